This is an optimization exercise on Yosys and OpenROAD, whose aim is small area, not a production implementation. Function was checked by simulation only, so behaviour that the tests miss may differ from the original. The runs stand in the order in which they began. Some may have run side by side, so a run need not build on the results above it, and the first need not be the original design. Not every run is shown, and edits may drop behaviour that the tests do not exercise. Power is estimated from default activity; no workload was simulated. The clock port is modelled as an ideal driver; clocking choices that lean on that would not hold on a real chip.

[flow/run.sh]
#!/bin/bash
# synth_recipe.tcl (not shown) runs the flow's synth.tcl, then flattens the netlist and writes it again
# the make line also repeats each setting of config.mk as NAME=value (left out here)
make -C /OpenROAD-flow-scripts/flow DESIGN_CONFIG=/design/flow/config.mk WORK_HOME=/design/flow/orfs CLKGATE_MAP_FILE= SYNTH_SCRIPT=/design/flow/synth_recipe.tcl finish
[flow/config.mk]
export PLATFORM = sky130hd
export DESIGN_NAME = neuron_writeback
export DESIGN_NICKNAME = neuron_writeback
export VERILOG_FILES = /design/flow/design.v
export SDC_FILE = /design/flow/constraint.sdc
export NUM_CORES = 4
export LEC_CHECK = 0
export CAP_MARGIN = 20
export CORE_MARGIN = 2
export CORE_UTILIZATION = 30
export SLEW_MARGIN = 20
[flow/constraint.sdc]
create_clock -name core_clock -period 6.0 [get_ports {clk}]
set_input_delay 1.2000 -clock core_clock [delete_from_list [all_inputs] [get_ports {clk}]]
set_output_delay 1.2000 -clock core_clock [all_outputs]
set_load 0.01 [all_outputs]
[flow/design.v]
module neuron_writeback #(
  parameter int LANES = 16,
  parameter int DW    = 16,
  parameter int AW    = 16,
  parameter int ROWS  = 4
) (
  input  logic                  clk,
  input  logic                  reset,
  input  logic [DW-1:0]         neuron_in,
  input  logic                  neuron_valid,
  input  logic                  layer_start,
  input  logic [AW-1:0]         base_addr,
  input  logic                  layer_flush,
  input  logic                  bram_wr_ready,
  output logic                  bram_wr_en,
  output logic [AW-1:0]         bram_wr_addr,
  output logic [LANES*DW-1:0]   bram_wr_data,
  output logic [LANES-1:0]      bram_wr_mask,
  output logic                  busy,
  output logic                  overflow,
  output logic [AW-1:0]         rows_written
);
  localparam int LW = $clog2(LANES);
  localparam int PW = $clog2(ROWS);
  localparam logic [LW-1:0] LAST_LANE = LW'(LANES - 1);
  localparam logic [PW:0]   FIFO_DEPTH = (PW+1)'(ROWS);
  typedef enum logic {IDLE, WRITE} state_t;
  state_t                state, state_n;
  logic [LW-1:0]         lane_cnt;
  logic [LANES*DW-1:0]   pack_data;
  logic [LANES-1:0]      pack_mask;
  logic [AW-1:0]         row_cnt;
  logic [AW-1:0]         base_r;
  logic                  overflow_r;
  logic [AW-1:0]         rows_r;
  logic [LANES*DW-1:0]   mem_data [ROWS];
  logic [AW-1:0]         mem_addr [ROWS];
  logic [LANES-1:0]      mem_mask [ROWS];
  logic [PW:0]           wr_ptr, rd_ptr;
  logic [PW:0]           count, count_n;
  logic                  empty, full;
  logic [LW-1:0]         lane_eff;
  logic [LANES-1:0]      mask_eff;
  logic [AW-1:0]         row_eff;
  logic [AW-1:0]         base_eff;
  logic [LANES*DW-1:0]   data_n;
  logic [LANES-1:0]      mask_n;
  logic                  row_done;
  logic                  push;
  logic                  push_ok;
  logic                  drop;
  logic                  pop;
  logic [LANES*DW-1:0]   push_data;
  logic [AW-1:0]         push_addr;
  assign count = wr_ptr - rd_ptr;
  assign empty = (count == '0);
  assign full  = (count == FIFO_DEPTH);
  always_comb begin
    lane_eff = layer_start ? '0 : lane_cnt;
    mask_eff = layer_start ? '0 : pack_mask;
    row_eff  = layer_start ? '0 : row_cnt;
    base_eff = layer_start ? base_addr : base_r;
    data_n   = pack_data;
    mask_n   = mask_eff;
    if (neuron_valid) begin
      data_n[lane_eff*DW +: DW] = neuron_in;
      mask_n[lane_eff]          = 1'b1;
    end
    row_done = neuron_valid && (lane_eff == LAST_LANE);
    push     = row_done || (layer_flush && (mask_n != '0));
    for (int i = 0; i < LANES; i++) begin
      push_data[i*DW +: DW] = mask_n[i] ? data_n[i*DW +: DW] : '0;
    end
    push_addr = base_eff + row_eff;
  end
  assign pop     = bram_wr_en && bram_wr_ready;
  assign push_ok = push && (!full || pop);
  assign drop    = push && full && !pop;
  assign count_n = count + (PW+1)'(push_ok) - (PW+1)'(pop);
  always_ff @(posedge clk) begin
    if (reset) begin
      lane_cnt   <= '0;
      pack_data  <= '0;
      pack_mask  <= '0;
      row_cnt    <= '0;
      base_r     <= '0;
      overflow_r <= 1'b0;
      rows_r     <= '0;
    end else begin
      pack_data <= data_n;
      base_r    <= base_eff;
      if (push) begin
        lane_cnt  <= '0;
        pack_mask <= '0;
        row_cnt   <= row_eff + AW'(1);
      end else begin
        lane_cnt  <= lane_eff + LW'(neuron_valid);
        pack_mask <= mask_n;
        row_cnt   <= row_eff;
      end
      overflow_r <= (layer_start ? 1'b0 : overflow_r) | drop;
      rows_r     <= (layer_start ? '0 : rows_r) + AW'(pop);
    end
  end
  always_ff @(posedge clk) begin
    if (reset) begin
      wr_ptr <= '0;
      rd_ptr <= '0;
    end else begin
      if (push_ok) wr_ptr <= wr_ptr + 1'b1;
      if (pop)     rd_ptr <= rd_ptr + 1'b1;
    end
  end
  always_ff @(posedge clk) begin
    if (push_ok) begin
      mem_data[wr_ptr[PW-1:0]] <= push_data;
      mem_addr[wr_ptr[PW-1:0]] <= push_addr;
      mem_mask[wr_ptr[PW-1:0]] <= mask_n;
    end
  end
  always_ff @(posedge clk) begin
    if (reset) state <= IDLE;
    else       state <= state_n;
  end
  always_comb begin
    state_n = state;
    case (state)
      IDLE:    if (!empty || push_ok) state_n = WRITE;
      WRITE:   if (pop && (count_n == '0)) state_n = IDLE;
      default: state_n = IDLE;
    endcase
  end
  always_comb begin
    bram_wr_en   = (state == WRITE);
    bram_wr_addr = '0;
    bram_wr_data = '0;
    bram_wr_mask = '0;
    if (bram_wr_en) begin
      bram_wr_addr = mem_addr[rd_ptr[PW-1:0]];
      bram_wr_data = mem_data[rd_ptr[PW-1:0]];
      bram_wr_mask = mem_mask[rd_ptr[PW-1:0]];
    end
    busy         = (lane_cnt != '0) || !empty;
    overflow     = overflow_r;
    rows_written = rows_r;
  end
endmodule
==> impl_metrics.ini, run 1 <==
[outcome]
status = no timing/DRC/antenna violations

[worst_setup_path]
crit_path_top_delay_cell = dfxtp_4
cp-start-kind = register
arrival_ns = 3.59
cp.required_ns = 4.80
max_stage_delay_ns = 0.92
crit_buf_inv = 2
worstSetupEndpointType = primary output
crit_fanout = 57
critical-path-top-delay-family = buffers and inverters
cp_cell_sequence = buf_12, mux4_2, and2_1, clkdlybuf4s50_1
critical_path_class = reg2out

[layout]
stdcell_count = 6577
fin_util_pct = 36.2
fin_nets = 3993
postLayoutCellArea_sq_um = 69600
drive_gt1_share_pct = 17.4
area_growth_pct = 20.1

[timing]
setup_ws_ns = 1.21
hold_viol_final = 0
skew_ns = 0.0354
tns_ns = 0
slew-limit-headroom_pct = 23.9
slew_violations = 0
timing.fmax_ghz = 0.209
hold-worst-slack_ns = 0.474
final-setup-viol-count = 0
fin_crit_sh_pct = 79.8
min_period_ns = 4.79
tightestPinTransition_ns = 1.14
rsz0062_at_grt = no

[placed_design]
place_inst = 6291
io_buffers = 344
post-place-ws_ns = 0.477
place.gp.congestion = 0.759
dp_hpwl_mm = 96.8
placed_cell_area_sq_um = 64600

[drt]
wl_per_cell_um = 24.2
dr_wl_met3_mm = 11.0
vias = 32400
routed_wl_mm = 159
routed.top_layer = met4
drtPass1Iterations = 5
drcViolationCount = 0
detail_route.vias_per_cell = 4.93
met1Wirelength_mm = 63.5
route.met2.wl_mm = 79.3
ant_nets = 0
drt_iter0_markers = 3183

[yosys]
ys_seq_area_share_pct = 71.3
ys.flop_type = edfxtp_1
ys_async_sr_fraction_pct = 0
synth.cell_area_sq_um = 57900
synth-edff-count = 1152
avgSynthCellArea_sq_um = 16.2
synth_cell_types = 71
synth_warnings = 1
synth_nets = 3641
synth-seq-cells = 1486
syn_inst = 3566

[die]
die_width_um = 443
die_y_um = 443
placementRows = 161
pin_count = 345
die-area_sq_um = 197000
coreArea_sq_um = 192000
initial_utilization_pct = 30.1

[power_and_ir_drop]
power.density_nw_per_um2 = 355
switching_share_pct = 25.2
cellInternalPower_mw = 18.4
power_mw = 24.7
peakVddDrop_mv = 0.289
p_seq_share_pct = 46.5
combPwrFrac_pct = 16.1
leakage_nw = 23.0
netSwitchingPower_mw = 6.23
clkPwrFrac_pct = 37.4

[clocking]
post_cts_buffers = 0
clk_pin_slew_worst_paths_ns = 0.06
hold_buffers = 0
cts-htree-levels = 4
clock_path_buffers = 3
clk_latency_ns = 0.79
cts.repair.resized = 0
cts_buffers = 150
clock-sinks = 1486
root_buffer = clkbuf_16
cts_tree = built

[worst_hold_path]
hp-class = reg2reg

[job]
maxCapViolCount = 0

[grt]
antenna_found_initial = 19
grt_use_total_pct = 16.0
grt_pass1_vias = 32500
grt_start_max_net_pins = 173
grt_overflow_total = 0
grt_pass1_wl_mm = 229
-- registers in the layout, summed over array words and instances, names as in the netlist, named ones only --
signal and count:
mem_data 1024, pack_data 256, mem_addr 64, mem_mask 64, base_r 16, pack_mask 16
row_cnt 16, rows_r 16, lane_cnt 4, rd_ptr 3, wr_ptr 3, overflow_r 1
state 1
-- Yosys cell counts, types with 10 or more instances --
master	number	area share, %
mux2_2	17	0.33
xor2_1	11	0.17
nor3_1	18	0.16
dfxtp_1	334	12
nor2_1	580	3.8
nand2b_1	10	0.11
a32oi_1	128	1.9
nand3_1	25	0.22
nor2_2	10	0.11
nand4_1	11	0.12
mux2i_1	54	0.93
and2_1	292	3.2
o21ai_0	13	0.11
buf_1	47	0.30
and3_1	23	0.25
nand2_1	37	0.24
clkbuf_1	176	1.1
a21oi_1	33	0.29
ha_1	34	0.73
edfxtp_1	1152	60
mux4_2	288	11
nor2b_1	39	0.42
inv_1	41	0.27
xnor2_1	16	0.24
a22oi_1	77	1.0
-- kinds of logic after synthesis --
group           synth area share [%]
compound gates                  4.03
xor+xnor                       0.436
fa+ha+maj                      0.838
buf+inv                         1.86
flops                           71.3
mux                             12.6
simple gates                    8.95
-- power groups by stage --
stage / Clock [mW] / Combinational (mW) / Sequential [mW]
floorplan: 0 / 2.18 / 11.6
global placement: 0 / 4.09 / 11.7
detailed placement: 0 / 4.08 / 11.7
CTS: 9.43 / 4.10 / 11.5
global route: 9.83 / 4.24 / 11.5
finish: 9.23 / 3.96 / 11.5
-- cells in the final DEF (no fill, tap or decap), drive strengths merged, types with 10 or more instances in the layout --
cell type,instances
clkinv,38
buf,108
mux2,23
a32oi,128
edfxtp,1152
mux2i,54
nand3,26
nand2,38
nand2b,10
nor2,590
inv,53
nand4,11
dfxtp,334
nor2b,40
xnor2,17
a21oi,34
and2,294
clkdlybuf4s50,326
a22oi,78
ha,34
nor3,18
mux4,288
xor2,11
o21ai,13
and3,24
clkbuf,226
-- final cells by class --
type / count / area (sq um)
diodes: 3 / 7.51
clock buffers: 226 / 4410
clock inverters: 56 / 502
fillers: 18100 / 123000
inverters: 44 / 165
multi-input cells: 1802 / 15700
flip-flops and latches: 1486 / 41300
well taps: 2526 / 3160
repair buffers: 434 / 4360
-- metal layers --
metal / GRT usage (%) / vias to the layer above
met5: 0 / -
met4: 6.03 / 0
met3: 3.26 / 230
met2: 26.8 / 1115
met1: 20.2 / 16800
li1: - / 14300
-- tightest hold or removal path, stage by stage, from the launching register on --
cell     delay, ns
dfxtp_1       0.31
a21oi_1       0.06
nor2_1        0.07
-- worst paths after layout --
check | from | to | slack, ns | cells after the start
setup / recovery | register | bram_wr_data[192] | 1.21 | 4
hold / removal | pack_data[9] | pack_data[9] | 0.47 | 2
setup reg to reg | lane_cnt[0] | state | 1.58 | 19
hold reg to reg | pack_data[9] | pack_data[9] | 0.47 | 2
==> run 2: changes to the inputs <==
==> flow/design.v (replaced) <==
module neuron_writeback #(
  parameter int LANES = 16,
  parameter int DW    = 16,
  parameter int AW    = 16,
  parameter int ROWS  = 4
) (
  input  logic                  clk,
  input  logic                  reset,
  input  logic [DW-1:0]         neuron_in,
  input  logic                  neuron_valid,
  input  logic                  layer_start,
  input  logic [AW-1:0]         base_addr,
  input  logic                  layer_flush,
  input  logic                  bram_wr_ready,
  output logic                  bram_wr_en,
  output logic [AW-1:0]         bram_wr_addr,
  output logic [LANES*DW-1:0]   bram_wr_data,
  output logic [LANES-1:0]      bram_wr_mask,
  output logic                  busy,
  output logic                  overflow,
  output logic [AW-1:0]         rows_written
);
  localparam int LW    = $clog2(LANES);
  localparam int PW    = $clog2(ROWS);
  localparam int SLOTS = ROWS + 1;
  localparam int SW    = $clog2(SLOTS);
  localparam logic [LW-1:0] LAST_LANE  = LW'(LANES - 1);
  localparam logic [PW:0]   FIFO_DEPTH = (PW+1)'(ROWS);
  localparam logic [SW-1:0] LAST_SLOT  = SW'(SLOTS - 1);
  logic [LW-1:0]         lane_cnt;
  logic [AW-1:0]         addr_r;       
  logic                  overflow_r;
  logic [AW-1:0]         rows_r;
  logic [DW-1:0]         slot_data [SLOTS][LANES];
  logic [SW-1:0]         wr_slot, rd_slot;
  logic [AW-1:0]         meta_addr [ROWS];
  logic [LW-1:0]         meta_last [ROWS];   
  logic [PW-1:0]         wr_ptr, rd_ptr;
  logic [PW:0]           count;
  logic                  empty, full;
  logic [LW-1:0]         lane_eff;
  logic [AW-1:0]         addr_eff;
  logic [LW-1:0]         last_n;
  logic                  row_done;
  logic                  push;
  logic                  push_ok;
  logic                  drop;
  logic                  pop;
  assign empty = (count == '0);
  assign full  = (count == FIFO_DEPTH);
  assign lane_eff = layer_start ? '0 : lane_cnt;
  assign addr_eff = layer_start ? base_addr : addr_r;
  assign row_done = neuron_valid && (lane_eff == LAST_LANE);
  assign push     = row_done || (layer_flush && (neuron_valid || (lane_eff != '0)));
  assign last_n   = neuron_valid ? lane_eff : lane_eff - LW'(1);
  assign pop     = bram_wr_en && bram_wr_ready;
  assign push_ok = push && (!full || pop);
  assign drop    = push && full && !pop;
  always_ff @(posedge clk) begin
    if (reset) begin
      lane_cnt   <= '0;
      addr_r     <= '0;
      overflow_r <= 1'b0;
      rows_r     <= '0;
    end else begin
      if (push) begin
        lane_cnt <= '0;
        addr_r   <= addr_eff + AW'(1);
      end else begin
        lane_cnt <= lane_eff + LW'(neuron_valid);
        addr_r   <= addr_eff;
      end
      overflow_r <= (layer_start ? 1'b0 : overflow_r) | drop;
      rows_r     <= (layer_start ? '0 : rows_r) + AW'(pop);
    end
  end
  always_ff @(posedge clk) begin
    if (reset) begin
      wr_slot <= '0;
      rd_slot <= '0;
      wr_ptr  <= '0;
      rd_ptr  <= '0;
      count   <= '0;
    end else begin
      if (push_ok) begin
        wr_slot <= (wr_slot == LAST_SLOT) ? '0 : wr_slot + SW'(1);
        wr_ptr  <= wr_ptr + PW'(1);
      end
      if (pop) begin
        rd_slot <= (rd_slot == LAST_SLOT) ? '0 : rd_slot + SW'(1);
        rd_ptr  <= rd_ptr + PW'(1);
      end
      count <= count + (PW+1)'(push_ok) - (PW+1)'(pop);
    end
  end
  always_ff @(posedge clk) begin
    for (int s = 0; s < SLOTS; s++)
      for (int i = 0; i < LANES; i++)
        if (neuron_valid && (wr_slot == SW'(s)) && (lane_eff == LW'(i)))
          slot_data[s][i] <= neuron_in;
  end
  always_ff @(posedge clk) begin
    if (push_ok) begin
      meta_addr[wr_ptr] <= addr_eff;
      meta_last[wr_ptr] <= last_n;
    end
  end
  logic [LW-1:0]         head_last;
  logic [LANES-1:0]      head_mask;
  logic [SLOTS-1:0]      rd_oh;
  logic [LANES-1:0]      sel [SLOTS];
  always_comb begin
    head_last = meta_last[rd_ptr];
    for (int i = 0; i < LANES; i++)
      head_mask[i] = (LW'(i) <= head_last);
    for (int s = 0; s < SLOTS; s++) begin
      rd_oh[s] = (rd_slot == SW'(s));
      sel[s]   = rd_oh[s] ? head_mask : '0;
    end
    for (int i = 0; i < LANES; i++) begin
      bram_wr_data[i*DW +: DW] = '0;
      for (int s = 0; s < SLOTS; s++)
        bram_wr_data[i*DW +: DW] = bram_wr_data[i*DW +: DW] |
                                   (slot_data[s][i] & {DW{sel[s][i]}});
    end
    bram_wr_en   = !empty;
    bram_wr_addr = meta_addr[rd_ptr];
    bram_wr_mask = head_mask;
    busy         = (lane_cnt != '0) || !empty;
    overflow     = overflow_r;
    rows_written = rows_r;
  end
endmodule
==> impl_metrics.ini, run 2 <==
[placed_design]
io_buffers = 343
post-place-ws_ns = 1.17
placed_cell_area_sq_um = 59200
place.gp.congestion = 0.736
dp_hpwl_mm = 90.4

[timing]
timing.fmax_ghz = 0.176
setup_ws_ns = 0.317
final-setup-viol-count = 0
slew-limit-headroom_pct = 23.5
tns_ns = 0
min_period_ns = 5.68
skew_ns = 0.0357
tightestPinTransition_ns = 1.15
slew_violations = 0
fin_crit_sh_pct = 94.7
rsz0062_at_grt = no
hold_viol_final = 0

[clocking]
clock-sinks = 1412
root_buffer = clkbuf_16
cts.repair.resized = 0
hold_buffers = 0
post_cts_buffers = 0
cts-htree-levels = 4
cts_tree = built
clk_latency_ns = 0.78
clk_pin_slew_worst_paths_ns = 0.06
cts_buffers = 150
clock_path_buffers = 3

[yosys]
synth-edff-count = 1360
syn_inst = 3064
ys_async_sr_fraction_pct = 0
ys_seq_area_share_pct = 79.8
synth_cell_types = 68
ys.flop_type = edfxtp_1
synth-seq-cells = 1412
avgSynthCellArea_sq_um = 17.1
synth_area_leader_cell = edfxtp_1
synth_commonest_cells = edfxtp_1 (1360), nand2_1 (245), nor2_1 (200)
yosysMostFrequentCell = edfxtp_1
synth_warnings = 3
synth_nets = 3122
synth.cell_area_sq_um = 52500
synth_area_leaders = edfxtp_1 (78%), a222oi_1 (3.4%), a22oi_1 (2.4%), dfxtp_1 (2.0%), a22o_1 (1.9%)
synth_top_area_share_pct = 77.8

[worst_setup_path]
worstSetupEndpointType = primary output
critical_path_class = reg2out
regToRegStartpoint = lane_cnt[1]
arrival_ns = 4.48
cp-start-kind = register
crit_fanout = 57
startpoint = rd_slot[0]
cp.required_ns = 4.80

[grt]
grt_use_total_pct = 16.8
antenna_found_initial = 11
grt_start_max_net_pins = 116
grt_pass1_wl_mm = 219
grt_pass1_vias = 30300
grt_overflow_total = 0

[layout]
fin_nets = 3565
multi_input_area_sq_um = 9670
postLayoutCellArea_sq_um = 64000
layout_common_cells = edfxtp_1 (1360), clkdlybuf4s50_1 (326), nand2_1 (245), nor2_1 (200), a222oi_1 (176)
area_growth_pct = 22.0
regArea_sq_um = 41900
final_common_cell = edfxtp_1
fillerInstances = 16300
largest_register_ffs = 1280
drive_gt1_share_pct = 13.1

[power_and_ir_drop]
netSwitchingPower_mw = 7.21
combPwrFrac_pct = 21.9
switching_share_pct = 28.3
p_seq_share_pct = 43.0
peakVddDrop_mv = 0.264
clkPwrFrac_pct = 35.1
leakage_nw = 20.3
power.density_nw_per_um2 = 398
cellInternalPower_mw = 18.2

[drt]
wl_per_cell_um = 26.0
ant_nets = 0
routed_wl_mm = 155
drt_iter0_markers = 3884
vias = 30900
detail_route.vias_per_cell = 5.19
drtPass1Iterations = 9
drcViolationCount = 0

[die]
pin_count = 345
die_width_um = 422
die-area_sq_um = 178000
placementRows = 153
initial_utilization_pct = 30.2
die_y_um = 422
coreArea_sq_um = 174000

[worst_hold_path]
hp-class = reg2reg
min-delay-start = wr_slot[0]

[outcome]
status = no timing/DRC/antenna violations

[job]
maxCapViolCount = 0
-- run 2: cell types whose count changed after synthesis, moves of 208 or more --
cell / delta
mux4_2: -269
and2_1: -282
edfxtp_1: +208
nor2_1: -380
dfxtp_1: -282
nand2_1: +208
-- run 2: metrics by stage --
step / utilization, % / hold WS (ns) / cells / power, mW
after floorplan: - / 0.469 / 3064 / 13.7
after global placement: 34.1 / 0.500 / 5678 / 16.8
after detailed placement: 34.1 / 0.508 / 5678 / 16.8
after CTS: 36.8 / 0.516 / 5948 / 25.8
after global routing: 36.8 / 0.548 / 5951 / 26.4
final: 36.8 / 0.517 / 5957 / 25.5
-- run 2: area by class of cell --
class / instances / area share (%)
Antenna cell: 7 / 0.0274
Multi-Input combinational cell: 1414 / 15.1
Timing Repair Buffer: 492 / 7.29
Clock buffer: 188 / 6.20
Clock inverter: 82 / 1.17
Tap cell: 2325 / 4.54
Inverter: 37 / 0.231
Sequential cell: 1412 / 65.4
-- run 2: power groups by stage --
stage | Combinational (mW) | Clock (mW) | Sequential (mW)
after CTS | 5.70 | 9.14 | 10.9
final | 5.59 | 8.93 | 10.9
after global placement | 5.67 | 0 | 11.2
after detailed placement | 5.66 | 0 | 11.2
after global routing | 5.93 | 9.49 | 10.9
after floorplan | 2.55 | 0 | 11.1
-- run 2: path summary, 6_finish.rpt --
kind         slack [ns]                 to  cells past startpoint
max reg2reg        2.69           count[2]                     13
min                0.52         wr_slot[0]                      2
max                0.32  bram_wr_data[210]                      8
min reg2reg        0.52         wr_slot[0]                      2
-- run 2: critical path, cell delays in order (launching register included) --
cell and delay (ns):
dfxtp_1 0.37, inv_1 0.18, ha_4 0.68, nor2b_4 0.60
buf_12 0.25, buf_4 0.34, a22oi_1 0.11, a31oi_1 0.41
clkdlybuf4s50_1 0.64
-- run 2: logic make-up after synthesis --
family | share of synthesized area (%)
flops | 79.8
compound gates | 10.9
simple gates | 4.56
buf+inv | 1.89
mux | 1.95
xor+xnor | 0.367
fa+ha+maj | 0.491
other cells | 0.00715
-- run 2: per-layer routing --
metal	routed length [um]	track usage [%]	share of wire, %	up-vias
li1	-	-	-	13300
met1	65300	22.5	42	16200
met2	76900	28.2	50	1257
met3	9560	2.71	6.2	166
met4	2840	4.40	1.8	6
met5	45	0	0.029	-
==> run 3: changes to the inputs <==
--- a/flow/design.v
+++ b/flow/design.v
@@ -110,4 +110,12 @@
   logic [SLOTS-1:0]      rd_oh;
   logic [LANES-1:0]      sel [SLOTS];
+  for (genvar i = 0; i < LANES; i++) begin : g_rd
+    nw_lane_rd #(.DW(DW)) u_rd (
+      .d0(slot_data[0][i]), .d1(slot_data[1][i]), .d2(slot_data[2][i]),
+      .d3(slot_data[3][i]), .d4(slot_data[4][i]),
+      .s({sel[4][i], sel[3][i], sel[2][i], sel[1][i], sel[0][i]}),
+      .q(bram_wr_data[i*DW +: DW])
+    );
+  end
   always_comb begin
     head_last = meta_last[rd_ptr];
@@ -117,10 +125,4 @@
       rd_oh[s] = (rd_slot == SW'(s));
       sel[s]   = rd_oh[s] ? head_mask : '0;
-    end
-    for (int i = 0; i < LANES; i++) begin
-      bram_wr_data[i*DW +: DW] = '0;
-      for (int s = 0; s < SLOTS; s++)
-        bram_wr_data[i*DW +: DW] = bram_wr_data[i*DW +: DW] |
-                                   (slot_data[s][i] & {DW{sel[s][i]}});
     end
     bram_wr_en   = !empty;
@@ -132,2 +134,12 @@
   end
 endmodule
+module nw_lane_rd #(
+  parameter int DW = 16
+) (
+  input  logic [DW-1:0] d0, d1, d2, d3, d4,
+  input  logic [4:0]    s,
+  output logic [DW-1:0] q
+);
+  assign q = (d0 & {DW{s[0]}}) | (d1 & {DW{s[1]}}) | (d2 & {DW{s[2]}}) |
+             (d3 & {DW{s[3]}}) | (d4 & {DW{s[4]}});
+endmodule
==> flow/flow/run.sh (new file) <==
#!/bin/bash
# Standard ORFS layout with two changes to how cells are chosen:
#  - port buffers use the smallest buffer (buf_1) instead of the resizer's default pick
#  - CTS clusters up to 30 sinks per clkbuf_16 leaf buffer and adds no dummy loads
set -euo pipefail
export BUFFER_PORTS_ARGS="-buffer_cell sky130_fd_sc_hd__buf_1"
export CTS_ARGS="-sink_clustering_enable -repair_clock_nets -dont_use_dummy_load -buf_list sky130_fd_sc_hd__clkbuf_16 -sink_clustering_size 30 -sink_clustering_max_diameter 100"
bash standard.sh finish > standard.log 2>&1
==> flow/standard.sh (new file) <==
#!/bin/bash
# synth_recipe.tcl (not shown) runs the flow's synth.tcl, then flattens the netlist and writes it again
# the make line also repeats each setting of config.mk as NAME=value (left out here)
make -C /OpenROAD-flow-scripts/flow DESIGN_CONFIG=/design/flow/config.mk WORK_HOME=/design/flow/orfs CLKGATE_MAP_FILE= SYNTH_SCRIPT=/design/flow/synth_recipe.tcl "${@:-finish}"
--- a/flow/config.mk
+++ b/flow/config.mk
@@ -8,4 +8,6 @@
 export CAP_MARGIN = 20
 export CORE_MARGIN = 2
-export CORE_UTILIZATION = 30
+export CORE_UTILIZATION = 40
 export SLEW_MARGIN = 20
+export SYNTH_HIERARCHICAL = 1
+export SYNTH_MINIMUM_KEEP_SIZE = 0
removed: flow/run.sh
==> impl_metrics.ini, run 3 <==
[outcome]
status = no timing/DRC/antenna violations

[yosys]
synth-edff-count = 1360
yosysMostFrequentCell = edfxtp_1
synth_warnings = 11
synth_area_leader_cell = edfxtp_1
synth_area_leaders = edfxtp_1 (79%), a222oi_1 (5.0%), a22oi_1 (3.8%), nand2_1 (2.2%), dfxtp_1 (2.0%)
synth-seq-cells = 1412
synth_commonest_cells = edfxtp_1 (1360), nand2_1 (302), a22oi_1 (257)
ys_seq_area_share_pct = 81.4
synth_top_area_share_pct = 79.4
synth_cell_types = 66
avgSynthCellArea_sq_um = 18.1
ys.flop_type = edfxtp_1
syn_inst = 2846
synth_nets = 2904
synth.cell_area_sq_um = 51400
ys_async_sr_fraction_pct = 0

[layout]
area_growth_pct = 10.3
fin_nets = 3334
largest_register_ffs = 1280
fillerInstances = 11100
layout_common_cells = edfxtp_1 (1360), buf_1 (325), nand2_1 (302), a22oi_1 (257), a222oi_1 (256)
postLayoutCellArea_sq_um = 56700
drive_gt1_share_pct = 9.47
final_common_cell = edfxtp_1

[clocking]
cts_tree = built
clock-sinks = 1412
hold_buffers = 0
post_cts_buffers = 0
clk_latency_ns = 0.71
clk_pin_slew_worst_paths_ns = 0.12
clock_path_buffers = 3
cts-htree-levels = 2
cts.repair.resized = 0
cts_buffers = 55
root_buffer = clkbuf_16

[grt]
grt_pass1_vias = 27400
grt_use_total_pct = 20.8
antenna_found_initial = 6
grt_pass1_wl_mm = 198
grt_overflow_total = 0
grt_start_max_net_pins = 81

[drt]
ant_nets = 0
wl_per_cell_um = 28.5
drtPass1Iterations = 9
drcViolationCount = 0
vias = 28400
drt_iter0_markers = 4206
detail_route.vias_per_cell = 5.75
routed_wl_mm = 141

[worst_setup_path]
worstSetupEndpointType = primary output
crit_path_top_delay_cell = nor2_2
cp_cell_sequence = buf_4, mux2i_2, nor2_2, inv_2, nor2_1, nor2_2, a222oi_1, nand2_1, buf_1
max_stage_delay_ns = 0.83
cp-start-kind = register
r2r_end = count[2]
ff2ff_path_depth = 12
critical_path_class = reg2out
crit_fanout = 20
arrival_ns = 4.12
regToRegStartpoint = lane_cnt[1]
cpMostUsedCell = nor2_2
ff2ff_setup_slack_ns = 2.66
cp.required_ns = 4.80

[placed_design]
placed_cell_area_sq_um = 55300
dp_hpwl_mm = 85.0
place.gp.congestion = 0.796
io_buffers = 343

[worst_hold_path]
hp-class = reg2reg
hold-path-endpoint = rd_slot[1]
hold_path_depth = 2
min-delay-start = rd_slot[1]

[die]
die_y_um = 363
die_width_um = 363
coreArea_sq_um = 128000
initial_utilization_pct = 40.3
placementRows = 131
die-area_sq_um = 131000
pin_count = 345

[timing]
slew_violations = 0
skew_ns = 0.0601
slew-limit-headroom_pct = 24.9
tns_ns = 0
timing.fmax_ghz = 0.188
min_period_ns = 5.32
tightestPinTransition_ns = 1.13
final-setup-viol-count = 0
rsz0062_at_grt = no
hold_viol_final = 0
fin_crit_sh_pct = 88.7

[power_and_ir_drop]
power.density_nw_per_um2 = 339
peakVddDrop_mv = 0.238
leakage_nw = 18.0

[job]
maxCapViolCount = 0
## run 3: worst max-delay path by stage
stage / cells after the start / to
final: 9 / bram_wr_data[43]
after global placement: 9 / bram_wr_data[63]
after detailed placement: 9 / bram_wr_data[43]
after global routing: 9 / bram_wr_data[43]
after floorplan: 12 / bram_wr_data[53]
after CTS: 9 / bram_wr_data[43]
## run 3: metal layers
layer,vias to the layer above,GRT usage [%],share of wire [%]
met5,-,0,0
met4,0,5.43,2.4
met3,149,4.39,8.7
met2,1190,33.7,48
met1,14700,28.7,41
li1,12400,-,-
## run 3: layout make-up
type                    instances  area [sq um]  area share, %
flip-flops and latches       1412         41900           73.8
multi-input cells            1250          8530           15.0
repair buffers                514          2680           4.73
well taps                    1662          2080           3.67
clock buffers                  55          1380           2.43
inverters                      43           161          0.285
diodes                          1          2.50        0.00441
## run 3: per-stage QoR
stage / total power [mW] / std cells / util, % / hold WS [ns] / setup slack (ns)
2_1_floorplan: 13.3 / 2846 / - / 0.465 / 2.50
3_3_place_gp: 15.1 / 4878 / 43.3 / 0.480 / 1.34
3_5_place_dp: 15.1 / 4879 / 43.3 / 0.489 / 1.39
4_1_cts: 19.4 / 4934 / 44.4 / 0.505 / 0.637
5_1_grt: 20.0 / 4936 / 44.5 / 0.530 / 0.476
6_report: 19.2 / 4937 / 44.5 / 0.505 / 0.680
## run 3: report_power, final
part           internal [mW]  switching (mW)
Sequential              10.9          0.0439
Clock                   1.65            2.76
Combinational           1.18            2.73
Total                   13.7            5.54
## run 3: worst max-delay path, delay by kind of cell, from the launching register on
| family | cells | cell delay (ns) |
|---|---|---|
| AOI/OAI and AO/OA | 1 | 0.28 |
| and+or+nand+nor | 4 | 1.40 |
| DFF | 1 | 0.35 |
| muxes | 1 | 0.71 |
| buffers and inverters | 3 | 0.70 |
## run 3: kinds of logic after synthesis
family	synth area share (%)
DFF	81.4
and+or+nand+nor	4.86
AOI/OAI and AO/OA	9.33
buffers and inverters	2.08
muxes	1.35
xor gates and xnor gates	0.460
adders and majority gates	0.501
other	0.00729
==> run 4: changes to the inputs <==
--- a/flow/design.v
+++ b/flow/design.v
@@ -94,9 +94,16 @@
     end
   end
-  always_ff @(posedge clk) begin
+  logic [LANES-1:0] lane_we [SLOTS];
+  always_comb
     for (int s = 0; s < SLOTS; s++)
       for (int i = 0; i < LANES; i++)
-        if (neuron_valid && (wr_slot == SW'(s)) && (lane_eff == LW'(i)))
-          slot_data[s][i] <= neuron_in;
+        lane_we[s][i] = neuron_valid && (wr_slot == SW'(s)) && (lane_eff == LW'(i));
+  for (genvar s = 0; s < SLOTS; s++) begin : g_slot
+    for (genvar i = 0; i < LANES; i++) begin : g_lane
+      nw_hold_reg #(.W(DW)) u_reg (
+        .clk(clk), .load(lane_we[s][i]), .keep(!lane_we[s][i]),
+        .d(neuron_in), .q(slot_data[s][i])
+      );
+    end
   end
   always_ff @(posedge clk) begin
@@ -144,2 +151,14 @@
              (d3 & {DW{s[3]}}) | (d4 & {DW{s[4]}});
 endmodule
+module nw_hold_reg #(
+  parameter int W = 16
+) (
+  input  logic         clk,
+  input  logic         load,
+  input  logic         keep,
+  input  logic [W-1:0] d,
+  output logic [W-1:0] q
+);
+  always_ff @(posedge clk)
+    q <= (d & {W{load}}) | (q & {W{keep}});
+endmodule
--- a/flow/config.mk
+++ b/flow/config.mk
@@ -8,5 +8,5 @@
 export CAP_MARGIN = 20
 export CORE_MARGIN = 2
-export CORE_UTILIZATION = 40
+export CORE_UTILIZATION = 55
 export SLEW_MARGIN = 20
 export SYNTH_HIERARCHICAL = 1
==> impl_metrics.ini, run 4 <==
[outcome]
status = no timing/DRC/antenna violations

[die]
die_y_um = 317
initial_utilization_pct = 55.6
pin_count = 345
placementRows = 114
die_width_um = 317
coreArea_sq_um = 96900
die-area_sq_um = 100000

[worst_setup_path]
ff2ff_setup_slack_ns = 2.49
max_stage_delay_ns = 0.71
ff2ff_path_depth = 6
crit_fanout = 17
arrival_ns = 4.51
cp.required_ns = 4.80
r2r_end = g_slot[0].g_lane[9].u_reg.q[12]
critical_path_class = reg2out
cp-start-kind = register
worstSetupEndpointType = primary output
crit_path_top_delay_cell = mux4_2
regToRegStartpoint = lane_cnt[0]
cp_cell_sequence = buf_4, mux4_2, or2_2, nor2_1, nor2_2, a222oi_1, nand2_1, buf_1

[drt]
vias = 39600
detail_route.vias_per_cell = 6.80
drt_iter0_markers = 6048
routed_wl_mm = 167
drcViolationCount = 0
wl_per_cell_um = 28.7
ant_nets = 0
drtPass1Iterations = 8

[clocking]
cts-htree-levels = 2
clock_path_buffers = 3
clk_latency_ns = 0.69
cts_tree = built
hold_buffers = 0
cts_buffers = 53
root_buffer = clkbuf_16
post_cts_buffers = 0
clock-sinks = 1412
clk_pin_slew_worst_paths_ns = 0.12
cts.repair.resized = 0

[layout]
final_common_cell = dfxtp_1
area_growth_pct = 0.874
layout_common_cells = dfxtp_1 (1331), a22o_1 (1280), nand2_1 (369), buf_1 (325), a22oi_1 (257)
fin_nets = 4604
largest_register_ffs = 1280
drive_gt1_share_pct = 5.24
stdcell_count = 5821

[timing]
slew-limit-headroom_pct = 21.6
rsz0062_at_grt = no
skew_ns = 0.0223
timing.fmax_ghz = 0.175
hold_viol_final = 0
fin_crit_sh_pct = 95.1
final-setup-viol-count = 0
slew_violations = 0
tns_ns = 0
setup_ws_ns = 0.291
min_period_ns = 5.71
tightestPinTransition_ns = 1.17

[grt]
antenna_found_initial = 3
grt_pass1_wl_mm = 244
grt_use_total_pct = 31.7
grt_pass1_vias = 37200
grt_start_max_net_pins = 61
grt_overflow_total = 0

[power_and_ir_drop]
power.density_nw_per_um2 = 310
netSwitchingPower_mw = 4.81
cellInternalPower_mw = 12.0
clkPwrFrac_pct = 26.5
power_mw = 16.8
peakVddDrop_mv = 0.240
p_seq_share_pct = 58.9
combPwrFrac_pct = 14.6
leakage_nw = 21.6
switching_share_pct = 28.6

[worst_hold_path]
min-delay-start = g_slot[1].g_lane[13].u_reg.q[10]
hold-path-endpoint = g_slot[1].g_lane[13].u_reg.q[10]
hold_path_depth = 1
hp-class = reg2reg

[yosys]
synth_cell_types = 59
synth.cell_area_sq_um = 53800
synth_warnings = 13
synth_area_leader_cell = dfxtp_1
synth-edff-count = 80
syn_inst = 4528
synth_top_area_share_pct = 49.5
ys_async_sr_fraction_pct = 0
synth-seq-cells = 1412
synth_commonest_cells = dfxtp_1 (1332), a22o_1 (1280), nand2_1 (369)
ys_seq_area_share_pct = 54.0
yosysMostFrequentCell = dfxtp_1
ys.flop_type = dfxtp_1
synth_nets = 4586
synth_area_leaders = dfxtp_1 (50%), a22o_1 (21%), buf_6 (7.4%), a222oi_1 (4.8%), edfxtp_1 (4.5%)
avgSynthCellArea_sq_um = 11.9

[placed_design]
post-place-ws_ns = 1.12
place.gp.congestion = 0.853
dp_hpwl_mm = 102
place_inst = 5766
io_buffers = 343

[job]
maxCapViolCount = 0
## run 4: critical path: cells and delay by family, from the launching register on
kind	cells	cell delay [ns]
AO/OA/AOI/OAI	1	0.59
multiplexers	1	0.71
AND/OR/NAND/NOR	4	1.52
flip-flops	1	0.44
buffers and inverters	2	0.55
## run 4: how the worst max path moves through the flow
stage / startpoint / to / slack (ns) / cells after the start
after CTS: register / bram_wr_data[23] / 0.35 / 8
final: register / bram_wr_data[23] / 0.29 / 8
after global placement: register / bram_wr_data[23] / 1.30 / 8
after detailed placement: register / bram_wr_data[23] / 1.12 / 8
after floorplan: register / bram_wr_data[174] / 2.11 / 9
after global routing: register / bram_wr_data[23] / 0.18 / 8
## run 4: stage by stage
step | hold WS (ns) | instance area (sq um) | util, %
2_1_floorplan | 0.439 | 53800 | -
3_3_place_gp | 0.451 | 52900 | 54.6
3_5_place_dp | 0.452 | 52900 | 54.6
4_1_cts | 0.483 | 54200 | 56.0
5_1_grt | 0.492 | 54300 | 56.1
6_report | 0.482 | 54300 | 56.1
## run 4: kinds of logic (layout without fill, tap and decap cells)
kind of cell             Yosys count  in the layout  share of synthesized area, %
AO/OA/AOI/OAI                   1843           1843                          29.9
flip-flops                      1412           1412                          54.0
buffers and inverters            595            611                          9.33
AND/OR/NAND/NOR                  584            584                          4.48
multiplexers                      43             43                          1.29
XOR/XNOR                          30             30                         0.488
adder cells (fa/ha/maj)           20             20                         0.479
other                              1              2                       0.00697
## run 4: layout make-up
class	instances	area, sq um
diodes	1	2.50
inverters	123	462
fillers	8398	42600
clock buffers	53	1330
multi-input cells	2521	19800
repair buffers	435	2040
flip-flops and latches	1412	29100
well taps	1276	1600
## run 4: power by group through the flow
stage	clock [mW]	combinational, mW	sequential, mW
after floorplan	0	1.46	10.1
after global placement	0	2.35	10.1
after detailed placement	0	2.38	10.1
after CTS	4.55	2.39	9.92
after global routing	4.84	2.57	9.95
final	4.47	2.45	9.93
## run 4: metal layers
metal  track usage [%]  share of wire [%]
met4              10.4                3.2
met1              46.4                 44
met3              6.32                8.8
met5                 0              0.016
met2              46.9                 44
==> run 5: changes to the inputs <==
--- a/flow/design.v
+++ b/flow/design.v
@@ -34,6 +34,6 @@
   logic [DW-1:0]         slot_data [SLOTS][LANES];
   logic [SW-1:0]         wr_slot, rd_slot;
-  logic [AW-1:0]         meta_addr [ROWS];
-  logic [LW-1:0]         meta_last [ROWS];   
+  logic [ROWS-1:0][AW-1:0] meta_addr;
+  logic [ROWS-1:0][LW-1:0] meta_last;   
   logic [PW-1:0]         wr_ptr, rd_ptr;
   logic [PW:0]           count;
@@ -107,9 +107,13 @@
     end
   end
-  always_ff @(posedge clk) begin
-    if (push_ok) begin
-      meta_addr[wr_ptr] <= addr_eff;
-      meta_last[wr_ptr] <= last_n;
-    end
+  logic [ROWS-1:0] meta_we;
+  always_comb
+    for (int r = 0; r < ROWS; r++)
+      meta_we[r] = push_ok && (wr_ptr == PW'(r));
+  for (genvar r = 0; r < ROWS; r++) begin : g_meta
+    nw_hold_reg #(.W(AW+LW)) u_reg (
+      .clk(clk), .load(meta_we[r]), .keep(!meta_we[r]),
+      .d({addr_eff, last_n}), .q({meta_addr[r], meta_last[r]})
+    );
   end
   logic [LW-1:0]         head_last;
--- a/flow/config.mk
+++ b/flow/config.mk
@@ -8,5 +8,5 @@
 export CAP_MARGIN = 20
 export CORE_MARGIN = 2
-export CORE_UTILIZATION = 55
+export CORE_UTILIZATION = 70
 export SLEW_MARGIN = 20
 export SYNTH_HIERARCHICAL = 1
==> impl_metrics.ini, run 5 <==
[outcome]
status = no timing/DRC/antenna violations

[timing]
timing.fmax_ghz = 0.180
tightestPinTransition_ns = 1.27
rsz0062_at_grt = no
min_period_ns = 5.56
slew_violations = 0
skew_ns = 0.0549
slew-limit-headroom_pct = 15.1
hold_viol_final = 0
final-setup-viol-count = 0
fin_crit_sh_pct = 92.7
tns_ns = 0

[worst_setup_path]
crit_path_top_delay_cell = nor2_1
worstSetupEndpointType = primary output
crit_buf_inv = 3
ff2ff_setup_slack_ns = 2.28
cp_cell_sequence = inv_1, ha_1, nand2_1, inv_1, nand2_1, nor2_1, a22oi_1, nand2_1, buf_1
cpMostUsedCell = nand2_1
r2r_end = g_slot[3].g_lane[3].u_reg.q[0]
startpoint = rd_slot[0]
critical_path_class = reg2out
path_depth = 9
crit_path_end = bram_wr_data[254]
crit_fanout = 17
critical-path-top-delay-family = simple AND/OR/NAND/NOR gates
cp.required_ns = 4.80
ff2ff_path_depth = 6
arrival_ns = 4.36
max_stage_delay_ns = 0.91
regToRegStartpoint = lane_cnt[0]
cp-start-kind = register

[grt]
grt_use_total_pct = 37.6
antenna_found_initial = 0
grt_pass1_vias = 37700
grt_pass1_wl_mm = 233
grt_start_max_net_pins = 67
grt_overflow_total = 0

[drt]
vias = 40600
drtPass1Iterations = 8
detail_route.vias_per_cell = 7.17
ant_nets = 0
drt_iter0_markers = 6572
drcViolationCount = 0
wl_per_cell_um = 27.6
routed_wl_mm = 156

[yosys]
synth_nets = 4695
avgSynthCellArea_sq_um = 11.6
ys.flop_type = dfxtp_1
synth_area_leaders = dfxtp_1 (52%), a22o_1 (22%), buf_6 (7.6%), a222oi_1 (4.8%), a22oi_1 (3.6%)
synth_commonest_cells = dfxtp_1 (1410), a22o_1 (1360), nand2_1 (370)
synth.cell_area_sq_um = 53900
yosysMostFrequentCell = dfxtp_1
synth_top_area_share_pct = 52.4
synth_cell_types = 65
syn_inst = 4637
ys_async_sr_fraction_pct = 0
synth_warnings = 14
synth-seq-cells = 1410
synth_area_leader_cell = dfxtp_1
synth-edff-count = 0
ys_seq_area_share_pct = 52.4

[layout]
antennaDiodeCount = 0
area_growth_pct = -0.0325
final_common_cell = dfxtp_1
stdcell_count = 5665
drive_gt1_share_pct = 4.94
fin_nets = 4695
regArea_sq_um = 28200
largest_register_ffs = 1280
layout_common_cells = dfxtp_1 (1409), a22o_1 (1360), nand2_1 (370), buf_1 (325)
fin_util_pct = 70.8
fillerInstances = 5765
multi_input_area_sq_um = 20500

[clocking]
clock_path_buffers = 3
root_buffer = clkbuf_16
clk_pin_slew_worst_paths_ns = 0.11
clk_latency_ns = 0.68
cts_buffers = 52
cts.repair.resized = 0
cts-htree-levels = 2
cts_tree = built
post_cts_buffers = 0
clock-sinks = 1410
hold_buffers = 0

[die]
initial_utilization_pct = 70.8
die_width_um = 281
die-area_sq_um = 79200
placementRows = 101
pin_count = 345
die_y_um = 281
coreArea_sq_um = 76100

[power_and_ir_drop]
p_seq_share_pct = 58.7
clkPwrFrac_pct = 25.3
combPwrFrac_pct = 16.0
peakVddDrop_mv = 0.268
power.density_nw_per_um2 = 317
cellInternalPower_mw = 12.2
netSwitchingPower_mw = 4.88
switching_share_pct = 28.6
leakage_nw = 21.9

[placed_design]
place_inst = 5609
place.gp.congestion = 0.880
io_buffers = 343
dp_hpwl_mm = 95.5

[worst_hold_path]
hp-class = reg2reg

[job]
maxCapViolCount = 0
==> run 5: cell type report <==
type,count,area share (%)
clock buffers,52,2.42
well taps,1030,2.39
inverters,135,0.941
multi-input cells,2603,38.1
flip-flops and latches,1410,52.4
repair buffers,435,3.79
==> run 5: layer usage <==
metal | vias up | GRT usage (%) | part of all wire (%)
met5 | - | 0 | 0
met4 | 0 | 16.9 | 4.9
met3 | 359 | 5.33 | 9.2
met2 | 2291 | 57.7 | 45
met1 | 20100 | 52.9 | 41
li1 | 17900 | - | -
==> run 5: cell families after synthesis <==
| family | synth area share, % |
|---|---|
| flops | 52.4 |
| buf+inv | 9.63 |
| other cells | 0.00696 |
| mux | 1.30 |
| fa+ha+maj | 0.478 |
| xor+xnor | 0.374 |
| compound gates | 31.0 |
| simple gates | 4.81 |
==> run 5: worst register-to-register path: stages, from the launching register on <==
cell     delay [ns]
dfxtp_1        0.67
nor2b_1        0.37
nand2_1        0.13
nor3_1         0.80
nand2_1        0.74
inv_1          0.72
a22o_1         0.26
==> run 5: metrics by stage <==
stage	setup slack, ns	power [mW]	hold slack, ns	instance area (sq um)
2_1_floorplan	2.51	11.9	0.434	53900
3_3_place_gp	1.34	12.8	0.446	52500
3_5_place_dp	1.28	12.9	0.450	52500
4_1_cts	0.567	17.0	0.478	53800
5_1_grt	0.302	17.6	0.484	53900
6_report	0.437	17.1	0.477	53900
==> run 5: worst min-delay path by stage <==
stage,from,endpoint,slack (ns),depth (start not counted)
floorplan,g_meta[2].u_reg.q[17],g_meta[2].u_reg.q[17],0.43,1
global placement,g_meta[2].u_reg.q[12],g_meta[2].u_reg.q[12],0.45,1
detailed placement,g_meta[3].u_reg.q[4],g_meta[3].u_reg.q[4],0.45,1
CTS,g_meta[3].u_reg.q[4],g_meta[3].u_reg.q[4],0.48,1
global route,g_meta[2].u_reg.q[6],g_meta[2].u_reg.q[6],0.48,1
finish,g_meta[2].u_reg.q[16],g_meta[2].u_reg.q[16],0.48,1
==> run 5: power by group through the flow <==
| stage | logic [mW] | clock network [mW] | registers [mW] |
|---|---|---|---|
| floorplan | 1.71 | 0 | 10.1 |
| global placement | 2.59 | 0 | 10.2 |
| detailed placement | 2.64 | 0 | 10.2 |
| CTS | 2.64 | 4.36 | 10.0 |
| global route | 2.86 | 4.66 | 10.1 |
| finish | 2.74 | 4.32 | 10.0 |
==> run 6: changes to the inputs <==
--- a/flow/design.v
+++ b/flow/design.v
@@ -32,8 +32,9 @@
   logic                  overflow_r;
   logic [AW-1:0]         rows_r;
-  logic [DW-1:0]         slot_data [SLOTS][LANES];
+  logic [DW-1:0]         slot_data [SLOTS][LANES-1];
   logic [SW-1:0]         wr_slot, rd_slot;
   logic [ROWS-1:0][AW-1:0] meta_addr;
   logic [ROWS-1:0][LW-1:0] meta_last;   
+  logic [ROWS-1:0][DW-1:0] meta_lane;   
   logic [PW-1:0]         wr_ptr, rd_ptr;
   logic [PW:0]           count;
@@ -94,11 +95,11 @@
     end
   end
-  logic [LANES-1:0] lane_we [SLOTS];
+  logic [LANES-2:0] lane_we [SLOTS];
   always_comb
     for (int s = 0; s < SLOTS; s++)
-      for (int i = 0; i < LANES; i++)
+      for (int i = 0; i < LANES-1; i++)
         lane_we[s][i] = neuron_valid && (wr_slot == SW'(s)) && (lane_eff == LW'(i));
   for (genvar s = 0; s < SLOTS; s++) begin : g_slot
-    for (genvar i = 0; i < LANES; i++) begin : g_lane
+    for (genvar i = 0; i < LANES-1; i++) begin : g_lane
       nw_hold_reg #(.W(DW)) u_reg (
         .clk(clk), .load(lane_we[s][i]), .keep(!lane_we[s][i]),
@@ -112,7 +113,8 @@
       meta_we[r] = push_ok && (wr_ptr == PW'(r));
   for (genvar r = 0; r < ROWS; r++) begin : g_meta
-    nw_hold_reg #(.W(AW+LW)) u_reg (
+    nw_hold_reg #(.W(AW+LW+DW)) u_reg (
       .clk(clk), .load(meta_we[r]), .keep(!meta_we[r]),
-      .d({addr_eff, last_n}), .q({meta_addr[r], meta_last[r]})
+      .d({addr_eff, last_n, neuron_in}),
+      .q({meta_addr[r], meta_last[r], meta_lane[r]})
     );
   end
@@ -121,5 +123,5 @@
   logic [SLOTS-1:0]      rd_oh;
   logic [LANES-1:0]      sel [SLOTS];
-  for (genvar i = 0; i < LANES; i++) begin : g_rd
+  for (genvar i = 0; i < LANES-1; i++) begin : g_rd
     nw_lane_rd #(.DW(DW)) u_rd (
       .d0(slot_data[0][i]), .d1(slot_data[1][i]), .d2(slot_data[2][i]),
@@ -128,4 +130,15 @@
       .q(bram_wr_data[i*DW +: DW])
     );
+  end
+  logic [ROWS-1:0]       rd_oh4;
+  logic [ROWS-1:0]       sel_last;
+  nw_lane_rd4 #(.DW(DW)) u_rd_last (
+    .d0(meta_lane[0]), .d1(meta_lane[1]), .d2(meta_lane[2]), .d3(meta_lane[3]),
+    .s(sel_last), .q(bram_wr_data[(LANES-1)*DW +: DW])
+  );
+  always_comb begin
+    for (int r = 0; r < ROWS; r++)
+      rd_oh4[r] = (rd_ptr == PW'(r));
+    sel_last  = rd_oh4 & {ROWS{head_mask[LANES-1]}};
   end
   always_comb begin
@@ -167,2 +180,12 @@
     q <= (d & {W{load}}) | (q & {W{keep}});
 endmodule
+module nw_lane_rd4 #(
+  parameter int DW = 16
+) (
+  input  logic [DW-1:0] d0, d1, d2, d3,
+  input  logic [3:0]    s,
+  output logic [DW-1:0] q
+);
+  assign q = (d0 & {DW{s[0]}}) | (d1 & {DW{s[1]}}) | (d2 & {DW{s[2]}}) |
+             (d3 & {DW{s[3]}});
+endmodule
==> impl_metrics.ini, run 6 <==
[yosys]
synth.cell_area_sq_um = 53400
synth_top_area_share_pct = 52.3
synth_commonest_cells = dfxtp_1 (1394), a22o_1 (1324), buf_6 (371)
synth-seq-cells = 1394
yosys.area_share.simple_pct = 4.54
ys_async_sr_fraction_pct = 0
synth-edff-count = 0
ys_seq_area_share_pct = 52.3
synth-xor-area-share_pct = 0.476
synth.area.mux_share_pct = 1.28
avgSynthCellArea_sq_um = 11.7
ys.flop_type = dfxtp_1
yosysMostFrequentCell = dfxtp_1
syn_inst = 4578
synth_warnings = 14
synth_area_leaders = dfxtp_1 (52%), a22o_1 (22%), buf_6 (7.8%), a222oi_1 (4.5%), a22oi_1 (3.8%)
synth_area_leader_cell = dfxtp_1
synth_cell_types = 65
synth_comb_area_leader = compound AO/OA/AOI/OAI gates
synth-compound-area-share_pct = 31.1
synth_nets = 4640
yosys.area_share.adder_pct = 0.577

[placed_design]
placed_cell_area_sq_um = 52000
place.gp.congestion = 0.962
post-place-ws_ns = 0.846
io_buffers = 343
dp_hpwl_mm = 93.5

[layout]
final_common_cell = dfxtp_1
postLayoutCellArea_sq_um = 53400
area_growth_pct = 0.106
fin_nets = 4660
layout_common_cells = dfxtp_1 (1393), a22o_1 (1324), nand2_1 (370), buf_1 (325), a22oi_1 (272)
largest_register_ffs = 1200
drive_gt1_share_pct = 6.11
fillerInstances = 5661

[worst_setup_path]
crit_fanout = 20
regToRegStartpoint = lane_cnt[0]
r2r_end = g_slot[3].g_lane[1].u_reg.q[14]
ff2ff_setup_slack_ns = 2.44
ff2ff_path_depth = 6
critical_path_class = reg2out
cp-start-kind = register
crit_path_end = bram_wr_data[111]
worstSetupEndpointType = primary output
arrival_ns = 4.32
startpoint = rd_ptr[0]
cp.required_ns = 4.80

[power_and_ir_drop]
switching_share_pct = 29.3
p_seq_share_pct = 58.2
clkPwrFrac_pct = 24.3
netSwitchingPower_mw = 5.16
power_mw = 17.6
power.density_nw_per_um2 = 329
combPwrFrac_pct = 17.5
peakVddDrop_mv = 0.333
leakage_nw = 21.7
cellInternalPower_mw = 12.4

[timing]
timing.fmax_ghz = 0.181
hold-worst-slack_ns = 0.472
rsz0062_at_grt = no
setup_ws_ns = 0.476
slew_violations = 0
hold_viol_final = 0
final-setup-viol-count = 0
tightestPinTransition_ns = 1.25
tns_ns = 0
skew_ns = 0.0474
slew-limit-headroom_pct = 16.2
min_period_ns = 5.52
fin_crit_sh_pct = 92.1

[die]
initial_utilization_pct = 70.5
die_y_um = 280
pin_count = 345
die-area_sq_um = 78500
die_width_um = 280
coreArea_sq_um = 75700
placementRows = 101

[grt]
grt_pass1_vias = 37700
grt_overflow_total = 0
antenna_found_initial = 3
grt_pass1_wl_mm = 232
grt_use_total_pct = 37.6
grt_start_max_net_pins = 71

[job]
maxCapViolCount = 0

[drt]
ant_nets = 0
detail_route.vias_per_cell = 7.24
drtPass1Iterations = 11
wl_per_cell_um = 27.8
routed_wl_mm = 155
vias = 40400
drt_iter0_markers = 6606
drcViolationCount = 0

[clocking]
cts_buffers = 52
cts-htree-levels = 2
clk_pin_slew_worst_paths_ns = 0.11
hold_buffers = 0
clk_latency_ns = 0.65
root_buffer = clkbuf_16
clock_path_buffers = 3
cts_tree = built
clock-sinks = 1394

[outcome]
status = no timing/DRC/antenna violations

[worst_hold_path]
hp-class = reg2reg
run 6: cell type report:
cell class,count,area [sq um],share of cell area [%]
Antenna cell,3,7.51,0.0141
Clock buffer,52,1300,2.44
Inverter,120,453,0.848
Multi-Input combinational cell,2581,20400,38.1
Sequential cell,1394,27900,52.2
Tap cell,978,1220,2.29
Timing Repair Buffer,449,2180,4.08
run 6: per-layer routing:
layer	global-route usage, %	up-vias	wire length, um
met1	53.4	20000	64200
met4	14.6	0	6250
met2	56.2	2380	68200
met3	8.04	316	16300
li1	-	17700	-
met5	0	-	0
run 6: power groups by stage:
stage | registers [mW] | clock network (mW) | logic, mW
6_report | 10.2 | 4.28 | 3.08
4_1_cts | 10.2 | 4.32 | 2.95
5_1_grt | 10.3 | 4.64 | 3.23
2_1_floorplan | 10.3 | 0 | 2.00
3_3_place_gp | 10.4 | 0 | 2.88
3_5_place_dp | 10.4 | 0 | 2.94
run 6: through the flow:
step / std cells / util [%]
2_1_floorplan: 4578 / -
3_3_place_gp: 5517 / 68.7
3_5_place_dp: 5519 / 68.7
4_1_cts: 5571 / 70.5
5_1_grt: 5574 / 70.6
6_report: 5577 / 70.6
run 6: worst min-delay path by stage:
stage	startpoint	end	slack, ns	cells past startpoint
global route	g_slot[2].g_lane[0].u_reg.q[9]	g_slot[2].g_lane[0].u_reg.q[9]	0.48	1
detailed placement	g_meta[1].u_reg.q[20]	g_meta[1].u_reg.q[20]	0.45	1
floorplan	g_meta[2].u_reg.q[33]	g_meta[2].u_reg.q[33]	0.43	1
CTS	g_slot[2].g_lane[0].u_reg.q[5]	g_slot[2].g_lane[0].u_reg.q[5]	0.47	1
finish	g_slot[2].g_lane[0].u_reg.q[15]	g_slot[2].g_lane[0].u_reg.q[15]	0.47	1
global placement	g_meta[3].u_reg.q[23]	g_meta[3].u_reg.q[23]	0.45	1
run 6: logic make-up (layout without fill, tap and decap cells):
logic type,Yosys count,in the layout
AOI/OAI and AO/OA,1906,1906
buffers and inverters,603,621
adders and majority gates,24,24
and+or+nand+nor,577,577
muxes,44,44
other,1,4
DFF,1394,1394
xor gates and xnor gates,29,29
run 6: worst max-delay path, stage by stage, from the launching register on:
cell	delay (ns)
dfxtp_2	0.42
buf_4	0.39
mux2i_1	0.68
a21oi_1	0.42
nor2_1	0.99
a222oi_1	0.34
nand2_1	0.22
buf_1	0.19
run 6: repair_timing:
| item | 4_1_cts | 5_1_grt |
|---|---|---|
| setup buffers | 0 | 0 |
| resized for setup | 0 | 1 |
| endpoints found under the setup margin | 0 | 8 |
| hold endpoints to repair | 0 | 0 |
==> run 7: changes to the inputs <==
--- a/flow/config.mk
+++ b/flow/config.mk
@@ -8,5 +8,5 @@
 export CAP_MARGIN = 20
 export CORE_MARGIN = 2
-export CORE_UTILIZATION = 70
+export CORE_UTILIZATION = 55
 export SLEW_MARGIN = 20
 export SYNTH_HIERARCHICAL = 1
==> impl_metrics.ini, run 7 <==
[yosys]
synth_nets = 4640
ys_async_sr_fraction_pct = 0
synth_commonest_cells = dfxtp_1 (1394), a22o_1 (1324), buf_6 (371)
synth_cell_types = 65
yosysMostFrequentCell = dfxtp_1
ys_seq_area_share_pct = 52.3
synth_warnings = 14
synth-seq-cells = 1394
syn_inst = 4578
synth.cell_area_sq_um = 53400
synth-edff-count = 0
avgSynthCellArea_sq_um = 11.7
ys.flop_type = dfxtp_1
synth_area_leader_cell = dfxtp_1
synth_top_area_share_pct = 52.3
synth_area_leaders = dfxtp_1 (52%), a22o_1 (22%), buf_6 (7.8%), a222oi_1 (4.5%), a22oi_1 (3.8%)

[clocking]
cts_buffers = 52
clock-sinks = 1394
root_buffer = clkbuf_16
post_cts_buffers = 0
cts.repair.resized = 0
cts_tree = built
hold_buffers = 0
cts-htree-levels = 2
clock_path_buffers = 3
clk_latency_ns = 0.68
clk_pin_slew_worst_paths_ns = 0.12

[timing]
min_period_ns = 5.62
slew_violations = 0
hold_viol_final = 0
tns_ns = 0
skew_ns = 0.0141
setup_ws_ns = 0.376
rsz0062_at_grt = no
timing.fmax_ghz = 0.178
tightestPinTransition_ns = 1.19
slew-limit-headroom_pct = 20.6
fin_crit_sh_pct = 93.7
final-setup-viol-count = 0

[power_and_ir_drop]
peakVddDrop_mv = 0.236
power_mw = 17.8
power.density_nw_per_um2 = 331
leakage_nw = 21.7

[layout]
final_common_cell = dfxtp_1
fin_util_pct = 55.7
fillerInstances = 8454
postLayoutCellArea_sq_um = 53800
area_growth_pct = 0.715
layout_common_cells = dfxtp_1 (1393), a22o_1 (1324), nand2_1 (370), buf_1 (325), a22oi_1 (272)
largest_register_ffs = 1200
antennaDiodeCount = 0
fin_nets = 4658
drive_gt1_share_pct = 6.07

[drt]
drtPass1Iterations = 10
drcViolationCount = 0
detail_route.vias_per_cell = 6.73
vias = 39500
routed_wl_mm = 165
ant_nets = 0
drt_iter0_markers = 5489
wl_per_cell_um = 28.1

[grt]
grt_pass1_vias = 36900
grt_start_max_net_pins = 61
grt_pass1_wl_mm = 243
antenna_found_initial = 1
grt_use_total_pct = 31.5
grt_overflow_total = 0

[placed_design]
post-place-ws_ns = 1.25
placed_cell_area_sq_um = 52400
io_buffers = 343
place.gp.congestion = 0.874
dp_hpwl_mm = 99.3

[worst_setup_path]
cp.required_ns = 4.80
arrival_ns = 4.42
worstSetupEndpointType = primary output
cp-start-kind = register
critical_path_class = reg2out
crit_fanout = 16

[die]
placementRows = 114
coreArea_sq_um = 96400
pin_count = 345
die-area_sq_um = 99500
die_width_um = 316
die_y_um = 316
initial_utilization_pct = 55.4

[job]
maxCapViolCount = 0

[outcome]
status = no timing/DRC/antenna violations

[worst_hold_path]
hp-class = reg2reg
## run 7: cell types whose count changed in the layout (fill, tap and decap cells not counted), moves of 2 or more
cell and delta:
diode_2 -3, nor2_1 -2, nor2_2 +2, buf_12 -2
## run 7: power by group
| part | switching [mW] | internal (mW) |
|---|---|---|
| Sequential | 0.361 | 9.87 |
| Combinational | 2.15 | 1.01 |
| Clock | 2.81 | 1.57 |
## run 7: per-layer routing
| metal | part of all wire (%) | up-vias | routed length [um] | global-route usage [%] |
|---|---|---|---|---|
| met5 | 0 | - | 0 | 0 |
| met4 | 3.3 | 0 | 5380 | 10.4 |
| met3 | 7.9 | 221 | 12900 | 5.35 |
| met2 | 45 | 1723 | 74800 | 49.1 |
| met1 | 44 | 19900 | 71700 | 44.5 |
| li1 | - | 17700 | - | - |
## run 7: path summary, 6_finish.rpt
path                                            start                         endpoint  slack [ns]  depth (start not counted)
worst max-delay path                        rd_ptr[1]                 bram_wr_data[60]        0.38                         10
worst min-delay path            g_meta[2].u_reg.q[28]            g_meta[2].u_reg.q[28]        0.48                          1
worst max register to register            lane_cnt[0]  g_slot[4].g_lane[7].u_reg.q[12]        2.49                          6
worst min register to register  g_meta[2].u_reg.q[28]            g_meta[2].u_reg.q[28]        0.48                          1
## run 7: kinds of logic after synthesis
kind of cell,Yosys count,synth area share [%]
compound gates,1906,31.1
flops,1394,52.3
buf+inv,603,9.71
simple gates,577,4.54
mux,44,1.28
xor+xnor,29,0.476
fa+ha+maj,24,0.577
other cells,1,0.00703
## run 7: per-stage QoR
stage               hold slack, ns  cells
detailed placement           0.449   5818
global route                 0.492   5870
floorplan                    0.434   4578
global placement             0.446   5815
CTS                          0.479   5870
finish                       0.476   5870
## run 7: area by class of cell
type	instances	area (sq um)	share of cell area (%)
timing repair buffer	447	2140	3.98
clock buffer	52	1300	2.42
tap	1276	1600	2.97
inverter	120	453	0.843
sequential	1394	27900	51.9
multi-input combinational	2581	20400	37.9
## run 7: worst max-delay path: stages (launching register included)
cell,delay [ns]
dfxtp_1,0.54
mux2i_1,0.22
mux2_2,0.21
inv_2,0.12
nor2_2,0.49
inv_2,0.11
a21oi_1,0.79
nor2_1,0.51
a222oi_1,0.50
nand2_1,0.11
buf_1,0.15
==> run 8: changes to the inputs <==
--- a/flow/config.mk
+++ b/flow/config.mk
@@ -8,5 +8,5 @@
 export CAP_MARGIN = 20
 export CORE_MARGIN = 2
-export CORE_UTILIZATION = 55
+export CORE_UTILIZATION = 62
 export SLEW_MARGIN = 20
 export SYNTH_HIERARCHICAL = 1
==> impl_metrics.ini, run 8 <==
[worst_setup_path]
arrival_ns = 4.30
cp-start-kind = register
crit_path_top_delay_cell = nor2_1
r2r_end = g_slot[2].g_lane[8].u_reg.q[10]
max_stage_delay_ns = 0.71
cp.required_ns = 4.80
ff2ff_setup_slack_ns = 2.58
ff2ff_path_depth = 6
cp_cell_sequence = mux2i_1, mux2_2, inv_2, nor2_2, inv_2, nor2_1, nor2_1, a222oi_1, nand2_1, buf_1
worstSetupEndpointType = primary output
crit_buf_inv = 3
critical-path-top-delay-family = simple AND/OR/NAND/NOR gates
crit_fanout = 16
regToRegStartpoint = lane_cnt[3]
critical_path_class = reg2out

[clocking]
cts.repair.resized = 0
cts_tree = built
hold_buffers = 0
root_buffer = clkbuf_16
clock_path_buffers = 3
cts-htree-levels = 2
clk_latency_ns = 0.65
post_cts_buffers = 0
clock-sinks = 1394
cts_buffers = 52
clk_pin_slew_worst_paths_ns = 0.11

[grt]
grt_overflow_total = 0
grt_use_total_pct = 33.7
top_usage_layer = met2
antenna_found_initial = 3
grt_pass1_wl_mm = 236
grt_start_max_net_pins = 68
use_met1_pct = 48.5
grt_pass1_vias = 37100
met2_usage_pct = 50.5
use_met3_pct = 6.19

[timing]
tns_ns = 0
skew_ns = 0.0386
min_period_ns = 5.50
final-setup-viol-count = 0
fin_crit_sh_pct = 91.7
rsz0062_at_grt = no
timing.fmax_ghz = 0.182
slew-limit-headroom_pct = 23.0
slew_violations = 0
hold-worst-slack_ns = 0.474
tightestPinTransition_ns = 1.15
hold_viol_final = 0

[job]
maxCapViolCount = 0

[yosys]
synth_area_leaders = dfxtp_1 (52%), a22o_1 (22%), buf_6 (7.8%), a222oi_1 (4.5%), a22oi_1 (3.8%)
ys.flop_type = dfxtp_1
synth_commonest_cells = dfxtp_1 (1394), a22o_1 (1324), buf_6 (371)
synth_area_leader_cell = dfxtp_1
yosysMostFrequentCell = dfxtp_1
synth_top_area_share_pct = 52.3
synth.cell_area_sq_um = 53400
syn_inst = 4578
synth-edff-count = 0
avgSynthCellArea_sq_um = 11.7
synth_cell_types = 65
synth_nets = 4640
synth-seq-cells = 1394
synth_warnings = 14
ys_seq_area_share_pct = 52.3
ys_async_sr_fraction_pct = 0

[layout]
largest_register_ffs = 1200
fillerInstances = 6971
fin_nets = 4662
layout_common_cells = dfxtp_1 (1393), a22o_1 (1324), nand2_1 (370), buf_1 (325), a22oi_1 (272)
final_common_cell = dfxtp_1
area_growth_pct = 0.436
drive_gt1_share_pct = 6.02

[power_and_ir_drop]
power_mw = 17.7
leakage_nw = 21.8
peakVddDrop_mv = 0.286
power.density_nw_per_um2 = 330

[drt]
detail_route.vias_per_cell = 6.93
wl_per_cell_um = 27.4
vias = 39800
ant_nets = 0
drcViolationCount = 0
drtPass1Iterations = 10
drt_iter0_markers = 6042
routed_wl_mm = 157

[worst_hold_path]
hp-class = reg2reg
hold-path-endpoint = g_slot[3].g_lane[0].u_reg.q[12]
hold_path_depth = 1
min-delay-start = g_slot[3].g_lane[0].u_reg.q[12]

[die]
placementRows = 107
pin_count = 345
die_width_um = 297
initial_utilization_pct = 62.6
die-area_sq_um = 88400
die_y_um = 297
coreArea_sq_um = 85300

[placed_design]
io_buffers = 343
place.gp.congestion = 0.858
dp_hpwl_mm = 94.7

[outcome]
status = no timing/DRC/antenna violations
run 8: cell counts after synthesis:
No cell type changed its count.
run 8: worst max-delay path by stage:
| stage | endpoint | from | slack (ns) | cells after the start |
|---|---|---|---|---|
| after floorplan | bram_wr_data[30] | rd_ptr[0] | 2.33 | 8 |
| after global placement | bram_wr_data[29] | rd_ptr[0] | 1.39 | 8 |
| after detailed placement | bram_wr_data[33] | rd_ptr[1] | 1.37 | 10 |
| after CTS | bram_wr_data[33] | rd_ptr[1] | 0.62 | 10 |
| after global routing | bram_wr_data[39] | rd_ptr[1] | 0.33 | 10 |
| final | bram_wr_data[41] | rd_ptr[1] | 0.50 | 10 |
run 8: report_power, final:
| part | internal (mW) | total (mW) | switching [mW] | leakage (nW) |
|---|---|---|---|---|
| Sequential | 9.87 | 10.2 | 0.346 | 11.3 |
| Clock | 1.57 | 4.33 | 2.77 | 0.641 |
| Combinational | 1.01 | 3.12 | 2.11 | 9.82 |
| Total | 12.5 | 17.7 | 5.22 | 21.8 |
run 8: area by class of cell:
class | instances | area (sq um) | area share [%]
antenna | 4 | 10.0 | 0.0187
sequential | 1394 | 27900 | 52.1
inverter | 120 | 453 | 0.845
multi-input combinational | 2581 | 20300 | 37.9
timing repair buffer | 451 | 2160 | 4.03
tap | 1144 | 1430 | 2.67
clock buffer | 52 | 1300 | 2.43
run 8: per-stage QoR:
step	instance area, sq um	cells	util [%]	worst slack [ns]
3_5_place_dp	52200	5685	61.2	1.37
3_3_place_gp	52200	5685	61.2	1.39
2_1_floorplan	53400	4578	-	2.33
6_report	53600	5746	62.9	0.499
5_1_grt	53600	5744	62.9	0.326
4_1_cts	53500	5737	62.8	0.620
run 8: layer usage:
metal  up-vias  wire length [um]
li1      17700                 -
met1     19700             67500
met2      2122             69300
met3       255             14800
met4         2              5610
met5         -                 8
run 8: logic make-up after synthesis:
family	synth area share (%)
fa+ha+maj	0.577
flops	52.3
other cells	0.00703
simple gates	4.54
compound gates	31.1
xor+xnor	0.476
mux	1.28
buf+inv	9.71

re-timing with driven ports:
Ports are ideal in the flow. The routed layouts listed here were re-timed in OpenROAD. Step 1 sets driving cells, clkbuf_16 on the clock port and buf_2 on the other inputs (assumed; they add their load-dependent delay and slew). Step 2 times the ports against the registers' clock, not the clock port: input delays grow and output delays shrink by t, the midpoint of the rising clock arrivals with the driver on. Three values: no drivers, after step 1, after step 2; two values: the first two.
| run | shift t [ns] | slack for setup (ns) | worst hold slack (ns) | slew at the worst register clock pin (ns) |
|---|---|---|---|---|
| run 1 | 0.858 | 1.211 / 1.134 / 0.429 | 0.474 / 0.474 / 0.474 | 0.06 / 0.06 |
| run 2 | 0.837 | 0.317 / 0.247 / 1.084 | 0.517 / 0.517 / 0.517 | 0.07 / 0.07 |
| run 3 | 0.734 | 0.680 / 0.613 / 1.347 | 0.505 / 0.505 / 0.505 | 0.12 / 0.12 |
| run 4 | 0.755 | 0.291 / 0.219 / 0.974 | 0.482 / 0.482 / 0.482 | 0.12 / 0.12 |
| run 5 | 0.720 | 0.437 / 0.363 / 1.083 | 0.477 / 0.477 / 0.477 | 0.11 / 0.11 |
| run 6 | 0.707 | 0.476 / 0.402 / 1.108 | 0.472 / 0.472 / 0.472 | 0.12 / 0.12 |
| run 7 | 0.742 | 0.376 / 0.302 / 1.044 | 0.476 / 0.476 / 0.476 | 0.12 / 0.12 |
| run 8 | 0.716 | 0.499 / 0.425 / 1.141 | 0.474 / 0.474 / 0.474 | 0.12 / 0.12 |
After both steps setup and hold are still met in every run listed. The setup slack of run 1, which loses most, moves by -0.077 ns with the drivers and by -0.782 ns with both steps.
